Source: an optimization exercise on an open RTL-to-GDS flow (aim: small area). Production flows keep margins and buffers that such runs may drop.
At most, simulation tests tie the RTL to the original design; equivalence was not proved.
Runs are listed by start time; runs that overlapped did not see each other's results, and the first one shown may already differ from the original design.
Some runs may be left out. An edit can pass the tests and still lose a function that they never use.
For run 4, only the layout was checked, not whether the RTL still works.

==> flow/design.v <==
module sd_spi_ctrl (
    input  logic                      clk,
    input  logic                      rst_n,
    input  logic [512-1:0] write_data,
    input  logic                      write_data_ready,
    output logic [512-1:0] read_data,
    output logic                      read_ready,
    output logic                      ready,
    output logic                      error,
    output logic                      spi_clk,
    output logic                      spi_cs_n,
    output logic                      spi_mosi,
    input  logic                      spi_miso
);
    localparam logic [4:0] st_powerup  = 5'b00000;
    localparam logic [4:0] st_r7_tail  = 5'b00001;
    localparam logic [4:0] st_rd_token = 5'b00010;
    localparam logic [4:0] st_rd_data  = 5'b00011;
    localparam logic [4:0] st_wr_wait  = 5'b00100;
    localparam logic [4:0] st_wr_token = 5'b00101;
    localparam logic [4:0] st_wr_data  = 5'b00110;
    localparam logic [4:0] st_wr_resp  = 5'b00111;
    localparam logic [4:0] st_wr_busy  = 5'b01000;
    localparam logic [4:0] st_error    = 5'b01001;
    localparam logic [4:0] st_cmd0     = 5'b10000;
    localparam logic [4:0] st_cmd8     = 5'b10001;
    localparam logic [4:0] st_cmd55    = 5'b10010;
    localparam logic [4:0] st_acmd41   = 5'b10011;
    localparam logic [4:0] st_cmd16    = 5'b10100;
    localparam logic [4:0] st_rd_cmd   = 5'b10101;
    localparam logic [4:0] st_wr_cmd   = 5'b10110;
    logic [4:0]   state;
    logic [4:0]   state_nx;
    logic [2:0]   div;
    logic         busy;
    logic [3:0]   half_cnt;
    logic [9:0]   cnt;
    logic [7:0]   rx;
    logic [25:0]  addr;
    logic         v2;
    logic [512-1:0] blk;
    logic         is_cmd;
    logic         div_last;
    logic         byte_end;
    logic         in_frame;
    logic         fast;
    logic         decide;
    logic         advance;
    logic         rx_ff;
    logic         rx_00;
    logic         rx_01;
    logic         cap;
    logic         shift;
    logic         hold;
    logic [47:0]  frame;
    logic [7:0]   tx_byte;
    logic         tx_bit;
    assign is_cmd   = state[4];
    assign ready    = (state == st_wr_wait);
    assign error    = (state == st_error);
    assign spi_cs_n = (state == st_powerup) || error;
    assign spi_clk  = busy && half_cnt[0];
    assign read_data = blk;
    assign div_last = (div == 3'd4);
    assign byte_end = busy && div_last && (half_cnt == 4'hF);
    assign decide   = !busy && (div == 3'd1);
    assign rx_ff    = (rx == 8'hFF);
    assign rx_00    = (rx == 8'h00);
    assign rx_01    = (rx == 8'h01);
    assign in_frame = (cnt[9:3] == '0) && !(cnt[2] && cnt[1]);
    assign fast     = is_cmd && (in_frame || (rx_ff && cnt != 10'd1005));
    always_ff @(posedge clk or negedge rst_n) begin
        if (!rst_n) begin
            div      <= 3'd2;
            busy     <= 1'b0;
            half_cnt <= '0;
        end else begin
            if (div_last) begin
                div  <= (byte_end && fast) ? 3'd3 : 3'd0;
                busy <= !byte_end;
            end else if (!(ready || error)) begin
                div <= div + 1'b1;
            end
            if (busy && div_last) begin
                half_cnt <= half_cnt + 1'b1;
            end
        end
    end
    always_ff @(posedge clk) begin
        if (busy && div_last && !half_cnt[0]) begin
            rx <= {rx[6:0], spi_miso};
        end
    end
    always_comb begin
        case (state)
            st_cmd0:   frame = {2'b01, 6'd0,  32'd0,               8'h95};
            st_cmd8:   frame = {2'b01, 6'd8,  32'h0000_01AA,       8'h87};
            st_cmd55:  frame = {2'b01, 6'd55, 32'd0,               8'h01};
            st_acmd41: frame = {2'b01, 6'd41, 1'b0, v2, 30'd0,     8'h01};
            st_cmd16:  frame = {2'b01, 6'd16, 32'd64, 8'h01};
            st_rd_cmd: frame = {2'b01, 6'd17, addr, 6'd0,          8'h01};
            default:   frame = {2'b01, 6'd24, addr, 6'd0,          8'h01};
        endcase
        case (cnt[2:0])
            3'd0:    tx_byte = frame[47:40];
            3'd1:    tx_byte = frame[39:32];
            3'd2:    tx_byte = frame[31:24];
            3'd3:    tx_byte = frame[23:16];
            3'd4:    tx_byte = frame[15:8];
            default: tx_byte = frame[7:0];
        endcase
        if (is_cmd) begin
            tx_bit = !in_frame || tx_byte[~half_cnt[3:1]];
        end else if (state == st_wr_token) begin
            tx_bit = (half_cnt[3:1] != 3'd7);
        end else if (state == st_wr_data) begin
            tx_bit = blk[512-1];
        end else begin
            tx_bit = 1'b1;
        end
    end
    assign spi_mosi = !busy || tx_bit;
    always_comb begin
        state_nx = state;
        case (state)
            st_powerup:  if (cnt[6] && cnt[3:0] == 4'hF) state_nx = st_cmd0;
            st_cmd0:     state_nx = rx_01 ? st_cmd8 : st_error;
            st_cmd8:     state_nx = rx_01 ? st_r7_tail : st_error;
            st_r7_tail:  if (cnt[1:0] == 2'd3) state_nx = st_cmd55;
            st_cmd55:    state_nx = (rx[7:1] == '0) ? st_acmd41 : st_error;
            st_acmd41: begin
                if (rx_00) begin
                    state_nx = st_cmd16;
                end else if (rx_01 && addr[10:0] != 11'(2000 - 1)) begin
                    state_nx = st_cmd55;
                end else begin
                    state_nx = st_error;
                end
            end
            st_cmd16:    state_nx = rx_00 ? st_rd_cmd : st_error;
            st_rd_cmd:   state_nx = rx_00 ? st_rd_token : st_error;
            st_wr_cmd:   state_nx = rx_00 ? st_wr_token : st_error;
            st_rd_token: begin
                if (rx == 8'hFE) state_nx = st_rd_data;
                else if (&cnt) state_nx = st_error;
            end
            st_rd_data:  if (&cnt[5:0]) state_nx = st_wr_wait;
            st_wr_token: state_nx = st_wr_data;
            st_wr_data:  if (&cnt[5:0]) state_nx = st_wr_resp;
            st_wr_resp: begin
                if (!rx_ff) begin
                    state_nx = (rx[4:0] == 5'h05) ? st_wr_busy : st_error;
                end else if (cnt[9:5] == 5'h1F && cnt[2:0] == 3'h7) begin
                    state_nx = st_error;
                end
            end
            st_wr_busy:  if (rx_ff) state_nx = st_rd_cmd;
            default:     state_nx = st_error;
        endcase
    end
    assign advance = (state_nx != state);
    always_ff @(posedge clk or negedge rst_n) begin
        if (!rst_n) begin
            state      <= st_powerup;
            cnt        <= '0;
            read_ready <= 1'b0;
        end else begin
            read_ready <= decide && state == st_rd_data && (&cnt[5:0]);
            if (ready && write_data_ready) begin
                state <= st_wr_cmd;
            end else if (decide) begin
                state <= state_nx;
            end
            if (decide && advance) begin
                cnt <= '0;
            end else if (decide || (byte_end && is_cmd)) begin
                cnt <= cnt + 1'b1;
            end
        end
    end
    always_ff @(posedge clk) begin
        if (decide) begin
            if (state == st_powerup || (state == st_acmd41 && rx_00)) begin
                addr <= '0;
            end else if (state == st_acmd41 || (state == st_wr_busy && rx_ff)) begin
                addr <= addr + 1'b1;
            end
            if (state == st_r7_tail) begin
                v2 <= cnt[0] ? (v2 && rx == 8'hAA) : rx_01;
            end
        end
    end
    assign cap   = ready && write_data_ready;
    assign shift = busy && div_last &&
                   ((state == st_rd_data && !half_cnt[0]) ||
                    (state == st_wr_data && half_cnt[0]));
    assign hold  = !cap && !shift;
    always_ff @(posedge clk) begin
        blk <= ({512{cap}}   & write_data) |
               ({512{shift}} & {blk[512-2:0], spi_miso}) |
               ({512{hold}}  & blk);
    end
endmodule
==> flow/flow/run.sh <==
#!/bin/bash
# Standard layout, with buf_1 port buffers and pins placed one track apart.
set -euo pipefail
export BUFFER_PORTS_ARGS="-buffer_cell sky130_fd_sc_hd__buf_1"
export PLACE_PINS_ARGS="-min_distance 1 -min_distance_in_tracks"
bash standard.sh > standard_flow.log 2>&1
==> flow/standard.sh <==
#!/bin/bash
# synth_recipe.tcl (not shown) runs the flow's synth.tcl, then flattens the netlist and writes it again
# the make line also repeats each setting of config.mk as NAME=value (left out here)
make -C /OpenROAD-flow-scripts/flow DESIGN_CONFIG=/design/flow/config.mk WORK_HOME=/design/flow/orfs CLKGATE_MAP_FILE= SYNTH_SCRIPT=/design/flow/synth_recipe.tcl "${@:-finish}"
==> flow/config.mk <==
export PLATFORM = sky130hd
export DESIGN_NAME = sd_spi_ctrl
export DESIGN_NICKNAME = sd_spi_ctrl
export VERILOG_FILES = /design/flow/design.v
export SDC_FILE = /design/flow/constraint.sdc
export NUM_CORES = 4
export LEC_CHECK = 0
export CAP_MARGIN = 20
export CORE_AREA = 5 5 225 225
export CTS_BUF_LIST = sky130_fd_sc_hd__clkbuf_4 sky130_fd_sc_hd__clkbuf_8
export DIE_AREA = 0 0 230 230
export SLEW_MARGIN = 20
==> flow/constraint.sdc <==
create_clock -name core_clock -period 5.0 [get_ports {clk}]
set_input_delay 1.0000 -clock core_clock [delete_from_list [all_inputs] [get_ports {clk}]]
set_output_delay 1.0000 -clock core_clock [all_outputs]
set_load 0.01 [all_outputs]
==> flow_summary.toml, run 1 <==
[sta]
maxSlewViolCount = 0
tightest_slew_ns = 1.13
setup_viol = 0
maxSlewHeadroom_pct = 24.9
fin_worst_skew_ns = 0.0272
fin_crit_sh_pct = 89.4
fin_ws_ns = 0.531
tns_ns = 0
fmax_mhz = 224
rsz0062_at_grt = "no"
min_period_ns = 4.47
hold_viol = 0

[synth]
synth_compound_area_share_pct = 20.4
synthTopCellsByArea = "dfxtp_1 (45%), nand2_1 (17%), a22oi_1 (17%)"
synth_top_cell_by_area = "dfxtp_1"
synth.distinct_cells = 72
syn_area_mm2 = 0.0229
netlist_instances = 2705
synth_xor_area_share_pct = 1.30
synth_fp_nets = 3231
synth_warnings = 1
synth_ff_type = "dfxtp_1"
synth_comb_area_leader = "simple AND/OR/NAND/NOR gates"
yosys-mux-area-fraction_pct = 0.186
synth_fa_ha_area_share_pct = 0.546
yosysTopAreaCellShare_pct = 44.8
synth_edf_count = 35
avgSynthCellArea_um2 = 8.47
yosys.area_share.simple_pct = 22.0
async_flop_share_pct = 4.20
ys_ff_latch = 571
ys_seq_area_share_pct = 52.0

[final_layout]
area_growth_pct = 27.9
final_cells = 4405
drive_above_1_share_pct = 6.10
nets = 4184
fill_cells = 4536

[critical_path]
crit_arrival_ns = 3.47
r2r_cells = 8
cp_max_fo = 9
end_kind = "output port"
cp-start-kind = "flip-flop"
cp.required_ns = 4.00
worstSetupPathType = "flip-flop to output port"

[placement]
port_buffers = 1033
gp_congestion = 1.03
placed_cells = 4177
pre_cts_slack_ns = 1.29
place_hpwl_mm = 73.6

[clock_network]
clkTransAtPathRegs_ns = 0.06
clk_path_buf_depth = 3
hold_buffers = 0
cts_tree = "built"
cts_resized = 0
postCtsSetupRepairBufs = 0
htree_levels = 3
insertion_delay_ns = 0.69
cts-buffers-inserted = 94
cts.sinks = 571
root_buffer = "clkbuf_8"

[routing]
drc_errors = 0
viasPerCell = 5.68
drt_iter0_drc = 2398
vias = 25015
met1_length_mm = 35.8
firstDrtPassIters = 8
totalWireLength_mm = 100
route.antenna.remaining_nets = 0
wl_met3_mm = 13.4
wl_met2_mm = 42.4
wl_per_cell_um = 22.8
highest_layer = "met5"

[global_routing]
track_usage_pct = 35.4
grt.overflow.total = 0
grt_pass1_wl_mm = 146
antenna_found_initial = 62
grt_start_max_net_pins = 210
grt_pass1_vias = 23671

[die]
initial_core_util_pct = 47.9
dieArea_mm2 = 0.0529
io-pin-count = 1034
core_mm2 = 0.0478
die_y_um = 230
die_w_um = 230
rows = 80

[hold_path]
hold_path.class = "input port to async pin"

[outcome]
status = "no timing/DRC/antenna violations"

[run]
cap_violations = 0
## critical path: stages (launching register included)
cell      delay [ns]
dfrtp_1         0.49
inv_1           0.14
ha_1            0.33
nor3_1          0.25
o21ai_0         0.22
nor3_1          0.22
a31oi_1         0.06
o311ai_0        0.36
nand4b_1        0.14
a32oi_1         0.38
buf_1           0.20
## Yosys cell counts (13+ instances only)
cell and n:
xnor2_1 16, dfxtp_1 512, nor3_1 17, a22oi_1 513, nand2_1 1061, dfrtp_1 23
nand3_1 25, xor2_1 18, o21ai_0 26, nor2_1 53, inv_1 13, a21oi_1 26
edfxtp_1 35, nand4_1 14, clkbuf_1 180
## worst paths after layout
check                          from       end  slack (ns)
setup / recovery             cnt[0]  spi_mosi        0.53
hold / removal                rst_n  state[2]        0.34
setup reg to reg           state[1]  blk[438]        1.14
hold reg to reg            blk[131]  blk[131]        0.45
max in group asynchronous     rst_n    div[1]        4.34
min in group core_clock    blk[131]  blk[131]        0.45
## sequential cells by signal, indices dropped and copies added (netlist names)
| signal | flops |
|---|---|
| addr | 26 |
| blk | 512 |
| busy | 1 |
| cnt | 10 |
| div | 3 |
| half_cnt | 4 |
| read_ready | 1 |
| rx | 8 |
| state | 5 |
| v2 | 1 |
## cell usage in the layout, fill, tap and decap left out, types with 35 or more instances in the layout
cell      netlist  routed
nand2_1      1061    1061
diode_2         0      54
edfxtp_1       35      35
buf_1          12    1033
nor2_1         53      52
clkbuf_4        0      44
a22oi_1       513     513
clkbuf_8        0     122
dfxtp_1       512     512
## cell families (layout without fill, tap and decap cells)
| family | Yosys count | after routing |
|---|---|---|
| AO/OA/AOI/OAI | 625 | 625 |
| XOR/XNOR | 34 | 34 |
| adder cells (fa/ha/maj) | 10 | 10 |
| buffers and inverters | 213 | 1244 |
| flip-flops | 571 | 571 |
| multiplexers | 4 | 4 |
| other | 0 | 54 |
| AND/OR/NAND/NOR | 1248 | 1248 |
## cell type report
class	instances	area, µm²	share of cell area [%]
Sequential cell	571	11900	40.6
Multi-Input combinational cell	1921	10200	34.9
Timing Repair Buffer	1057	4140	14.1
Clock buffer	166	2010	6.86
Tap cell	615	769	2.63
Antenna cell	54	135	0.461
Clock inverter	8	76.3	0.261
Inverter	13	48.8	0.167
## stage by stage
stage	instance area, µm²	hold slack (ns)	utilization, %
final	29300	0.335	61.2
after CTS	29200	0.295	60.9
after detailed placement	27100	0.445	56.6
after global routing	29300	0.315	61.2
after floorplan	22900	0.461	-
after global placement	27100	0.442	56.6
## layer usage
| metal | track usage, % | vias up |
|---|---|---|
| met1 | 39.2 | 11672 |
| met3 | 19.1 | 426 |
| met2 | 50.7 | 1451 |
| met5 | 1.84 | - |
| met4 | 27.0 | 24 |
| li1 | - | 11442 |
Power of run 1 is not shown: the default activity estimate is doubtful for this run.
==> run 2: changes to the inputs <==
==> flow/run.sh (new file) <==
#!/bin/bash
# synth_recipe.tcl (not shown) runs the flow's synth.tcl, then flattens the netlist and writes it again
# the make line also repeats each setting of config.mk as NAME=value (left out here)
make -C /OpenROAD-flow-scripts/flow DESIGN_CONFIG=/design/flow/config.mk WORK_HOME=/design/flow/orfs CLKGATE_MAP_FILE= SYNTH_SCRIPT=/design/flow/synth_recipe.tcl finish
==> flow/config.mk (replaced) <==
export PLATFORM = sky130hd
export DESIGN_NAME = sd_spi_ctrl
export DESIGN_NICKNAME = sd_spi_ctrl
export VERILOG_FILES = /design/flow/design.v
export SDC_FILE = /design/flow/constraint.sdc
export NUM_CORES = 4
export LEC_CHECK = 0
export CAP_MARGIN = 20
export CORE_AREA = 10 10 410 410
export DIE_AREA = 0 0 420 420
export SLEW_MARGIN = 20
removed: flow/flow/run.sh
removed: flow/standard.sh
==> run 2 against run 1 <==
Routed wire length rose by 43%. Synthesized cell count did not move. Flip-flop and latch count did not move. Count of clock-buffer cells in the layout fell by 56. Clock skew rose by 0.0072 ns. Utilization fell by 37 points. Die area rose to 3.3 times the previous value. First-iteration DRC count rose by 18%.
==> flow_summary.toml, run 2 <==
[outcome]
status = "no timing/DRC/antenna violations"

[clock_network]
cts.sinks = 571
clk_path_buf_depth = 3
postCtsSetupRepairBufs = 0
htree_levels = 3
insertion_delay_ns = 0.67
cts_tree = "built"
root_buffer = "clkbuf_16"
cts-buffers-inserted = 75
hold_buffers = 0
clkTransAtPathRegs_ns = 0.06
cts_resized = 0

[die]
die_w_um = 420
core_mm2 = 0.159
dieArea_mm2 = 0.176
initial_core_util_pct = 14.4
die_y_um = 420
io-pin-count = 1034
rows = 146

[synth]
netlist_instances = 2705
synth_xor_area_share_pct = 1.30
synth_comb_area_leader = "simple AND/OR/NAND/NOR gates"
synthTopCellsByCount = "nand2_1 (1061), a22oi_1 (513), dfxtp_1 (512), clkbuf_1 (180), nor2_1 (53)"
yosys-mux-area-fraction_pct = 0.186
ys_ff_latch = 571
synth.distinct_cells = 72
async_flop_share_pct = 4.20
synthTopCellsByArea = "dfxtp_1 (45%), nand2_1 (17%), a22oi_1 (17%)"
yosysTopAreaCellShare_pct = 44.8
synth_fa_ha_area_share_pct = 0.546
ys_seq_area_share_pct = 52.0
synth_ff_type = "dfxtp_1"
synth_edf_count = 35
synth_warnings = 1
avgSynthCellArea_um2 = 8.47
yosysMostFrequentCell = "nand2_1"
synth_compound_area_share_pct = 20.4
synth_top_cell_by_area = "dfxtp_1"
synth_fp_nets = 3231
syn_area_mm2 = 0.0229
yosys.area_share.simple_pct = 22.0

[routing]
viasPerCell = 4.27
route.antenna.remaining_nets = 0
totalWireLength_mm = 144
drt_iter0_drc = 2818
vias = 24734
drc_errors = 0
wl_per_cell_um = 24.8
firstDrtPassIters = 8

[global_routing]
grt_pass1_vias = 23051
grt_busiest_layer = "met2"
antenna_found_initial = 46
grt_pass1_wl_mm = 191
grt.overflow.total = 0
use_met1_pct = 18.1
met3_usage_pct = 4.75
grt_start_max_net_pins = 162
track_usage_pct = 15.2
grt_use_met2_pct = 25.7

[final_layout]
post-route-util_pct = 23.9
regMostFlops = "blk"
largest_reg_flops = 512
area_growth_pct = 66.0
ff_latch_area_mm2 = 0.0119
layout_common_cells = "nand2_1 (1061), clkdlybuf4s50_1 (1033), a22oi_1 (513)"
nets = 4171
drive_above_1_share_pct = 4.62
fill_cells = 17162
multi_input_area_mm2 = 0.0102
final_common_cell = "nand2_1"
reg_top3 = "blk: 512 flops, addr: 26 flops, cnt: 10 flops"

[sta]
tns_ns = 0
rsz0062_at_grt = "no"
fin_crit_sh_pct = 93.7
tightest_slew_ns = 0.958
maxSlewHeadroom_pct = 36.1
fmax_mhz = 213
min_period_ns = 4.68
hold_viol = 0
setup_viol = 0
hold_slack_ns = 0.455
fin_worst_skew_ns = 0.0344
maxSlewViolCount = 0

[critical_path]
cp-start-kind = "flip-flop"
crit_top_cell = "a31oi_1"
cp_max_fo = 15
slowest_stage = "clkdlybuf4s50_1"
worstSetupPathType = "flip-flop to output port"
crit_start = "state[2]"
r2r_cells = 10
cp.required_ns = 4.00
crit_arrival_ns = 3.68
end_kind = "output port"
max_stage_delay_ns = 0.62
rr_startpoint = "state[1]"
worstPathCellList = "buf_4, nor3b_1, and2_1, a31oi_1, o221ai_1, a31oi_1, a32oi_1, clkdlybuf4s50_1"
path_delay_family = "buffers and inverters"
crit_buf_inv = 2
regToRegEndpoint = "blk[324]"
rrSetupSlack_ns = 1.17

[hold_path]
min_to = "blk[450]"
hold_start = "blk[450]"
hold_depth = 2
hold_path.class = "flip-flop to flip-flop"

[placement]
place_hpwl_mm = 113
gp_congestion = 0.934
port_buffers = 1033

[run]
cap_violations = 0
run 2: worst max path at each step:
| stage | cells past startpoint | to |
|---|---|---|
| floorplan | 10 | spi_mosi |
| global placement | 8 | spi_mosi |
| detailed placement | 8 | spi_mosi |
| CTS | 8 | spi_mosi |
| global route | 10 | spi_mosi |
| finish | 8 | spi_mosi |
run 2: kinds of logic after synthesis:
family / after synthesis
and+or+nand+nor: 1248
AOI/OAI and AO/OA: 625
xor gates and xnor gates: 34
muxes: 4
adders and majority gates: 10
buffers and inverters: 213
DFF: 571
run 2: layout make-up:
type	count	area share, %
Antenna cell	20	0.132
Timing Repair Buffer	1063	28.1
Sequential cell	571	31.3
Tap cell	2072	6.82
Inverter	13	0.128
Clock buffer	110	5.65
Clock inverter	26	0.961
Multi-Input combinational cell	1921	26.9
run 2: per-stage QoR:
| step | instances | instance area [µm²] | setup slack [ns] |
|---|---|---|---|
| after floorplan | 2705 | 22900 | 1.85 |
| after global placement | 5638 | 35400 | 0.969 |
| after detailed placement | 5639 | 35400 | 0.982 |
| after CTS | 5775 | 38000 | 0.205 |
| after global routing | 5786 | 38000 | 0.0296 |
| final | 5796 | 38000 | 0.316 |
run 2: routing by layer:
layer	up-vias	part of all wire, %
met4	16	2.7
li1	11386	-
met1	12091	39
met5	-	0.056
met2	1040	50
met3	201	8.0
run 2: worst register-to-register path, delay by kind of cell, from the launching register on:
family	cells	cell delay [ns]
flip-flops	1	0.56
buffers and inverters	4	1.24
AND/OR/NAND/NOR	6	1.92
Power of run 2 is not shown: the default activity estimate is doubtful for this run.
==> run 3: changes to the inputs <==
--- a/flow/design.v
+++ b/flow/design.v
@@ -37,6 +37,10 @@
     logic [9:0]   cnt;
     logic [7:0]   rx;
     logic [25:0]  addr;
+    logic         carry;
+    logic         rot_state;
+    logic         rot_inc;
+    logic         rot_step;
     logic         v2;
     logic [512-1:0] blk;
     logic         is_cmd;
@@ -55,7 +59,9 @@
     logic [47:0]  frame;
     logic [7:0]   tx_byte;
     logic         tx_bit;
-    assign is_cmd   = state[4];
+    assign is_cmd   = state == st_cmd0  || state == st_cmd8  || state == st_cmd55 ||
+                      state == st_acmd41 || state == st_cmd16 || state == st_rd_cmd ||
+                      state == st_wr_cmd;
     assign ready    = (state == st_wr_wait);
     assign error    = (state == st_error);
     assign spi_cs_n = (state == st_powerup) || error;
@@ -131,7 +137,7 @@
             st_acmd41: begin
                 if (rx_00) begin
                     state_nx = st_cmd16;
-                end else if (rx_01 && addr[10:0] != 11'(2000 - 1)) begin
+                end else if (rx_01 && !(&{addr[10:6], addr[4]})) begin
                     state_nx = st_cmd55;
                 end else begin
                     state_nx = st_error;
@@ -180,14 +186,22 @@
     end
     always_ff @(posedge clk) begin
         if (decide) begin
-            if (state == st_powerup || (state == st_acmd41 && rx_00)) begin
-                addr <= '0;
-            end else if (state == st_acmd41 || (state == st_wr_busy && rx_ff)) begin
-                addr <= addr + 1'b1;
-            end
             if (state == st_r7_tail) begin
                 v2 <= cnt[0] ? (v2 && rx == 8'hAA) : rx_01;
             end
+        end
+    end
+    assign rot_state = state == st_powerup || state == st_cmd16 ||
+                       state == st_acmd41 || state == st_wr_data;
+    assign rot_inc   = state == st_acmd41 || state == st_wr_data;
+    assign rot_step  = rot_state && busy && div_last && half_cnt[0] &&
+                       cnt[9:2] == '0 && (cnt[1:0] != 2'd3 || half_cnt[3:2] == 2'd0);
+    always_ff @(posedge clk) begin
+        if (rot_step) begin
+            addr  <= {rot_inc && (addr[0] ^ carry), addr[25:1]};
+            carry <= addr[0] && carry;
+        end else if (!rot_state) begin
+            carry <= 1'b1;
         end
     end
     assign cap   = ready && write_data_ready;
==> flow/flow/run.sh (new file) <==
#!/bin/bash
# Standard layout, with buf_1 port buffers, pins placed one track apart and a
# clock tree of larger sink clusters without dummy loads.
set -euo pipefail
export BUFFER_PORTS_ARGS="-buffer_cell sky130_fd_sc_hd__buf_1"
export PLACE_PINS_ARGS="-min_distance 1 -min_distance_in_tracks"
export CTS_ARGS="-sink_clustering_enable -repair_clock_nets -dont_use_dummy_load -buf_list {sky130_fd_sc_hd__clkbuf_8 sky130_fd_sc_hd__clkbuf_16} -sink_clustering_size 24 -sink_clustering_max_diameter 80"
bash standard.sh > standard_flow.log 2>&1
==> flow/standard.sh (new file) <==
#!/bin/bash
# synth_recipe.tcl (not shown) runs the flow's synth.tcl, then flattens the netlist and writes it again
# the make line also repeats each setting of config.mk as NAME=value (left out here)
make -C /OpenROAD-flow-scripts/flow DESIGN_CONFIG=/design/flow/config.mk WORK_HOME=/design/flow/orfs CLKGATE_MAP_FILE= SYNTH_SCRIPT=/design/flow/synth_recipe.tcl "${@:-finish}"
--- a/flow/config.mk
+++ b/flow/config.mk
@@ -6,6 +6,6 @@
 export NUM_CORES = 4
 export LEC_CHECK = 0
 export CAP_MARGIN = 20
-export CORE_AREA = 10 10 410 410
-export DIE_AREA = 0 0 420 420
+export CORE_AREA = 5 5 225 225
+export DIE_AREA = 0 0 230 230
 export SLEW_MARGIN = 20
removed: flow/run.sh
==> run 3 against run 2 <==
Worst setup slack improved by 0.33 ns. Final cell count shrank 28%. Sequential share of layout area is 12 points higher. Routed wire length down 33%. Critical path depth increased by 1. Highest routed layer unchanged.
==> flow_summary.toml, run 3 <==
[outcome]
status = "no timing/DRC/antenna violations"

[routing]
wl_per_cell_um = 23.2
route.antenna.remaining_nets = 0
drt_iter0_drc = 2078
totalWireLength_mm = 96.6
vias = 23847
firstDrtPassIters = 7
viasPerCell = 5.73
drc_errors = 0

[sta]
rsz0062_at_grt = "no"
fmax_mhz = 229
hold_viol = 0
tns_ns = 0
fin_crit_sh_pct = 87.1
setup_viol = 0
maxSlewViolCount = 0
min_period_ns = 4.36
maxSlewHeadroom_pct = 23.2
fin_worst_skew_ns = 0.0788
tightest_slew_ns = 1.14

[synth]
synth_ff_type = "dfxtp_1"
netlist_instances = 2608
synthTopCellsByCount = "nand2_1 (1057), a22oi_1 (516), dfxtp_1 (512), clkbuf_1 (166), edfxtp_1 (36)"
avgSynthCellArea_um2 = 8.58
synth_fp_nets = 3134
syn_area_mm2 = 0.0224
ys_ff_latch = 572
async_flop_share_pct = 4.20
yosysTopAreaCellShare_pct = 45.8
synth_warnings = 1
ys_seq_area_share_pct = 53.3
synthTopCellsByArea = "dfxtp_1 (46%), nand2_1 (18%), a22oi_1 (17%)"
yosysMostFrequentCell = "nand2_1"
synth.distinct_cells = 75
synth_edf_count = 36
synth_top_cell_by_area = "dfxtp_1"

[critical_path]
cp.required_ns = 4.00
cp-start-kind = "flip-flop"
rr_startpoint = "state[2]"
crit_start = "state[0]"
crit_top_cell = "o21ai_0"
max_stage_delay_ns = 0.89
cp_max_fo = 28
crit_arrival_ns = 3.36
r2r_cells = 7
slowest_stage = "dfrtp_1"
end_kind = "output port"
rrSetupSlack_ns = 1.69
crit_end = "spi_mosi"
worstPathCellList = "nand2_1, nor3_1, a31oi_1, nor2_1, o21ai_0, o21ai_0, a211oi_1, a32oi_1, buf_1"
regToRegEndpoint = "blk[273]"
worstSetupPathType = "flip-flop to output port"

[final_layout]
final_cells = 4164
fill_cells = 4682
ff_latch_area_mm2 = 0.0119
layout_common_cells = "nand2_1 (1057), buf_1 (1033), a22oi_1 (516)"
area_growth_pct = 22.8
drive_above_1_share_pct = 2.32
largest_reg_flops = 512
post-route-util_pct = 57.4
reg_top3 = "blk: 512 flops, addr: 26 flops, cnt: 10 flops"
final_common_cell = "nand2_1"
multi_input_area_mm2 = 0.00968
regMostFlops = "blk"
nets = 4025

[die]
rows = 80
core_mm2 = 0.0478
io-pin-count = 1034
die_y_um = 230
die_w_um = 230
dieArea_mm2 = 0.0529
initial_core_util_pct = 46.8

[clock_network]
cts.sinks = 572
clkTransAtPathRegs_ns = 0.10
hold_buffers = 0
postCtsSetupRepairBufs = 0
cts_tree = "built"
cts_resized = 0
root_buffer = "clkbuf_16"
htree_levels = 1
cts-buffers-inserted = 30
insertion_delay_ns = 0.63
clk_path_buf_depth = 3

[global_routing]
grt.overflow.total = 0
grt_pass1_wl_mm = 139
grt_start_max_net_pins = 184
track_usage_pct = 33.5
antenna_found_initial = 58
grt_pass1_vias = 22444

[placement]
port_buffers = 1033
place_hpwl_mm = 73.0
gp_congestion = 1.05
placed_cells = 4082

[run]
cap_violations = 0

[hold_path]
hold_path.class = "input port to async pin"
[run 3: how the worst min path moves through the flow]
| stage | startpoint | endpoint | slack, ns |
|---|---|---|---|
| 2_1_floorplan | addr[11] | addr[10] | 0.43 |
| 3_3_place_gp | blk[479] | blk[479] | 0.44 |
| 3_5_place_dp | addr[3] | addr[2] | 0.44 |
| 4_1_cts | rst_n | cnt[3] | 0.41 |
| 5_1_grt | rst_n | cnt[4] | 0.42 |
| 6_report | rst_n | cnt[3] | 0.40 |
[run 3: kinds of logic (layout without fill, tap and decap cells)]
| group | Yosys count | after routing | share of synthesized area [%] |
|---|---|---|---|
| simple gates | 1194 | 1194 | 21.5 |
| fa+ha+maj | 10 | 10 | 0.559 |
| mux | 7 | 7 | 0.335 |
| buf+inv | 204 | 1093 | 3.52 |
| other cells | 0 | 52 | 0 |
| flops | 572 | 572 | 53.3 |
| xor+xnor | 12 | 12 | 0.470 |
| compound gates | 609 | 609 | 20.3 |
[run 3: through the flow]
stage / area [µm²] / setup WS, ns / hold WS [ns]
floorplan: 22400 / 1.38 / 0.426
global placement: 26600 / 1.36 / 0.444
detailed placement: 26600 / 1.28 / 0.440
CTS: 27300 / 0.640 / 0.406
global route: 27500 / 0.398 / 0.424
finish: 27500 / 0.643 / 0.401
[run 3: metal layers]
layer	vias to the layer above	global-route usage, %	routed length, µm
li1	10870	-	-
met1	11185	38.5	35000
met2	1380	49.4	41500
met3	396	16.0	12400
met4	16	23.1	7610
met5	-	0.643	117
[run 3: critical path: cells and delay by family (launching register included)]
family | cells | cell delay [ns]
buf+inv | 1 | 0.20
flops | 1 | 0.89
simple gates | 3 | 0.95
compound gates | 5 | 0.75
[run 3: final cells by class]
| class | count | share of cell area [%] |
|---|---|---|
| diodes | 52 | 0.474 |
| clock buffers | 30 | 2.73 |
| inverters | 7 | 0.0956 |
| multi-input cells | 1832 | 35.2 |
| flip-flops and latches | 572 | 43.4 |
| well taps | 615 | 2.80 |
| repair buffers | 1056 | 15.2 |
Power of run 3 is not shown: the default activity estimate is doubtful for this run.
==> run 4: changes to the inputs <==
--- a/flow/design.v
+++ b/flow/design.v
@@ -12,25 +12,24 @@
     output logic                      spi_mosi,
     input  logic                      spi_miso
 );
-    localparam logic [4:0] st_powerup  = 5'b00000;
-    localparam logic [4:0] st_r7_tail  = 5'b00001;
-    localparam logic [4:0] st_rd_token = 5'b00010;
-    localparam logic [4:0] st_rd_data  = 5'b00011;
-    localparam logic [4:0] st_wr_wait  = 5'b00100;
-    localparam logic [4:0] st_wr_token = 5'b00101;
-    localparam logic [4:0] st_wr_data  = 5'b00110;
-    localparam logic [4:0] st_wr_resp  = 5'b00111;
-    localparam logic [4:0] st_wr_busy  = 5'b01000;
-    localparam logic [4:0] st_error    = 5'b01001;
-    localparam logic [4:0] st_cmd0     = 5'b10000;
-    localparam logic [4:0] st_cmd8     = 5'b10001;
-    localparam logic [4:0] st_cmd55    = 5'b10010;
-    localparam logic [4:0] st_acmd41   = 5'b10011;
-    localparam logic [4:0] st_cmd16    = 5'b10100;
-    localparam logic [4:0] st_rd_cmd   = 5'b10101;
-    localparam logic [4:0] st_wr_cmd   = 5'b10110;
-    logic [4:0]   state;
-    logic [4:0]   state_nx;
+    localparam logic [3:0] st_powerup  = 4'b0000;
+    localparam logic [3:0] st_r7_tail  = 4'b0001;
+    localparam logic [3:0] st_rd_token = 4'b0010;
+    localparam logic [3:0] st_rd_data  = 4'b0011;
+    localparam logic [3:0] st_wr_data  = 4'b0100;
+    localparam logic [3:0] st_wr_resp  = 4'b0101;
+    localparam logic [3:0] st_wr_busy  = 4'b0110;
+    localparam logic [3:0] st_error    = 4'b0111;
+    localparam logic [3:0] st_cmd0     = 4'b1000;
+    localparam logic [3:0] st_cmd8     = 4'b1001;
+    localparam logic [3:0] st_cmd55    = 4'b1010;
+    localparam logic [3:0] st_acmd41   = 4'b1011;
+    localparam logic [3:0] st_cmd16    = 4'b1100;
+    localparam logic [3:0] st_rd_cmd   = 4'b1101;
+    localparam logic [3:0] st_wr_cmd   = 4'b1110;
+    localparam logic [3:0] st_wr_wait  = 4'b1111;
+    logic [3:0]   state;
+    logic [3:0]   state_nx;
     logic [2:0]   div;
     logic         busy;
     logic [3:0]   half_cnt;
@@ -53,6 +52,7 @@
     logic         rx_ff;
     logic         rx_00;
     logic         rx_01;
+    logic         wr_token;
     logic         cap;
     logic         shift;
     logic         hold;
@@ -66,8 +66,10 @@
     assign error    = (state == st_error);
     assign spi_cs_n = (state == st_powerup) || error;
     assign spi_clk  = busy && half_cnt[0];
+    assign read_ready = ready && cnt[6];
     assign read_data = blk;
     assign div_last = (div == 3'd4);
+    assign wr_token = (cnt[6:0] == '0);
     assign byte_end = busy && div_last && (half_cnt == 4'hF);
     assign decide   = !busy && (div == 3'd1);
     assign rx_ff    = (rx == 8'hFF);
@@ -117,10 +119,8 @@
         endcase
         if (is_cmd) begin
             tx_bit = !in_frame || tx_byte[~half_cnt[3:1]];
-        end else if (state == st_wr_token) begin
-            tx_bit = (half_cnt[3:1] != 3'd7);
         end else if (state == st_wr_data) begin
-            tx_bit = blk[512-1];
+            tx_bit = wr_token ? (half_cnt[3:1] != 3'd7) : blk[512-1];
         end else begin
             tx_bit = 1'b1;
         end
@@ -145,14 +145,13 @@
             end
             st_cmd16:    state_nx = rx_00 ? st_rd_cmd : st_error;
             st_rd_cmd:   state_nx = rx_00 ? st_rd_token : st_error;
-            st_wr_cmd:   state_nx = rx_00 ? st_wr_token : st_error;
+            st_wr_cmd:   state_nx = rx_00 ? st_wr_data : st_error;
             st_rd_token: begin
                 if (rx == 8'hFE) state_nx = st_rd_data;
                 else if (&cnt) state_nx = st_error;
             end
             st_rd_data:  if (&cnt[5:0]) state_nx = st_wr_wait;
-            st_wr_token: state_nx = st_wr_data;
-            st_wr_data:  if (&cnt[5:0]) state_nx = st_wr_resp;
+            st_wr_data:  if (cnt[6]) state_nx = st_wr_resp;
             st_wr_resp: begin
                 if (!rx_ff) begin
                     state_nx = (rx[4:0] == 5'h05) ? st_wr_busy : st_error;
@@ -169,15 +168,13 @@
         if (!rst_n) begin
             state      <= st_powerup;
             cnt        <= '0;
-            read_ready <= 1'b0;
         end else begin
-            read_ready <= decide && state == st_rd_data && (&cnt[5:0]);
             if (ready && write_data_ready) begin
                 state <= st_wr_cmd;
             end else if (decide) begin
                 state <= state_nx;
             end
-            if (decide && advance) begin
+            if ((decide && advance && state != st_rd_data) || ready) begin
                 cnt <= '0;
             end else if (decide || (byte_end && is_cmd)) begin
                 cnt <= cnt + 1'b1;
@@ -207,7 +204,7 @@
     assign cap   = ready && write_data_ready;
     assign shift = busy && div_last &&
                    ((state == st_rd_data && !half_cnt[0]) ||
-                    (state == st_wr_data && half_cnt[0]));
+                    (state == st_wr_data && half_cnt[0] && !wr_token));
     assign hold  = !cap && !shift;
     always_ff @(posedge clk) begin
         blk <= ({512{cap}}   & write_data) |
==> run 4 against run 3 <==
Still clean. Die area unchanged. Via count down 2.4%. Clock skew shrank 0.013 ns. Sequential share of layout area grew 0.053 points. Count of clock-buffer cells in the layout increased by 5. Non-clock buffer count is 5 higher. Flip-flop and latch count down 2. Routed wire length down 4.6%. Maximum frequency increased by 2.9%. Synthesized area down 1.0%. Final cell count shrank 0.79%. Critical endpoint unchanged. Largest cell class unchanged. Highest routed layer unchanged.
==> flow_summary.toml, run 4 <==
[synth]
synth.distinct_cells = 65
async_flop_share_pct = 3.86
ys_seq_area_share_pct = 53.6
synth_warnings = 1
synth_ff_type = "dfxtp_1"
ys_ff_latch = 570
netlist_instances = 2578
synth_top_cell_by_area = "dfxtp_1"
yosysMostFrequentCell = "nand2_1"
synth_edf_count = 36
syn_area_mm2 = 0.0221
synthTopCellsByArea = "dfxtp_1 (46%), nand2_1 (18%), a22oi_1 (17%)"
synthTopCellsByCount = "nand2_1 (1054), a22oi_1 (513), dfxtp_1 (512), clkbuf_1 (112), buf_2 (59)"
yosysTopAreaCellShare_pct = 46.3
synth_fp_nets = 3104
avgSynthCellArea_um2 = 8.59

[final_layout]
nets = 4009
drive_above_1_share_pct = 2.21
area_growth_pct = 23.4
final_cells = 4131
largest_reg_flops = 512
post-route-util_pct = 57.1
regMostFlops = "blk"
layout_common_cells = "nand2_1 (1054), buf_1 (1033), a22oi_1 (513)"
final_common_cell = "nand2_1"
reg_top3 = "blk: 512 flops, addr: 26 flops, cnt: 10 flops"

[critical_path]
crit_buf_inv = 2
worstPathCellList = "inv_1, ha_1, nor3_1, o21ai_0, nand3_1, o311a_1, a2111oi_0, a32oi_1, buf_1"
cp.depth = 9
max_stage_delay_ns = 0.44
slowest_stage = "dfrtp_1"
path_delay_family = "compound AO/OA/AOI/OAI gates"
end_kind = "output port"
cp_max_fo = 11
cp.required_ns = 4.00
rr_startpoint = "state[2]"
crit_arrival_ns = 3.24
worstSetupPathType = "flip-flop to output port"
cp-start-kind = "flip-flop"
regToRegEndpoint = "blk[320]"
rrSetupSlack_ns = 1.42
r2r_cells = 7

[clock_network]
hold_buffers = 0
cts.sinks = 570
cts_tree = "built"
postCtsSetupRepairBufs = 0
cts_resized = 0
htree_levels = 2
cts-buffers-inserted = 35
root_buffer = "clkbuf_16"
clkTransAtPathRegs_ns = 0.09
insertion_delay_ns = 0.57
clk_path_buf_depth = 3

[die]
io-pin-count = 1034
die_w_um = 230
core_mm2 = 0.0478
rows = 80
dieArea_mm2 = 0.0529
die_y_um = 230
initial_core_util_pct = 46.3

[routing]
drc_errors = 0
wl_per_cell_um = 22.3
firstDrtPassIters = 9
vias = 23282
totalWireLength_mm = 92.2
drt_iter0_drc = 2236
viasPerCell = 5.64
route.antenna.remaining_nets = 0

[global_routing]
track_usage_pct = 32.2
grt_start_max_net_pins = 187
antenna_found_initial = 43
grt_pass1_vias = 21846
grt.overflow.total = 0
grt_pass1_wl_mm = 134

[run]
cap_violations = 0

[sta]
setup_viol = 0
hold_viol = 0
fmax_mhz = 236
maxSlewViolCount = 0
fin_crit_sh_pct = 84.7
maxSlewHeadroom_pct = 38.7
tightest_slew_ns = 0.920
rsz0062_at_grt = "no"
tns_ns = 0
fin_worst_skew_ns = 0.0660
min_period_ns = 4.24

[placement]
place_hpwl_mm = 68.8
placed_cells = 4061
port_buffers = 1033
gp_congestion = 1.02

[hold_path]
hold_path.class = "input port to async pin"

[outcome]
status = "no timing/DRC/antenna violations"
run 4: changes by cell type in the layout (fill, tap and decap cells not counted), sizes merged, moves of 5 or more:
| cell | delta |
|---|---|
| buf | +5 |
| inv | +7 |
| diode | -17 |
| o21ai | -7 |
| nor2 | +9 |
| o22ai | -7 |
| a21oi | -5 |
| clkbuf | +5 |
run 4: metrics by stage:
stage	cell area [µm²]	hold slack, ns	worst slack [ns]
after detailed placement	26400	0.443	1.38
final	27300	0.413	0.764
after floorplan	22100	0.426	1.82
after global placement	26400	0.443	1.35
after CTS	27200	0.393	0.768
after global routing	27300	0.425	0.553
run 4: cells by family after synthesis:
logic type | count (synthesis) | share of synthesized area, %
buffers and inverters | 207 | 3.88
adder cells (fa/ha/maj) | 10 | 0.565
multiplexers | 3 | 0.136
AO/OA/AOI/OAI | 592 | 20.0
XOR/XNOR | 13 | 0.514
flip-flops | 570 | 53.6
AND/OR/NAND/NOR | 1183 | 21.2
run 4: metal layers:
layer,track usage [%],share of wire [%],vias up,wire [µm]
met5,0.184,0.16,-,147
met4,18.9,6.4,22,5870
met3,14.3,13,283,12200
met2,47.7,43,1315,39500
met1,38.8,37,10906,34500
li1,-,-,10756,-
run 4: worst max path at each step:
| stage | startpoint | endpoint |
|---|---|---|
| global placement | cnt[1] | spi_mosi |
| global route | cnt[1] | spi_mosi |
| finish | cnt[1] | spi_mosi |
| detailed placement | cnt[1] | spi_mosi |
| CTS | cnt[1] | spi_mosi |
| floorplan | cnt[0] | spi_mosi |
run 4: layout make-up:
cell class	instances	area, µm²
Fill cell	4611	20500
Timing Repair Buffer	1061	4230
Inverter	14	52.6
Multi-Input combinational cell	1801	9430
Clock buffer	35	876
Sequential cell	570	11900
Antenna cell	35	87.6
Tap cell	615	769
Power of run 4 is not shown: the default activity estimate is doubtful for this run.
==> run 5: changes to the inputs <==
--- a/flow/design.v
+++ b/flow/design.v
@@ -35,6 +35,9 @@
     logic [3:0]   half_cnt;
     logic [9:0]   cnt;
     logic [7:0]   rx;
+    logic         rx_zero;
+    logic         rx_one;
+    logic         sample;
     logic [25:0]  addr;
     logic         carry;
     logic         rot_state;
@@ -72,8 +75,9 @@
     assign wr_token = (cnt[6:0] == '0);
     assign byte_end = busy && div_last && (half_cnt == 4'hF);
     assign decide   = !busy && (div == 3'd1);
-    assign rx_ff    = (rx == 8'hFF);
-    assign rx_00    = (rx == 8'h00);
+    assign rx       = blk[7:0];
+    assign rx_ff    = !rx_zero;
+    assign rx_00    = !rx_one;
     assign rx_01    = (rx == 8'h01);
     assign in_frame = (cnt[9:3] == '0) && !(cnt[2] && cnt[1]);
     assign fast     = is_cmd && (in_frame || (rx_ff && cnt != 10'd1005));
@@ -94,9 +98,11 @@
             end
         end
     end
-    always_ff @(posedge clk) begin
-        if (busy && div_last && !half_cnt[0]) begin
-            rx <= {rx[6:0], spi_miso};
+    assign sample = busy && div_last && !half_cnt[0];
+    always_ff @(posedge clk) begin
+        if (sample) begin
+            rx_zero <= (half_cnt != 4'd0 && rx_zero) || !spi_miso;
+            rx_one  <= (half_cnt != 4'd0 && rx_one) || spi_miso;
         end
     end
     always_comb begin
@@ -202,9 +208,8 @@
         end
     end
     assign cap   = ready && write_data_ready;
-    assign shift = busy && div_last &&
-                   ((state == st_rd_data && !half_cnt[0]) ||
-                    (state == st_wr_data && half_cnt[0] && !wr_token));
+    assign shift = (sample && state != st_wr_cmd && state != st_wr_data) ||
+                   (busy && div_last && half_cnt[0] && state == st_wr_data && !wr_token);
     assign hold  = !cap && !shift;
     always_ff @(posedge clk) begin
         blk <= ({512{cap}}   & write_data) |
==> flow/flow/run.sh (replaced) <==
#!/bin/bash
# Standard synthesis and floorplan, then an area-oriented re-mapping of the
# combinational logic (restructure.tcl), then the rest of the standard layout
# with buf_1 port buffers, pins placed one track apart, a clock tree of larger
# sink clusters without dummy loads, and power recovery after global routing.
set -euo pipefail
export BUFFER_PORTS_ARGS="-buffer_cell sky130_fd_sc_hd__buf_1"
export PLACE_PINS_ARGS="-min_distance 1 -min_distance_in_tracks"
export CTS_ARGS="-sink_clustering_enable -repair_clock_nets -dont_use_dummy_load -buf_list {sky130_fd_sc_hd__clkbuf_8 sky130_fd_sc_hd__clkbuf_16} -sink_clustering_size 28 -sink_clustering_max_diameter 100"
export RECOVER_POWER=100
WORK_HOME=$(grep -o 'WORK_HOME=[^ ]*' standard.sh | head -1 | cut -d= -f2 | tr -d "'")
export RESULTS=$WORK_HOME/results/sky130hd/sd_spi_ctrl/base
bash standard.sh synth > synth_flow.log 2>&1
bash standard.sh "$RESULTS/2_1_floorplan.odb" > floorplan_flow.log 2>&1
mkdir -p rmp_work
python3 flow/filter_lib.py "$FLOW_HOME/platforms/sky130hd/lib/sky130_fd_sc_hd__tt_025C_1v80.lib" rmp_work/rmp.lib \
  sky130_fd_sc_hd__probe_p_8 sky130_fd_sc_hd__probec_p_8 "sky130_fd_sc_hd__lpflow_*" > filter_lib.log 2>&1
openroad -no_init -exit flow/restructure.tcl > restructure.log 2>&1
bash standard.sh > standard_flow.log 2>&1
==> flow/flow/filter_lib.py (new file) <==
#!/usr/bin/env python3
"""Copy a liberty file without the cells whose names match the given patterns.

usage: filter_lib.py IN.lib OUT.lib PATTERN...
"""
import fnmatch
import re
import sys

src, dst, pats = sys.argv[1], sys.argv[2], sys.argv[3:]
text = open(src).read()
out = []
pos = 0
dropped = 0
for m in re.finditer(r'\n\s*cell\s*\(\s*"?([\w]+)"?\s*\)\s*\{', text):
    if m.start() < pos:
        continue
    name = m.group(1)
    if not any(fnmatch.fnmatch(name, p) for p in pats):
        continue
    # Find the matching closing brace of this cell group
    depth = 0
    i = m.end() - 1
    while True:
        c = text[i]
        if c == '{':
            depth += 1
        elif c == '}':
            depth -= 1
            if depth == 0:
                break
        i += 1
    out.append(text[pos:m.start()])
    pos = i + 1
    dropped += 1
out.append(text[pos:])
open(dst, 'w').write(''.join(out))
print("filter_lib.py: dropped %d cells" % dropped)
==> flow/flow/restructure.tcl (new file) <==
# Area-oriented re-mapping of the combinational logic of the floorplanned
# netlist, written back in place. ABC maps to rmp_work/rmp.lib, the platform's
# liberty without its don't-use cells (filter_lib.py). Registers are left as they are. If the
# re-mapped netlist uses a don't-use cell or changes the registers, the
# floorplan is kept unchanged.
set P $::env(FLOW_HOME)/platforms/sky130hd
set R $::env(RESULTS)
set dont_use {sky130_fd_sc_hd__probe_p_8 sky130_fd_sc_hd__probec_p_8 sky130_fd_sc_hd__lpflow_*}
read_liberty $P/lib/sky130_fd_sc_hd__tt_025C_1v80.lib
read_db $R/2_1_floorplan.odb
read_sdc $R/2_1_floorplan.sdc
source $P/setRC.tcl
set_dont_use $dont_use

proc registers {} {
  set regs {}
  foreach inst [[ord::get_db_block] getInsts] {
    set m [[$inst getMaster] getName]
    if {[string match "*__df*" $m] || [string match "*__edf*" $m] || [string match "*__sdf*" $m]} {
      lappend regs "[$inst getName] $m"
    }
  }
  return [lsort $regs]
}

set before [registers]
report_design_area
file mkdir rmp_work
restructure -target area -liberty_file rmp_work/rmp.lib \
  -tielo_port sky130_fd_sc_hd__conb_1/LO -tiehi_port sky130_fd_sc_hd__conb_1/HI \
  -work_dir rmp_work
report_design_area

set ok 1
if {[registers] ne $before} {
  puts "restructure.tcl: registers changed, keeping the floorplan as it was"
  set ok 0
}
foreach inst [[ord::get_db_block] getInsts] {
  set m [[$inst getMaster] getName]
  foreach pat $dont_use {
    if {[string match $pat $m]} {
      puts "restructure.tcl: don't-use cell $m, keeping the floorplan as it was"
      set ok 0
    }
  }
}
if {$ok} {
  write_db $R/2_1_floorplan.odb
  puts "restructure.tcl: floorplan re-mapped"
}
==> run 5 against run 4 <==
Now fails the layout checks on capacitance limit, slew limit. Maximum frequency shrank 5.9%. Hold slack gained 0.047 ns. Non-clock buffer count grew 7. Clock skew shrank 0.017 ns. Final cell count shrank 12%. Routed wire length grew 5.7%. Die area is the same. Flip-flop and latch count shrank 6. Design area shrank 5.2%. Critical path depth grew 6. Count of clock-buffer cells in the layout shrank 11. Global-route usage grew 1.5 points. Critical path type is now flip-flop to flip-flop. Critical endpoint is now blk[351]. Largest cell class unchanged.
==> flow_summary.toml, run 5 <==
[final_layout]
nets = 3468
layout_common_cells = "buf_1 (983), clkinv_1 (556), a222oi_1 (522)"
regMostFlops = "blk"
reg_top3 = "blk: 512 flops, addr: 26 flops, cnt: 10 flops"
final_common_cell = "buf_1"
multi_input_area_mm2 = 0.00643
drive_above_1_share_pct = 1.90
final_cells = 3636
fill_cells = 4686
ff_latch_area_mm2 = 0.0117
area_growth_pct = 16.4
largest_reg_flops = 512

[run]
cap_violations = 2

[synth]
synth_warnings = 1
ys_ff_latch = 564
synth.distinct_cells = 66
yosysTopAreaCellShare_pct = 46.0
yosysMostFrequentCell = "nand2_1"
async_flop_share_pct = 3.90
syn_area_mm2 = 0.0223
synth_ff_type = "dfxtp_1"
avgSynthCellArea_um2 = 8.62
ys_seq_area_share_pct = 52.6
netlist_instances = 2584
synth_top_cell_by_area = "dfxtp_1"
synthTopCellsByArea = "dfxtp_1 (46%), nand2_1 (18%), a22oi_1 (17%)"
synth_fp_nets = 3111
synthTopCellsByCount = "nand2_1 (1052), a22oi_1 (514), dfxtp_1 (512), clkbuf_1 (78), buf_2 (63)"
synth_edf_count = 30

[sta]
fin_crit_sh_pct = 90.0
fin_worst_skew_ns = 0.0486
setup_viol = 0
maxSlewHeadroom_pct = -24.7
min_period_ns = 4.50
hold_viol = 0
tns_ns = 0
tightest_slew_ns = 1.87
maxSlewViolCount = 325
fmax_mhz = 222
rsz0062_at_grt = "no"

[critical_path]
path_delay_family = "buffers and inverters"
end_kind = "flip-flop"
slowest_stage = "clkbuf_4"
cp.depth = 15
cp.required_ns = 5.53
cp-start-kind = "flip-flop"
max_stage_delay_ns = 0.90
crit_buf_inv = 7
worstSetupPathType = "flip-flop to flip-flop"
cp_max_fo = 90
crit_arrival_ns = 5.03
worstPathCellList = "clkinv_1, nor2_1, buf_4, nor2_1, buf_4, clkinv_1, or3_1, a32oi_1, o22a_1, nor2_4, nor2_1, clkbuf_4, clkbuf_4, a222oi_1, clkinv_1"
crit_start = "cnt[0]"
r2r_cells = 15
rr_startpoint = "cnt[0]"

[clock_network]
postCtsSetupRepairBufs = 0
root_buffer = "clkbuf_16"
htree_levels = 1
cts_resized = 0
clkTransAtPathRegs_ns = 0.11
hold_buffers = 0
cts_tree = "built"
insertion_delay_ns = 0.59
clk_path_buf_depth = 3
cts.sinks = 564
cts-buffers-inserted = 24

[die]
dieArea_mm2 = 0.0529
io-pin-count = 1034
rows = 80
die_y_um = 230
die_w_um = 230
initial_core_util_pct = 46.5
core_mm2 = 0.0478

[routing]
viasPerCell = 6.20
route.antenna.remaining_nets = 0
drc_errors = 0
totalWireLength_mm = 97.5
firstDrtPassIters = 12
wl_per_cell_um = 26.8
vias = 22543
drt_iter0_drc = 4319

[placement]
place_hpwl_mm = 72.6
gp_congestion = 1.08
port_buffers = 1033
placed_cells = 3541

[global_routing]
antenna_found_initial = 80
grt_pass1_wl_mm = 139
track_usage_pct = 33.7
grt_pass1_vias = 21373
grt.overflow.total = 0
grt_start_max_net_pins = 232

[hold_path]
hold_path.class = "flip-flop to flip-flop"
hold_start = "addr[19]"
hold_depth = 0

[outcome]
check.faults = "capacitance limit, slew limit"
status = "failed layout checks"
-- run 5: worst paths after layout --
path / to / slack [ns]
max: blk[351] / 0.50
min: addr[18] / 0.46
max reg2reg: blk[351] / 0.50
min reg2reg: addr[18] / 0.46
max in group asynchronous: cnt[4] / 3.32
min in group asynchronous: half_cnt[0] / 0.85
-- run 5: worst register-to-register path, stage by stage (launching register included) --
cell and delay (ns):
dfrtp_1 0.41, clkinv_1 0.11, nor2_1 0.11, buf_4 0.18, nor2_1 0.10, buf_4 0.17, clkinv_1 0.16, or3_1 0.41
a32oi_1 0.24, o22a_1 0.20, nor2_4 0.04, nor2_1 0.25, clkbuf_4 0.90, clkbuf_4 0.89, a222oi_1 0.20, clkinv_1 0.10
-- run 5: cell type report --
class                      count  area share, %
clock buffer                  24           2.32
antenna                       71          0.686
sequential                   564           45.2
multi-input combinational    738           24.8
timing repair buffer        1068           16.0
tap                          615           2.97
inverter                     556           8.05
-- run 5: metal layers --
| layer | global-route usage, % | part of all wire [%] | vias up |
|---|---|---|---|
| li1 | - | - | 9703 |
| met1 | 37.2 | 35 | 10825 |
| met2 | 48.1 | 43 | 1558 |
| met3 | 17.5 | 13 | 431 |
| met4 | 27.9 | 9.2 | 26 |
| met5 | 0.460 | 0.16 | - |
-- run 5: kinds of logic after synthesis --
kind of cell / after synthesis / share of synthesized area [%]
buf+inv: 211 / 4.82
mux: 3 / 0.141
xor+xnor: 12 / 0.472
compound gates: 611 / 20.4
fa+ha+maj: 11 / 0.618
flops: 564 / 52.6
simple gates: 1172 / 21.0
-- run 5: per-stage QoR --
stage	instance area, µm²	utilization [%]	hold slack [ns]	worst slack [ns]
finish	25900	54.2	0.460	0.500
global route	25900	54.1	0.461	0.207
CTS	25800	54.0	0.415	0.660
detailed placement	25200	52.8	0.437	1.30
global placement	25200	52.8	0.448	1.28
floorplan	22300	-	0.426	1.11
Power of run 5 is not shown: the default activity estimate is doubtful for this run.
==> run 6: changes to the inputs <==
--- a/flow/flow/run.sh
+++ b/flow/flow/run.sh
@@ -2,12 +2,11 @@
 # Standard synthesis and floorplan, then an area-oriented re-mapping of the
 # combinational logic (restructure.tcl), then the rest of the standard layout
 # with buf_1 port buffers, pins placed one track apart, a clock tree of larger
-# sink clusters without dummy loads, and power recovery after global routing.
+# sink clusters without dummy loads.
 set -euo pipefail
 export BUFFER_PORTS_ARGS="-buffer_cell sky130_fd_sc_hd__buf_1"
 export PLACE_PINS_ARGS="-min_distance 1 -min_distance_in_tracks"
 export CTS_ARGS="-sink_clustering_enable -repair_clock_nets -dont_use_dummy_load -buf_list {sky130_fd_sc_hd__clkbuf_8 sky130_fd_sc_hd__clkbuf_16} -sink_clustering_size 28 -sink_clustering_max_diameter 100"
-export RECOVER_POWER=100
 WORK_HOME=$(grep -o 'WORK_HOME=[^ ]*' standard.sh | head -1 | cut -d= -f2 | tr -d "'")
 export RESULTS=$WORK_HOME/results/sky130hd/sd_spi_ctrl/base
 bash standard.sh synth > synth_flow.log 2>&1
==> run 6 against run 5 <==
Flip-flop and latch count did not move. Sequential share of layout area fell by 0.15 points. Clock skew rose by 0.0038 ns. Via count rose by 0.26%. Critical path depth fell by 4. Synthesized cell count did not move. Routed wire length fell by 0.16%. The run now finishes clean.
==> flow_summary.toml, run 6 <==
[final_layout]
final_cells = 3628
area_growth_pct = 16.8
regMostFlops = "blk"
nets = 3468
layout_common_cells = "buf_1 (1033), clkinv_1 (556), a222oi_1 (522)"
reg_top3 = "blk: 512 flops, addr: 26 flops, cnt: 10 flops"
final_common_cell = "buf_1"
drive_above_1_share_pct = 2.20
largest_reg_flops = 512

[clock_network]
cts_resized = 0
root_buffer = "clkbuf_16"
clkTransAtPathRegs_ns = 0.09
htree_levels = 1
postCtsSetupRepairBufs = 0
insertion_delay_ns = 0.60
cts_tree = "built"
clk_path_buf_depth = 3
cts.sinks = 564
cts-buffers-inserted = 24
hold_buffers = 0

[sta]
hold_viol = 0
tightest_slew_ns = 1.05
fmax_mhz = 232
tns_ns = 0
setup_viol = 0
min_period_ns = 4.31
fin_crit_sh_pct = 86.2
maxSlewViolCount = 0
rsz0062_at_grt = "no"
fin_worst_skew_ns = 0.0524
maxSlewHeadroom_pct = 29.8

[critical_path]
end_kind = "output port"
path_delay_family = "compound AO/OA/AOI/OAI gates"
worstPathCellList = "clkinv_1, nor3_1, a21oi_1, nor3_1, o21ai_0, o211ai_1, a21oi_1, a2111oi_0, nor4_1, a31oi_1, buf_1"
worstSetupPathType = "flip-flop to output port"
cp_max_fo = 11
cp.required_ns = 4.00
crit_arrival_ns = 3.31
cp-start-kind = "flip-flop"
max_stage_delay_ns = 0.54
crit_buf_inv = 2
slowest_stage = "dfrtp_1"

[hold_path]
hold_path.class = "input port to async pin"

[die]
core_mm2 = 0.0478
rows = 80
dieArea_mm2 = 0.0529
initial_core_util_pct = 46.5
die_w_um = 230
die_y_um = 230
io-pin-count = 1034

[global_routing]
grt_start_max_net_pins = 232
grt.overflow.total = 0
antenna_found_initial = 80
grt_pass1_wl_mm = 139
grt_pass1_vias = 21373
track_usage_pct = 33.7

[run]
cap_violations = 0

[routing]
wl_met2_mm = 41.3
route.antenna.remaining_nets = 0
viasPerCell = 6.23
totalWireLength_mm = 97.3
drt_iter0_drc = 4179
vias = 22601
highest_layer = "met5"
met1_length_mm = 33.4
wl_met3_mm = 13.2
wl_per_cell_um = 26.8
firstDrtPassIters = 14
drc_errors = 0

[synth]
async_flop_share_pct = 3.90
yosysTopAreaCellShare_pct = 46.0
netlist_instances = 2584
synth_edf_count = 30
synthTopCellsByCount = "nand2_1 (1052), a22oi_1 (514), dfxtp_1 (512), clkbuf_1 (78), buf_2 (63)"
yosysMostFrequentCell = "nand2_1"
synth_fp_nets = 3111
ys_seq_area_share_pct = 52.6
avgSynthCellArea_um2 = 8.62
syn_area_mm2 = 0.0223
synth.distinct_cells = 66
synth_top_cell_by_area = "dfxtp_1"
synthTopCellsByArea = "dfxtp_1 (46%), nand2_1 (18%), a22oi_1 (17%)"
synth_ff_type = "dfxtp_1"
ys_ff_latch = 564
synth_warnings = 1

[placement]
placed_cells = 3541
gp_congestion = 1.08
port_buffers = 1033
place_hpwl_mm = 72.6

[outcome]
status = "no timing/DRC/antenna violations"
==> run 6: cell counts after synthesis <==
Identical to the previous run, type by type.
==> run 6: per-stage QoR <==
step           hold slack, ns  util [%]  setup WS (ns)  area (µm²)
2_1_floorplan           0.426         -           1.11       22300
3_3_place_gp            0.448      52.8           1.28       25200
3_5_place_dp            0.437      52.8           1.30       25200
4_1_cts                 0.415      54.0          0.660       25800
5_1_grt                 0.442      54.3          0.397       26000
6_report                0.430      54.3          0.689       26000
==> run 6: cell type report <==
class                   count  area (µm²)
fillers                  4668       21800
diodes                     63         158
flip-flops and latches    564       11700
multi-input cells         738        6450
well taps                 615         769
repair buffers           1068        4240
clock buffers              24         601
inverters                 556        2090
==> run 6: cell families after synthesis <==
logic type	after synthesis	synth area share [%]
and+or+nand+nor	1172	21.0
AOI/OAI and AO/OA	611	20.4
DFF	564	52.6
buffers and inverters	211	4.82
xor gates and xnor gates	12	0.472
adders and majority gates	11	0.618
muxes	3	0.141
==> run 6: final timing paths <==
kind,startpoint,endpoint,slack [ns],cells past startpoint
max,cnt[2],spi_mosi,0.69,11
min,rst_n,half_cnt[1],0.43,2
max reg2reg,div[0],cnt[9],1.23,17
min reg2reg,addr[19],addr[18],0.46,0
max in group asynchronous,rst_n,div[1],4.28,2
min in group core_clock,addr[19],addr[18],0.46,0
==> run 6: per-layer routing <==
| layer | up-vias | track usage (%) |
|---|---|---|
| met5 | - | 0.460 |
| met4 | 28 | 27.9 |
| met3 | 465 | 17.5 |
| met2 | 1584 | 48.1 |
| met1 | 10828 | 37.2 |
| li1 | 9696 | - |
==> run 6: worst register-to-register path: stages, from the launching register on <==
cell and delay (ns):
dfrtp_1 0.43, clkinv_1 0.10, nand3_1 0.17, nor2_1 0.25
clkinv_1 0.27, nor3_1 0.28, nand2_1 0.15, nor4_1 0.47
o21ai_0 0.33, nor2_1 0.27, nand2_1 0.14, nor2_1 0.15
clkinv_1 0.10, nor2_1 0.16, nand2_1 0.11, nor2_1 0.15
o22ai_1 0.09, nor2_1 0.09
Power of run 6 is not shown: the default activity estimate is doubtful for this run.
==> run 7: changes to the inputs <==
--- a/flow/design.v
+++ b/flow/design.v
@@ -80,7 +80,7 @@
     assign rx_00    = !rx_one;
     assign rx_01    = (rx == 8'h01);
     assign in_frame = (cnt[9:3] == '0) && !(cnt[2] && cnt[1]);
-    assign fast     = is_cmd && (in_frame || (rx_ff && cnt != 10'd1005));
+    assign fast     = is_cmd && (in_frame || (rx_ff && !(&{cnt[9:5], cnt[3:2], cnt[0]})));
     always_ff @(posedge clk or negedge rst_n) begin
         if (!rst_n) begin
             div      <= 3'd2;
--- a/flow/config.mk
+++ b/flow/config.mk
@@ -5,7 +5,7 @@
 export SDC_FILE = /design/flow/constraint.sdc
 export NUM_CORES = 4
 export LEC_CHECK = 0
-export CAP_MARGIN = 20
+export CAP_MARGIN = 10
 export CORE_AREA = 5 5 225 225
 export DIE_AREA = 0 0 230 230
-export SLEW_MARGIN = 20
+export SLEW_MARGIN = 10
==> run 7 against run 6 <==
Design area is 0.53% lower. Register-to-register slack worse by 0.04 ns. Clock skew is 0.016 ns lower. Critical endpoint unchanged. Final cell count is 0.77% lower. Utilization is 0.29 points lower. Routed wire length is 2.1% higher. Critical path type unchanged. Synthesized area is 9.2% higher. Largest cell class unchanged. Non-clock buffer count is 14 lower. First-iteration DRC count hardly changed. Hold slack worse by 0.033 ns.
==> flow_summary.toml, run 7 <==
[routing]
vias = 22611
viasPerCell = 6.28
drc_errors = 0
drt_iter0_drc = 4181
firstDrtPassIters = 25
route.antenna.remaining_nets = 0
totalWireLength_mm = 99.4
wl_per_cell_um = 27.6

[die]
io-pin-count = 1034
initial_core_util_pct = 50.8
rows = 80
die_y_um = 230
die_w_um = 230
dieArea_mm2 = 0.0529
core_mm2 = 0.0478

[synth]
synthTopCellsByArea = "dfxtp_1 (42%), a22oi_1 (16%), o21ai_2 (12%)"
yosysTopAreaCellShare_pct = 42.2
syn_area_mm2 = 0.0243
synth_fp_nets = 3106
synth_warnings = 1
netlist_instances = 2579
ys_ff_latch = 564
synth.distinct_cells = 66
async_flop_share_pct = 3.90
synth_top_cell_by_area = "dfxtp_1"
synth_edf_count = 30
yosysMostFrequentCell = "inv_1"
avgSynthCellArea_um2 = 9.43
ys_seq_area_share_pct = 48.1
synthTopCellsByCount = "inv_1 (523), a22oi_1 (512), dfxtp_1 (512), o21ai_2 (340), o21ai_1 (141)"
synth_ff_type = "dfxtp_1"

[critical_path]
r2r_cells = 10
crit_end = "spi_mosi"
max_stage_delay_ns = 0.59
rr_startpoint = "state[0]"
cp.required_ns = 4.00
worstSetupPathType = "flip-flop to output port"
rrSetupSlack_ns = 1.19
cp-start-kind = "flip-flop"
regToRegEndpoint = "blk[231]"
cp_max_fo = 11
crit_top_cell = "clkinv_1"
end_kind = "output port"
crit_start = "cnt[0]"
worstPathCellList = "clkinv_1, nor2_1, clkinv_1, o22ai_1, nand2_1, o32ai_1, a311oi_1, nor4_1, o41a_1, buf_1"
slowest_stage = "nor2_1"
crit_arrival_ns = 3.31

[sta]
setup_viol = 0
tns_ns = 0
fin_crit_sh_pct = 86.2
rsz0062_at_grt = "no"
fin_worst_skew_ns = 0.0361
hold_viol = 0
min_period_ns = 4.31
fmax_mhz = 232
tightest_slew_ns = 1.30
maxSlewHeadroom_pct = 13.1
maxSlewViolCount = 0

[clock_network]
htree_levels = 1
hold_buffers = 0
cts-buffers-inserted = 24
postCtsSetupRepairBufs = 0
insertion_delay_ns = 0.58
cts_resized = 0
cts.sinks = 564
clkTransAtPathRegs_ns = 0.11
clk_path_buf_depth = 3
cts_tree = "built"
root_buffer = "clkbuf_16"

[final_layout]
final_common_cell = "buf_1"
largest_reg_flops = 512
fill_cells = 4625
area_growth_pct = 6.39
reg_top3 = "blk: 512 flops, addr: 26 flops, cnt: 10 flops"
ff_latch_area_mm2 = 0.0117
nets = 3442
layout_common_cells = "buf_1 (1033), clkinv_1 (563), a222oi_1 (521)"
drive_above_1_share_pct = 1.71
regMostFlops = "blk"
multi_input_area_mm2 = 0.00639

[run]
cap_violations = 0

[global_routing]
grt_start_max_net_pins = 272
track_usage_pct = 34.6
grt.overflow.total = 0
grt_pass1_vias = 21214
grt_pass1_wl_mm = 141
antenna_found_initial = 69

[placement]
place_hpwl_mm = 74.8
port_buffers = 1033
gp_congestion = 1.07

[hold_path]
hold_path.class = "input port to async pin"

[outcome]
status = "no timing/DRC/antenna violations"
## run 7: worst min path at each step
stage | startpoint | to | slack, ns | cells past startpoint
2_1_floorplan | addr[11] | addr[10] | 0.43 | 0
3_3_place_gp | addr[20] | addr[19] | 0.44 | 0
3_5_place_dp | addr[21] | addr[20] | 0.44 | 0
4_1_cts | rst_n | half_cnt[0] | 0.38 | 2
5_1_grt | rst_n | half_cnt[0] | 0.40 | 2
6_report | rst_n | half_cnt[0] | 0.40 | 2
## run 7: per-stage QoR
step / cell area (µm²) / setup WS (ns) / hold slack (ns) / util (%) / std cells
floorplan: 24300 / 0.441 / 0.426 / - / 2579
global placement: 25100 / 1.43 / 0.436 / 52.5 / 3515
detailed placement: 25100 / 1.41 / 0.438 / 52.5 / 3515
CTS: 25700 / 0.755 / 0.384 / 53.7 / 3539
global route: 25800 / 0.382 / 0.398 / 54.0 / 3585
finish: 25900 / 0.690 / 0.398 / 54.1 / 3600
## run 7: routing by layer
layer / track usage, % / wire length (µm)
met5: 0.460 / 218
met4: 22.3 / 8000
met3: 17.6 / 14100
met2: 49.5 / 41500
met1: 40.7 / 35600
## run 7: area by class of cell
type | instances | share of cell area (%)
flip-flops and latches | 564 | 45.2
multi-input cells | 718 | 24.7
repair buffers | 1054 | 15.9
inverters | 564 | 8.21
well taps | 615 | 2.97
clock buffers | 24 | 2.32
diodes | 61 | 0.590
## run 7: cells by family (layout without fill, tap and decap cells)
| family | Yosys count | after routing | share of synthesized area (%) |
|---|---|---|---|
| XOR/XNOR | 12 | 0 | 0.432 |
| AO/OA/AOI/OAI | 1123 | 616 | 34.4 |
| multiplexers | 5 | 0 | 0.226 |
| other | 0 | 61 | 0 |
| adder cells (fa/ha/maj) | 11 | 0 | 0.566 |
| buffers and inverters | 719 | 1642 | 12.9 |
| flip-flops | 564 | 564 | 48.1 |
| AND/OR/NAND/NOR | 145 | 102 | 3.32 |
## run 7: worst max-delay path, delay by kind of cell, from the launching register on
kind            cells  cell delay, ns
compound gates      4            0.71
simple gates        3            0.89
flops               1            0.45
buf+inv             3            0.67
Power of run 7 is not shown: the default activity estimate is doubtful for this run.
==> run 8: changes to the inputs <==
--- a/flow/config.mk
+++ b/flow/config.mk
@@ -5,7 +5,7 @@
 export SDC_FILE = /design/flow/constraint.sdc
 export NUM_CORES = 4
 export LEC_CHECK = 0
-export CAP_MARGIN = 10
+export CAP_MARGIN = 3
 export CORE_AREA = 5 5 225 225
 export DIE_AREA = 0 0 230 230
-export SLEW_MARGIN = 10
+export SLEW_MARGIN = 3
==> run 8 against run 7 <==
Count of clock-buffer cells in the layout unchanged. Die area unchanged. Sequential share of layout area unchanged. Register-to-register slack about the same. Flip-flop and latch count unchanged. Clock skew unchanged. Synthesized area unchanged. Hold slack unchanged. Worst setup slack unchanged. Critical path type unchanged. Largest cell class unchanged. Highest routed layer unchanged.
==> flow_summary.toml, run 8 <==
[final_layout]
final_common_cell = "buf_1"
nets = 3442
fill_cells = 4625
reg_top3 = "blk: 512 flops, addr: 26 flops, cnt: 10 flops"
area_growth_pct = 6.39
largest_reg_flops = 512
layout_common_cells = "buf_1 (1033), clkinv_1 (563), a222oi_1 (521)"
drive_above_1_share_pct = 1.71
regMostFlops = "blk"

[synth]
yosysMostFrequentCell = "inv_1"
synthTopCellsByCount = "inv_1 (523), a22oi_1 (512), dfxtp_1 (512), o21ai_2 (340), o21ai_1 (141)"
synth_ff_type = "dfxtp_1"
synth.distinct_cells = 66
yosysTopAreaCellShare_pct = 42.2
synth_fp_nets = 3106
async_flop_share_pct = 3.90
syn_area_mm2 = 0.0243
ys_seq_area_share_pct = 48.1
synthTopCellsByArea = "dfxtp_1 (42%), a22oi_1 (16%), o21ai_2 (12%)"
ys_ff_latch = 564
synth_warnings = 1
synth_top_cell_by_area = "dfxtp_1"
avgSynthCellArea_um2 = 9.43
synth_edf_count = 30
netlist_instances = 2579

[critical_path]
path_delay_family = "simple AND/OR/NAND/NOR gates"
crit_top_cell = "clkinv_1"
end_kind = "output port"
cp.depth = 10
r2r_cells = 10
cp_max_fo = 11
worstSetupPathType = "flip-flop to output port"
cp.required_ns = 4.00
crit_start = "cnt[0]"
crit_end = "spi_mosi"
cp-start-kind = "flip-flop"
worstPathCellList = "clkinv_1, nor2_1, clkinv_1, o22ai_1, nand2_1, o32ai_1, a311oi_1, nor4_1, o41a_1, buf_1"
max_stage_delay_ns = 0.59
slowest_stage = "nor2_1"
rrSetupSlack_ns = 1.19
crit_arrival_ns = 3.31
crit_buf_inv = 3
regToRegEndpoint = "blk[231]"
rr_startpoint = "state[0]"

[routing]
viasPerCell = 6.28
totalWireLength_mm = 99.4
wl_per_cell_um = 27.6
firstDrtPassIters = 25
vias = 22611
route.antenna.remaining_nets = 0
drc_errors = 0
drt_iter0_drc = 4181

[sta]
rsz0062_at_grt = "no"
min_period_ns = 4.31
fin_worst_skew_ns = 0.0361
tns_ns = 0
hold_slack_ns = 0.398
fin_crit_sh_pct = 86.2
tightest_slew_ns = 1.30
setup_viol = 0
fmax_mhz = 232
maxSlewViolCount = 0
hold_viol = 0
maxSlewHeadroom_pct = 13.1

[die]
dieArea_mm2 = 0.0529
core_mm2 = 0.0478
rows = 80
initial_core_util_pct = 50.8
die_w_um = 230
die_y_um = 230
io-pin-count = 1034

[global_routing]
antenna_found_initial = 69
grt_use_met2_pct = 49.5
grt_busiest_layer = "met2"
track_usage_pct = 34.6
use_met1_pct = 40.7
met3_usage_pct = 17.6
grt_start_max_net_pins = 272
grt_pass1_wl_mm = 141
grt.overflow.total = 0
grt_pass1_vias = 21214

[clock_network]
clk_path_buf_depth = 3
postCtsSetupRepairBufs = 0
cts_tree = "built"
htree_levels = 1
cts-buffers-inserted = 24
clkTransAtPathRegs_ns = 0.11
cts_resized = 0
cts.sinks = 564
root_buffer = "clkbuf_16"
insertion_delay_ns = 0.58
hold_buffers = 0

[hold_path]
hold_path.class = "input port to async pin"

[placement]
place_hpwl_mm = 74.8
port_buffers = 1033
gp_congestion = 1.07

[outcome]
status = "no timing/DRC/antenna violations"

[run]
cap_violations = 0
==> run 8: cell counts in the layout (fill, tap and decap cells not counted) <==
Identical to the previous run, type by type.
==> run 8: cells by family after synthesis <==
logic type | Yosys count | synth area share [%]
buffers and inverters | 719 | 12.9
xor gates and xnor gates | 12 | 0.432
AOI/OAI and AO/OA | 1123 | 34.4
and+or+nand+nor | 145 | 3.32
DFF | 564 | 48.1
adders and majority gates | 11 | 0.566
muxes | 5 | 0.226
==> run 8: worst min path at each step <==
stage                     startpoint          end  slack (ns)  cells after the start
final                          rst_n  half_cnt[0]        0.40                      2
after global routing           rst_n  half_cnt[0]        0.40                      2
after CTS                      rst_n  half_cnt[0]        0.38                      2
after detailed placement    addr[21]     addr[20]        0.44                      0
after global placement      addr[20]     addr[19]        0.44                      0
after floorplan             addr[11]     addr[10]        0.43                      0
==> run 8: cell type report <==
class | count | area (µm²) | share of cell area (%)
sequential | 564 | 11700 | 45.2
multi-input combinational | 718 | 6390 | 24.7
timing repair buffer | 1054 | 4120 | 15.9
inverter | 564 | 2120 | 8.21
tap | 615 | 769 | 2.97
clock buffer | 24 | 601 | 2.32
antenna | 61 | 153 | 0.590
==> run 8: layer usage <==
metal / share of wire, % / up-vias
met5: 0.22 / -
met1: 36 / 10907
li1: - / 9642
met2: 42 / 1586
met4: 8.0 / 30
met3: 14 / 446
==> run 8: stage by stage <==
stage                     worst slack [ns]  area, µm²  cells  utilization, %
after floorplan                      0.441      24300   2579               -
after global placement                1.43      25100   3515            52.5
after detailed placement              1.41      25100   3515            52.5
after CTS                            0.755      25700   3539            53.7
after global routing                 0.382      25800   3585            54.0
final                                0.690      25900   3600            54.1
Power of run 8 is not shown: the default activity estimate is doubtful for this run.

[afterwards: timing with drivers on the ports]
In the flow no input, the clock included, has a driving cell. The finished layouts below were timed again as built, in two steps. Step 1 sets driving cells, clkbuf_16 on the clock port and buf_2 on the other inputs (assumed; they add their load-dependent delay and slew). Step 2 adds t to the input delays and takes it off the output delays; t is the mean of the earliest and latest rising clock arrival at the registers after step 1. Input paths then give back, and output paths get back, about the clock's delay inside the block. a / b / c = ideal ports / drivers / drivers and shift; a / b = the first two.
run	t, ns	setup slack, ns	hold slack, ns	slew at the worst register clock pin (ns)
run 1	0.730	0.531 / 0.473 / 1.143	0.335 / 0.304 / 0.454	0.06 / 0.06
run 2	0.740	0.316 / 0.234 / 0.974	0.455 / 0.455 / 0.455	0.06 / 0.06
run 3	0.654	0.643 / 0.581 / 1.236	0.401 / 0.363 / 0.459	0.10 / 0.10
run 4	0.599	0.764 / 0.704 / 1.303	0.413 / 0.401 / 0.422	0.10 / 0.10
run 5	0.631	0.500 / 0.500 / 0.500	0.460 / 0.460 / 0.460	0.11 / 0.11
run 6	0.633	0.689 / 0.627 / 1.233	0.430 / 0.392 / 0.457	0.12 / 0.12
run 7	0.632	0.690 / 0.630 / 1.192	0.398 / 0.364 / 0.465	0.12 / 0.12
run 8	0.632	0.690 / 0.630 / 1.192	0.398 / 0.364 / 0.465	0.12 / 0.12
